What follows belongs to an exercise in optimizing a design on an open flow for small area; a production flow would make more cautious choices.
RTL that was checked went through simulation tests only; none was proved equivalent to the original.
The runs stand in the order in which they began. Some may have run side by side, so a run need not build on the results above it, and the first need not be the original design.
The series may have gaps, and a smaller design here may also do less where the tests do not look.
The RTL of run 3 was laid out without a check of its function.
No driver is modelled on the clock port, so clocking that relies on it looks cheaper here than on a real chip.
Power and IR drop assume default switching activity.

==> flow/design.v <==
`default_nettype none
module cam_repl #(
    parameter int DATA_SIZE = 19,
    parameter int DEPTH     = 16,
    parameter int IDX_W     = $clog2(DEPTH),
    parameter int NSEARCH   = 3
) (
    input  logic                         clk,
    input  logic                         rst,
    input  logic                         flush,
    input  logic                         inv_en,
    input  logic [IDX_W-1:0]             inv_idx,
    input  logic                         wr_en,
    input  logic [IDX_W-1:0]             wr_idx,
    input  logic                         ins_en,
    input  logic [DATA_SIZE-1:0]         wdata,
    input  logic [IDX_W-1:0]             addr,
    output logic [DATA_SIZE-1:0]         data,
    output logic                         vld,
    input  logic [NSEARCH*DATA_SIZE-1:0] rdata,
    output logic [NSEARCH*DEPTH-1:0]     hit,
    output logic [NSEARCH-1:0]           hit_any,
    output logic [NSEARCH*IDX_W-1:0]     hit_idx,
    output logic [NSEARCH-1:0]           multi,
    output logic                         ins_done,
    output logic [IDX_W-1:0]             ins_idx,
    output logic                         full
);
    localparam logic [IDX_W-1:0] c_idx_one = IDX_W'(1);
    localparam logic [DEPTH-1:0] c_vec_one = DEPTH'(1);
    logic [DATA_SIZE-1:0] r_mem [DEPTH];
    logic [DEPTH-1:0]     r_valid;
    logic [IDX_W-1:0]     r_vp;
    logic                 r_ins_done;
    logic [IDX_W-1:0]     r_ins_idx;
    logic [DEPTH-1:0]     w_ins_match;
    logic [IDX_W-1:0]     w_ins_target;
    logic                 w_evict;
    function automatic logic [IDX_W-1:0] f_lowest(input logic [DEPTH-1:0] vec);
        logic [IDX_W-1:0] idx;
        idx = '0;
        for (int i = DEPTH - 1; i >= 0; i--) begin
            if (vec[i]) begin
                idx = IDX_W'(i);
            end
        end
        f_lowest = idx;
    endfunction
    genvar k, e;
    generate
        for (k = 0; k < NSEARCH; k++) begin : g_port
            logic [DATA_SIZE-1:0] w_key;
            logic [DEPTH-1:0]     w_hit;
            assign w_key = rdata[k*DATA_SIZE +: DATA_SIZE];
            for (e = 0; e < DEPTH; e++) begin : g_entry
                assign w_hit[e] = r_valid[e] && (r_mem[e] == w_key);
            end
            assign hit[k*DEPTH +: DEPTH]     = w_hit;
            assign hit_any[k]                = |w_hit;
            assign hit_idx[k*IDX_W +: IDX_W] = f_lowest(w_hit);
            assign multi[k]                  = (w_hit & (w_hit - c_vec_one)) != '0;
        end
        for (e = 0; e < DEPTH; e++) begin : g_ins_cmp
            assign w_ins_match[e] = r_valid[e] && (r_mem[e] == wdata);
        end
    endgenerate
    always_comb begin
        w_ins_target = r_vp;
        w_evict      = 1'b0;
        if (|w_ins_match) begin
            w_ins_target = f_lowest(w_ins_match);
        end else if (!(&r_valid)) begin
            w_ins_target = f_lowest(~r_valid);
        end else begin
            w_evict      = 1'b1;
        end
    end
    always_ff @(posedge clk) begin
        if (!rst) begin
            r_valid    <= '0;
            r_vp       <= '0;
            r_ins_done <= 1'b0;
            r_ins_idx  <= '0;
            for (int j = 0; j < DEPTH; j++) begin
                r_mem[j] <= '0;
            end
        end else begin
            r_ins_done <= 1'b0;
            if (flush) begin
                r_valid <= '0;
            end else if (inv_en) begin
                r_valid[inv_idx] <= 1'b0;
            end else if (wr_en) begin
                r_mem[wr_idx]   <= wdata;
                r_valid[wr_idx] <= 1'b1;
            end else if (ins_en) begin
                r_mem[w_ins_target]   <= wdata;
                r_valid[w_ins_target] <= 1'b1;
                r_ins_done            <= 1'b1;
                r_ins_idx             <= w_ins_target;
                if (w_evict) begin
                    r_vp <= r_vp + c_idx_one;
                end
            end
        end
    end
    assign data     = r_mem[addr];
    assign vld      = r_valid[addr];
    assign full     = &r_valid;
    assign ins_done = r_ins_done;
    assign ins_idx  = r_ins_idx;
endmodule
`default_nettype wire
==> flow/run.sh <==
#!/bin/bash
# synth_recipe.tcl (not shown) runs the flow's synth.tcl, then flattens the netlist and writes it again
# the make line also repeats each setting of config.mk as NAME=value (left out here)
make -C /OpenROAD-flow-scripts/flow DESIGN_CONFIG=/design/flow/config.mk WORK_HOME=/design/flow/orfs CLKGATE_MAP_FILE= SYNTH_SCRIPT=/design/flow/synth_recipe.tcl finish
==> flow/config.mk <==
export PLATFORM = sky130hd
export DESIGN_NAME = cam_repl
export DESIGN_NICKNAME = cam_repl
export VERILOG_FILES = /design/flow/design.v
export SDC_FILE = /design/flow/constraint.sdc
export NUM_CORES = 4
export LEC_CHECK = 0
export CAP_MARGIN = 20
export CORE_MARGIN = 2
export CORE_UTILIZATION = 40
export SETUP_SLACK_MARGIN = 0.3
export SLEW_MARGIN = 20
==> flow/constraint.sdc <==
create_clock -name core_clock -period 8.0 [get_ports {clk}]
set_input_delay 1.6000 -clock core_clock [delete_from_list [all_inputs] [get_ports {clk}]]
set_output_delay 1.6000 -clock core_clock [all_outputs]
set_load 0.01 [all_outputs]
==> results.cfg, run 1 <==
[sta]
tightest_slew_ns = 1.19
fin_ws_ns = 0.497
fin_crit_ns = 7.50
finalHoldViolations = 0
setup_viol = 0
clock_skew_ns = 0.0245
maxSlewHeadroom_pct = 20.4
timing.final.crit_share_pct = 93.8
rsz0062_at_grt = false
setup_tns_ns = 0
fmax_mhz = 133
holdWs_ns = 0.509
maxSlewViolCount = 0

[synthesis]
syn-cell-area_um2 = 33600
yosysSeqAreaShare_pct = 28.7
synth_nets = 3687
synthArstFlopShare_pct = 0
synth_cell_types = 79
synth_top_area_share_pct = 27.2
avgSynthCellArea_um2 = 9.38
synth.area.top_cells = edfxtp_1 27%, xor2_1 19%, xnor2_1 13%, mux4_2 6.7%, and2_1 5.5%
synth_seq_cells = 329
synth_enable_flop_cells = 304
synthFlopType = edfxtp_1
syn_inst = 3580
synth_top_area_cell = edfxtp_1
yosysWarnings = 1

[setup_path]
worstPathArrival_ns = 5.90
crit_family = buffers and inverters
worst-setup-path-type = in2out
crit_slowest_cell = clkdlybuf4s50_1
startpoint_type = input pin
cp_cell_sequence = clkdlybuf4s50_1, xor2_1, nor4_1, nand3_1, nor3_1, buf_4, nor3_1, and3_1, nand3_1, nor2_1, o22ai_1, a2111oi_0, nand2_1, clkdlybuf4s50_1
cp_max_fo = 6
required_ns = 6.40
cp-end-kind = primary output
reg2reg_depth = 13
cpPeakStageDelay_ns = 0.97
cp_num_buf_inv = 3
cp_num_cells = 14

[cells_and_area]
final_common_cell = xor2_1
flow.area_growth_from_synthesis_pct = 11.2
finalNonFillerCells = 4571
postLayoutCoreUtil_pct = 44.8
drive_above_1_share_pct = 12.8
fin_nets = 3563
final_cell_mix = 725 x xor2_1, 493 x xnor2_1, 304 x edfxtp_1

[grt]
grt_util_all_layers_pct = 41.5
antenna_found_initial = 22
grt_pass1_vias = 28052
grt_pass1_wl_um = 245000
overflow = 0
grt_start_max_net_pins = 57

[route]
drc_errors = 0
dr.pass1.iters = 6
antenna_left = 0
vias = 30209
routed_wl_um = 183000
drt-initial-drc-count = 4512
avgRoutedWirePerCell_um = 40.0
viasPerCell = 6.61

[job]
maxCapViolCount = 0

[clocking]
insertion_delay_ns = 0.59
clock_path_buffers = 3
cts_tree = done
cts_max_level = 2
ctsHoldBuffers = 0
root_buffer = clkbuf_16
postCtsSetupBuffers = 0
cts.clk_slew.worst_paths_ns = 0.06
numCtsBuffers = 40
cts.sinks = 329

[pwr]
pwr-share-seq_pct = 39.8
combPwrFrac_pct = 24.0
swShare_pct = 33.3
power.density_nw_per_um2 = 147
leakage_uw = 0.0136
vdd_ir_drop_max_uv = 138
p_switching_uw = 1820
clkPwrFrac_pct = 36.2
p_int_uw = 3660

[placed_design]
port_buffers = 185
gp_congestion = 1.06
post-place-cells = 4494
hpwlAfterDp_um = 140000
dp_slack_ns = 0.507

[floorplan]
die_h_um = 294
core.rowCount = 106
start_util_pct = 40.2
pin_count = 186
die_x_um = 294
coreArea_um2 = 83400
die-area_um2 = 86300

[hold_path]
worstHoldPathCells = 1
min_path_type = reg2reg

[status]
status = finished clean
==> layout make-up <==
class / instances / area (µm²)
Antenna cell: 5 / 12.5
Fill cell: 8006 / 46100
Inverter: 53 / 199
Clock buffer: 49 / 1060
Multi-Input combinational cell: 2622 / 21100
Clock inverter: 23 / 328
Timing Repair Buffer: 410 / 3660
Sequential cell: 329 / 9630
Tap cell: 1080 / 1350
==> stage by stage <==
step / total power, µW / instance area, µm²
2_1_floorplan: 2900 / 33600
3_3_place_gp: 3470 / 35900
3_5_place_dp: 3460 / 35900
4_1_cts: 5430 / 37300
5_1_grt: 5580 / 37300
6_report: 5480 / 37300
==> worst paths after layout <==
path,from,end,slack [ns]
setup / recovery,rdata[15],multi[0],0.50
hold / removal,r_ins_idx[0],r_ins_idx[0],0.51
setup reg to reg,r_mem[8][4],r_mem[2][3],2.42
hold reg to reg,r_ins_idx[0],r_ins_idx[0],0.51
==> layer usage <==
metal | wire [µm] | GRT usage [%] | part of all wire [%] | vias to the layer above
li1 | - | - | - | 11956
met1 | 69900 | 53.5 | 38 | 14924
met2 | 75000 | 60.0 | 41 | 2537
met3 | 23600 | 13.1 | 13 | 762
met4 | 14100 | 26.0 | 7.7 | 30
met5 | 182 | 0 | 0.10 | -
==> sequential cells by signal, indices dropped and copies added (netlist names) <==
register / cells
r_mem: 304
r_ins_done: 1
r_vp: 4
r_ins_idx: 4
r_valid: 16
==> what timing repair did <==
action	in CTS	in global routing
gates resized for setup	0	4
setup endpoints to repair	0	2
endpoints found under the hold margin	0	0
==> power by group through the flow <==
stage	sequential, µW	combinational, µW	clock, µW
6_report	2180	1310	1980
2_1_floorplan	1980	915	0
4_1_cts	2160	1270	2000
3_3_place_gp	2200	1270	0
3_5_place_dp	2200	1260	0
5_1_grt	2170	1360	2050
==> cell usage after synthesis (9+ instances only) <==
cell type,instances
inv_1,51
nand2b_1,28
nand4_1,208
o21ai_0,35
edfxtp_1,304
buf_1,83
nor4_1,221
and2_1,294
clkbuf_1,270
nor4b_1,29
clkbuf_2,56
dfxtp_1,25
nand3_1,50
a21oi_1,32
nor2b_1,14
nor3_1,53
nor2_1,97
xor2_1,725
buf_4,13
buf_6,31
mux4_2,100
xnor2_1,493
and3_1,23
ha_1,13
mux2i_1,9
nand2_1,61
buf_2,123
==> logic make-up (layout without fill, tap and decap cells) <==
family / after synthesis / count (layout) / synth area share, %
XOR/XNOR: 1222 / 1222 / 32.0
AND/OR/NAND/NOR: 1116 / 1116 / 19.9
buffers and inverters: 629 / 535 / 8.54
flip-flops: 329 / 329 / 28.7
AO/OA/AOI/OAI: 156 / 156 / 3.31
multiplexers: 109 / 109 / 6.98
adder cells (fa/ha/maj): 19 / 19 / 0.663
other: 0 / 5 / 0
==> inputs of run 2 (changes only) <==
--- a/flow/config.mk
+++ b/flow/config.mk
@@ -5,8 +5,9 @@
 export SDC_FILE = /design/flow/constraint.sdc
 export NUM_CORES = 4
 export LEC_CHECK = 0
+export ABC_AREA = 1
 export CAP_MARGIN = 20
 export CORE_MARGIN = 2
-export CORE_UTILIZATION = 40
+export CORE_UTILIZATION = 60
 export SETUP_SLACK_MARGIN = 0.3
 export SLEW_MARGIN = 20
==> run 2 against run 1 <==
Against the previous run:
- the flow now stops in global routing
- synthesized cell count is 26% higher
- synthesized area is 7.3% lower
==> results.cfg, run 2 <==
[status]
status = stopped before the end
haltStage = global routing
stop_error = [ERROR GRT-0116] Global routing finished with congestion. Check the congestion regions in the DRC Viewer.

[grt]
grt_pass1_wl_um = 351000
grt_pass1_vias = 45193
grt_start_max_net_pins = 164
overflow = 560
grt_util_all_layers_pct = 89.2

[synthesis]
synth_cell_types = 55
synthArstFlopShare_pct = 0
yosysSeqAreaShare_pct = 31.0
synth_top_area_share_pct = 29.3
synth_most_common_cell = nand2_1
synth_enable_flop_cells = 304
syn-cell-area_um2 = 31100
synthTopCellsByCount = 819 x nand2_1, 633 x o22ai_1, 477 x nor2_1
synth_nets = 4617
syn_inst = 4510
avgSynthCellArea_um2 = 6.90
synth_seq_cells = 329
synth.area.top_cells = edfxtp_1 29%, o22ai_1 13%, nand2_1 9.9%, nor2_1 5.8%, inv_1 5.7%
yosysWarnings = 1
synth_top_area_cell = edfxtp_1
synthFlopType = edfxtp_1

[placed_design]
port_buffers = 185
dp_slack_ns = 0.771
hpwlAfterDp_um = 146000
gp_congestion = 1.53

[floorplan]
die_h_um = 232
start_util_pct = 60.6
pin_count = 186
core.rowCount = 83
die_x_um = 232

[clocking]
cts_max_level = 2
postCtsSetupBuffers = 0
ctsHoldBuffers = 0
numCtsBuffers = 35
clock_path_buffers = 3
cts.sinks = 329
root_buffer = clkbuf_16
cts_resized = 0
==> run 2: changes by cell type after synthesis, moves of 104 or more <==
cell      change
nor2_1      +380
and2_1      -289
nand2_1     +758
xnor2_1     -434
a21oi_1     +201
inv_1       +418
a221oi_1    +104
o22ai_1     +629
o21ai_0     +203
nand4_1     -121
xor2_1      -601
==> run 2: worst max-delay path by stage <==
stage | start | to | slack, ns | cells after the start
after floorplan | rdata[12] | hit_idx[0] | 2.50 | 21
after global placement | rdata[21] | hit_idx[4] | 0.81 | 19
after detailed placement | rdata[21] | hit_idx[4] | 0.77 | 19
after CTS | rdata[21] | hit_idx[4] | 0.76 | 19
==> run 2: cell families after synthesis <==
group,synth area share [%]
AO/OA/AOI/OAI,28.7
XOR/XNOR,5.15
adder cells (fa/ha/maj),0.523
buffers and inverters,11.5
flip-flops,31.0
AND/OR/NAND/NOR,23.1
==> run 2: routing by layer <==
layer | track usage (%) | GRT overflow
met1 | 90.2 | 73
met2 | 96.1 | 229
met3 | 84.3 | 75
met4 | 83.8 | 170
met5 | 71.9 | 13
==> run 2: through the flow <==
| step | utilization, % | instances | area, µm² | hold slack (ns) |
|---|---|---|---|---|
| after CTS | 68.1 | 5273 | 34900 | 0.475 |
| after detailed placement | 66.0 | 5212 | 33900 | 0.465 |
| after global placement | 66.0 | 5212 | 33900 | 0.464 |
| after floorplan | - | 4510 | 31100 | 0.454 |
==> run 2: power groups by stage <==
stage	sequential, µW	clock (µW)	combinational [µW]
floorplan	2010	0	683
global placement	2080	0	1220
CTS	2050	1590	1220
detailed placement	2080	0	1220
==> inputs of run 3 (changes only) <==
==> flow/design.v (replaced) <==
`default_nettype none
module cam_repl #(
    parameter int DATA_SIZE = 19,
    parameter int DEPTH     = 16,
    parameter int IDX_W     = $clog2(DEPTH),
    parameter int NSEARCH   = 3
) (
    input  logic                         clk,
    input  logic                         rst,
    input  logic                         flush,
    input  logic                         inv_en,
    input  logic [IDX_W-1:0]             inv_idx,
    input  logic                         wr_en,
    input  logic [IDX_W-1:0]             wr_idx,
    input  logic                         ins_en,
    input  logic [DATA_SIZE-1:0]         wdata,
    input  logic [IDX_W-1:0]             addr,
    output logic [DATA_SIZE-1:0]         data,
    output logic                         vld,
    input  logic [NSEARCH*DATA_SIZE-1:0] rdata,
    output logic [NSEARCH*DEPTH-1:0]     hit,
    output logic [NSEARCH-1:0]           hit_any,
    output logic [NSEARCH*IDX_W-1:0]     hit_idx,
    output logic [NSEARCH-1:0]           multi,
    output logic                         ins_done,
    output logic [IDX_W-1:0]             ins_idx,
    output logic                         full
);
    logic [DATA_SIZE-1:0] r_mem [DEPTH];
    logic [DEPTH-1:0]     r_valid;
    logic [IDX_W-1:0]     r_vp;
    logic                 r_ins_done;
    logic [IDX_W-1:0]     r_ins_idx;
    function automatic logic [IDX_W+1:0] f_summary(input logic [DEPTH-1:0] vec);
        logic [DEPTH-1:0] any1;
        logic [DEPTH-1:0] mul1;
        logic [IDX_W-1:0] idx1 [DEPTH];
        for (int i = 0; i < DEPTH; i++) begin
            any1[i] = vec[i];
            mul1[i] = 1'b0;
            idx1[i] = '0;
        end
        for (int lvl = 0; lvl < IDX_W; lvl++) begin
            for (int i = 0; i < (DEPTH >> (lvl + 1)); i++) begin
                mul1[i] = mul1[2*i] | mul1[2*i+1] | (any1[2*i] & any1[2*i+1]);
                idx1[i] = any1[2*i] ? idx1[2*i] : (idx1[2*i+1] | IDX_W'(1 << lvl));
                any1[i] = any1[2*i] | any1[2*i+1];
            end
        end
        f_summary = {any1[0], mul1[0], any1[0] ? idx1[0] : IDX_W'(0)};
    endfunction
    genvar k, e;
    generate
        for (k = 0; k < NSEARCH; k++) begin : g_port
            logic [DATA_SIZE-1:0] w_key;
            logic [DEPTH-1:0]     w_hit;
            logic [IDX_W+1:0]     w_sum;
            assign w_key = rdata[k*DATA_SIZE +: DATA_SIZE];
            for (e = 0; e < DEPTH; e++) begin : g_entry
                assign w_hit[e] = r_valid[e] && (r_mem[e] == w_key);
            end
            assign w_sum                     = f_summary(w_hit);
            assign hit[k*DEPTH +: DEPTH]     = w_hit;
            assign hit_any[k]                = w_sum[IDX_W+1];
            assign multi[k]                  = w_sum[IDX_W];
            assign hit_idx[k*IDX_W +: IDX_W] = w_sum[IDX_W-1:0];
        end
    endgenerate
    logic [DEPTH-1:0] w_ins_match;
    logic [DEPTH-1:0] w_cand;
    logic [IDX_W+1:0] w_cand_sum;
    logic [IDX_W-1:0] w_ins_target;
    logic             w_any_match, w_any_cand, w_full;
    for (e = 0; e < DEPTH; e++) begin : g_ins_cmp
        assign w_ins_match[e] = r_valid[e] && (r_mem[e] == wdata);
    end
    assign w_any_match  = |w_ins_match;
    assign w_full       = &r_valid;
    assign w_cand       = w_any_match ? w_ins_match : ~r_valid;
    assign w_cand_sum   = f_summary(w_cand);
    assign w_any_cand   = w_cand_sum[IDX_W+1];
    assign w_ins_target = w_any_cand ? w_cand_sum[IDX_W-1:0] : r_vp;
    logic             w_do_wr, w_do_ins, w_wen;
    logic [IDX_W-1:0] w_widx;
    logic [DEPTH-1:0] w_we;
    assign w_do_wr  = !flush && !inv_en && wr_en;
    assign w_do_ins = !flush && !inv_en && !wr_en && ins_en;
    assign w_wen    = !flush && !inv_en && (wr_en || ins_en);
    assign w_widx   = wr_en ? wr_idx : w_ins_target;
    for (e = 0; e < DEPTH; e++) begin : g_we
        assign w_we[e] = w_wen && (w_widx == IDX_W'(e));
    end
    always_ff @(posedge clk) begin
        if (!rst) begin
            r_valid    <= '0;
            r_vp       <= '0;
            r_ins_done <= 1'b0;
            r_ins_idx  <= '0;
        end else begin
            r_ins_done <= w_do_ins;
            if (w_do_ins) r_ins_idx <= w_ins_target;
            if (w_do_ins && !w_any_cand) r_vp <= r_vp + IDX_W'(1);
            for (int j = 0; j < DEPTH; j++) begin
                if (flush || (inv_en && inv_idx == IDX_W'(j))) r_valid[j] <= 1'b0;
                else if (w_we[j])                             r_valid[j] <= 1'b1;
            end
        end
    end
    logic [DATA_SIZE-1:0] w_wdata_r;
    assign w_wdata_r = wdata & {DATA_SIZE{rst}};
    for (e = 0; e < DEPTH; e++) begin : g_mem
        logic [DATA_SIZE-1:0] q;
        always_ff @(posedge clk) begin
            if (w_we[e] || !rst) q <= w_wdata_r;
        end
        assign r_mem[e] = q;
    end
    always_comb begin
        data = '0;
        for (int j = 0; j < DEPTH; j++) begin
            data = data | (r_mem[j] & {DATA_SIZE{addr == IDX_W'(j)}});
        end
    end
    assign vld      = r_valid[addr];
    assign full     = w_full;
    assign ins_done = r_ins_done;
    assign ins_idx  = r_ins_idx;
endmodule
`default_nettype wire
==> flow/flow/run.sh (new file) <==
#!/bin/bash
# Own layout flow: the standard layout (standard.sh) with these changes:
#  * Synthesis is synth_recipe.tcl unchanged except that, right before
#    Yosys's abc call, every 2-input XOR (XNOR) gate is mapped to an
#    inverted sky130_fd_sc_hd__xnor2_1 (xor2_1) (flow/xor_map.v), and abc
#    runs flow/abc_area.script (two rounds of area-oriented mapping with
#    choices) on the rest. The register mapping is untouched.
#  * Port buffers: sky130_fd_sc_hd__buf_1 on outputs (flow/pre_gpl.tcl),
#    sky130_fd_sc_hd__buf_2 on inputs.
#  * CTS uses clkbuf_8 in clusters of up to 14 sinks and inserts no dummy
#    loads.
# Every tool writes its full output to ORFS's per-step logs under orfs/logs;
# make's own output goes to make.log in this folder.
set -euo pipefail
W=$PWD
{
  head -n 1 synth_recipe.tcl
  cat <<'T'
proc abc {args} {
  set i [lsearch -exact $args -script]
  if { $i >= 0 } { lset args [expr {$i + 1}] $::env(OWN_ABC_SCRIPT) }
  yosys techmap -map $::env(OWN_XOR_MAP)
  yosys abc {*}$args
}
T
  tail -n +2 synth_recipe.tcl
} > "$W/own_synth.tcl"
sed "s#SYNTH_SCRIPT=[^ ]*#SYNTH_SCRIPT=$W/own_synth.tcl#" standard.sh > "$W/own_standard.sh"
grep -q "SYNTH_SCRIPT=$W/own_synth.tcl" "$W/own_standard.sh"
export OWN_ABC_SCRIPT="$W/flow/abc_area.script"
export OWN_XOR_MAP="$W/flow/xor_map.v"
export PRE_GLOBAL_PLACE_TCL="$W/flow/pre_gpl.tcl"
export BUFFER_PORTS_ARGS="-inputs -buffer_cell sky130_fd_sc_hd__buf_2"
export CTS_ARGS="-sink_clustering_enable -repair_clock_nets -buf_list sky130_fd_sc_hd__clkbuf_8 -sink_clustering_size 14 -sink_clustering_max_diameter 60 -dont_use_dummy_load"
bash "$W/own_standard.sh" > "$W/make.log" 2>&1
==> flow/flow/abc_area.script (new file) <==
strash
dch -f
amap -F 4 -A 8 -C 2000
strash
dch -f
amap -F 4 -A 8 -C 2000
topo
==> flow/flow/pre_gpl.tcl (new file) <==
# Output ports get buf_1 buffers here; the input ports are buffered right
# after this by ORFS's own buffer_ports call (BUFFER_PORTS_ARGS).
buffer_ports -outputs -buffer_cell sky130_fd_sc_hd__buf_1
==> flow/flow/xor_map.v (new file) <==
module \$_XOR_ (input A, input B, output Y);
  wire t;
  sky130_fd_sc_hd__xnor2_1 _TECHMAP_REPLACE_ (.A(A), .B(B), .Y(t));
  \$_NOT_ inv (.A(t), .Y(Y));
endmodule
module \$_XNOR_ (input A, input B, output Y);
  wire t;
  sky130_fd_sc_hd__xor2_1 _TECHMAP_REPLACE_ (.A(A), .B(B), .X(t));
  \$_NOT_ inv (.A(t), .Y(Y));
endmodule
==> flow/standard.sh (new file) <==
#!/bin/bash
# synth_recipe.tcl (not shown) runs the flow's synth.tcl, then flattens the netlist and writes it again
# the make line also repeats each setting of config.mk as NAME=value (left out here)
make -C /OpenROAD-flow-scripts/flow DESIGN_CONFIG=/design/flow/config.mk WORK_HOME=/design/flow/orfs CLKGATE_MAP_FILE= SYNTH_SCRIPT=/design/flow/synth_recipe.tcl "${@:-finish}"
--- a/flow/config.mk
+++ b/flow/config.mk
@@ -6,8 +6,9 @@
 export NUM_CORES = 4
 export LEC_CHECK = 0
 export ABC_AREA = 1
-export CAP_MARGIN = 20
+export CAP_MARGIN = 10
 export CORE_MARGIN = 2
-export CORE_UTILIZATION = 60
-export SETUP_SLACK_MARGIN = 0.3
-export SLEW_MARGIN = 20
+export CORE_UTILIZATION = 40
+export GPL_TIMING_DRIVEN = 0
+export SETUP_SLACK_MARGIN = 0.5
+export SLEW_MARGIN = 10
removed: flow/run.sh
==> run 3 against run 2 <==
Against the previous run:
- synthesized cell count shrank 44%
- the run now finishes clean
- synthesized area shrank 15%
==> results.cfg, run 3 <==
[status]
status = finished clean

[pwr]
p_switching_uw = 1730
power.density_nw_per_um2 = 161
pwr-share-seq_pct = 48.8
vdd_ir_drop_max_uv = 136
clkPwrFrac_pct = 22.5
leakage_uw = 0.00815
p_int_uw = 3120
power_uw = 4850
swShare_pct = 35.7
combPwrFrac_pct = 28.7

[sta]
timing.final.crit_share_pct = 92.6
fin_ws_ns = 0.593
clock_skew_ns = 0.0679
maxSlewViolCount = 0
fin_crit_ns = 7.41
holdWs_ns = 0.496
setup_viol = 0
rsz0062_at_grt = false
finalHoldViolations = 0
tightest_slew_ns = 1.22
fmax_mhz = 135
maxSlewHeadroom_pct = 18.6

[setup_path]
cp_cell_sequence = buf_4, xnor2_1, nand4_1, nor2_1, nor4b_4, or4_1, nor4_2, clkinv_1, o21ai_0, nor3_2, o2111ai_1, nor3_2, clkinv_1, nor2_1, o21ai_0, o22ai_1, clkinv_1, or2_1, o21ai_4, buf_16
reg2reg_depth = 19
cpPeakStageDelay_ns = 0.70
crit_family = simple AND/OR/NAND/NOR gates
cp_num_cells = 20
worst-setup-path-type = in2reg
cp_num_buf_inv = 5
r2r-start = g_mem[9].q[5]
required_ns = 8.31
cp-end-kind = flop
startpoint_type = input pin
worstPathArrival_ns = 7.71
cp_max_fo = 17
crit_slowest_cell = nor2_1
r2r-end = g_mem[3].q[6]
worst-r2r-setup-slack_ns = 1.28
cpMostUsedCell = clkinv_1

[floorplan]
pin_count = 186
die_h_um = 261
coreArea_um2 = 65500
core.rowCount = 94
start_util_pct = 40.3
die_x_um = 261
die-area_um2 = 68100

[hold_path]
min_path_type = reg2reg
worstHoldStart = r_ins_idx[1]
min_to = r_ins_idx[1]
worstHoldPathCells = 1

[job]
maxCapViolCount = 0

[route]
dr.pass1.iters = 8
routed_wl_um = 137000
antenna_left = 0
avgRoutedWirePerCell_um = 37.1
vias = 23970
viasPerCell = 6.51
drc_errors = 0
drt-initial-drc-count = 3369

[cells_and_area]
largest-register = g_mem.q
fin_nets = 2911
final_common_cell = xnor2_1
largest_reg_flops = 304
reg_top3 = g_mem.q: 304 flops, r_valid: 16 flops
drive_above_1_share_pct = 8.35
flow.area_growth_from_synthesis_pct = 14.4
final_cell_mix = 1216 x xnor2_1, 330 x nand4_1, 304 x edfxtp_1
nFillCells = 6067
final_area_um2 = 30200

[synthesis]
synth_top_area_share_pct = 40.4
synth_seq_cells = 329
synth.area.top_cells = xnor2_1 40%, edfxtp_1 35%, nand4_1 7.8%, a222oi_1 2.1%, dfxtp_1 1.9%
synthArstFlopShare_pct = 0
synth_enable_flop_cells = 304
synth_nets = 2643
yosysWarnings = 6
synth_cell_types = 44
synthFlopType = edfxtp_1
yosysSeqAreaShare_pct = 36.5
avgSynthCellArea_um2 = 10.4
synthTopCellsByCount = 1218 x xnor2_1, 330 x nand4_1, 304 x edfxtp_1
syn-cell-area_um2 = 26400
syn_inst = 2548
synth_top_area_cell = xnor2_1
synth_most_common_cell = xnor2_1

[placed_design]
hpwlAfterDp_um = 102000
port_buffers = 185
gp_congestion = 1.00
dp_slack_ns = -1.06
placed_area_um2 = 29300

[clocking]
root_buffer = clkbuf_8
cts.sinks = 329
insertion_delay_ns = 0.66
cts_max_level = 2
ctsHoldBuffers = 0
cts_tree = done
cts.clk_slew.worst_paths_ns = 0.08
numCtsBuffers = 40
clock_path_buffers = 3

[grt]
grt_pass1_vias = 22948
grt_start_max_net_pins = 25
grt_pass1_wl_um = 185000
antenna_found_initial = 9
grt_util_all_layers_pct = 39.3
overflow = 0
==> run 3: changes by cell type after synthesis, sizes merged, moves of 117 or more <==
cell,delta
nand2,-756
nor4,-117
nor2,-375
nand4,+243
inv,-490
xor2,-124
buf,-127
clkbuf,-261
a21oi,-215
o22ai,-611
xnor2,+1159
o21ai,-210
==> run 3: metal layers <==
metal  track usage [%]  part of all wire, %  vias to the layer above  wire length [µm]
met2              63.7                   46                     1614             62600
met3              5.87                  8.2                      400             11300
met4              27.5                  8.5                        8             11700
met1              48.1                   37                    11979             51100
li1                  -                    -                     9969                 -
met5                 0                0.034                        -                46
==> run 3: final cells by class <==
type | count | area, µm² | share of cell area [%]
inverter | 48 | 180 | 0.597
clock buffer | 40 | 551 | 1.82
antenna | 5 | 12.5 | 0.0414
multi-input combinational | 2171 | 17000 | 56.3
sequential | 329 | 9630 | 31.9
timing repair buffer | 226 | 1750 | 5.79
tap | 864 | 1080 | 3.58
==> run 3: kinds of logic (layout without fill, tap and decap cells) <==
family / after synthesis / in the layout / share of synthesized area, %
and+or+nand+nor: 689 / 689 / 14.7
xor gates and xnor gates: 1218 / 1218 / 40.4
buffers and inverters: 48 / 314 / 0.683
adders and majority gates: 1 / 1 / 0.0474
other: 0 / 5 / 0
DFF: 329 / 329 / 36.5
AOI/OAI and AO/OA: 263 / 263 / 7.71
==> run 3: metrics by stage <==
stage | setup TNS, ns | util [%] | instances
floorplan | 0 | - | 2548
global placement | -1045.56 | 43.2 | 3597
detailed placement | -280.42 | 44.7 | 3623
CTS | 0 | 46.0 | 3676
global route | 0 | 46.1 | 3678
finish | 0 | 46.1 | 3683
==> run 3: power by group through the flow <==
stage               Sequential [µW]  Clock, µW  Combinational, µW
global placement               2410          0               1260
finish                         2360       1090               1390
global route                   2380       1150               1460
CTS                            2360       1100               1370
floorplan                      2290          0                820
detailed placement             2400          0               1340
==> run 3: worst max path at each step <==
stage / startpoint / to
finish: wdata[3] / g_mem[3].q[6]
global route: wdata[6] / g_mem[3].q[5]
CTS: wdata[6] / g_mem[7].q[5]
detailed placement: wdata[6] / g_mem[5].q[17]
global placement: wdata[6] / g_mem[10].q[17]
floorplan: wdata[3] / g_mem[12].q[0]
==> run 3: timing repair <==
item                                    CTS  global route
gates resized for setup                  21             5
setup buffers                            13             2
cloned                                    0             0
endpoints found under the setup margin  320           320
pin swaps                                10             4
==> run 3: worst reg2reg max path: stages (launching register included) <==
cell       delay, ns
edfxtp_1        0.54
xnor2_1         0.59
nand4_1         0.16
nor2_1          0.70
nor4b_4         0.56
or4_1           0.21
nor4_2          0.08
clkinv_1        0.21
o21ai_0         0.19
nor3_2          0.29
o2111ai_1       0.32
nor3_2          0.32
clkinv_1        0.21
nor2_1          0.22
o21ai_0         0.20
o22ai_1         0.33
clkinv_1        0.15
or2_1           0.48
o21ai_4         0.43
buf_16          0.22
==> inputs of run 4 (changes only) <==
--- a/flow/design.v
+++ b/flow/design.v
@@ -67,19 +67,20 @@
         end
     endgenerate
     logic [DEPTH-1:0] w_ins_match;
-    logic [DEPTH-1:0] w_cand;
-    logic [IDX_W+1:0] w_cand_sum;
+    logic [IDX_W+1:0] w_match_sum;
+    logic [IDX_W+1:0] w_free_sum;
     logic [IDX_W-1:0] w_ins_target;
-    logic             w_any_match, w_any_cand, w_full;
+    logic             w_any_match, w_any_free, w_full;
     for (e = 0; e < DEPTH; e++) begin : g_ins_cmp
         assign w_ins_match[e] = r_valid[e] && (r_mem[e] == wdata);
     end
-    assign w_any_match  = |w_ins_match;
-    assign w_full       = &r_valid;
-    assign w_cand       = w_any_match ? w_ins_match : ~r_valid;
-    assign w_cand_sum   = f_summary(w_cand);
-    assign w_any_cand   = w_cand_sum[IDX_W+1];
-    assign w_ins_target = w_any_cand ? w_cand_sum[IDX_W-1:0] : r_vp;
+    assign w_match_sum  = f_summary(w_ins_match);
+    assign w_free_sum   = f_summary(~r_valid);
+    assign w_any_match  = w_match_sum[IDX_W+1];
+    assign w_any_free   = w_free_sum[IDX_W+1];
+    assign w_full       = ~w_any_free;
+    assign w_ins_target = w_any_match ? w_match_sum[IDX_W-1:0] :
+                          w_any_free  ? w_free_sum[IDX_W-1:0]  : r_vp;
     logic             w_do_wr, w_do_ins, w_wen;
     logic [IDX_W-1:0] w_widx;
     logic [DEPTH-1:0] w_we;
@@ -99,7 +100,7 @@
         end else begin
             r_ins_done <= w_do_ins;
             if (w_do_ins) r_ins_idx <= w_ins_target;
-            if (w_do_ins && !w_any_cand) r_vp <= r_vp + IDX_W'(1);
+            if (w_do_ins && !w_any_match && !w_any_free) r_vp <= r_vp + IDX_W'(1);
             for (int j = 0; j < DEPTH; j++) begin
                 if (flush || (inv_en && inv_idx == IDX_W'(j))) r_valid[j] <= 1'b0;
                 else if (w_we[j])                             r_valid[j] <= 1'b1;
--- a/flow/config.mk
+++ b/flow/config.mk
@@ -10,5 +10,5 @@
 export CORE_MARGIN = 2
 export CORE_UTILIZATION = 40
 export GPL_TIMING_DRIVEN = 0
-export SETUP_SLACK_MARGIN = 0.5
+export SETUP_SLACK_MARGIN = 0.2
 export SLEW_MARGIN = 10
==> run 4 against run 3 <==
Against the previous run:
- largest power group unchanged
- clock-buffer cell count shrank 4
- critical path type is now in2out
- critical endpoint is now hit_idx[8]
- design area decreased by 0.99%
- first-iteration DRC count up 0.86%
- combinational power decreased by 17%
==> results.cfg, run 4 <==
[floorplan]
coreArea_um2 = 65900
core.rowCount = 94
die-area_um2 = 68600
start_util_pct = 40.4
pin_count = 186
die_x_um = 262
die_h_um = 262

[setup_path]
cp_cell_sequence = buf_2, xnor2_1, nand4_1, or3_1, nor3_1, nor2_1, nand2_1, o21ai_0, o32ai_1, buf_1
worstPathArrival_ns = 4.98
cp-end-kind = primary output
startpoint_type = input pin
worst-setup-path-type = in2out
required_ns = 6.40
cpPeakStageDelay_ns = 0.84
crit_slowest_cell = nor3_1
cp_max_fo = 16

[job]
maxCapViolCount = 0

[sta]
fin_crit_ns = 6.58
tightest_slew_ns = 1.34
fin_ws_ns = 1.42
rsz0062_at_grt = false
maxSlewHeadroom_pct = 10.5
maxSlewViolCount = 0
timing.final.crit_share_pct = 82.3
fmax_mhz = 152
clock_skew_ns = 0.0941
finalHoldViolations = 0
setup_viol = 0

[pwr]
p_int_uw = 2890
power.density_nw_per_um2 = 146
swShare_pct = 33.9
leakage_uw = 0.00797
combPwrFrac_pct = 26.5
pwr-share-seq_pct = 50.3
p_switching_uw = 1480
clkPwrFrac_pct = 23.2
vdd_ir_drop_max_uv = 123

[synthesis]
synth.area.top_cells = xnor2_1 40%, edfxtp_1 34%, nand4_1 7.4%, a222oi_1 2.0%, dfxtp_1 1.9%
synth_cell_types = 44
synth_top_area_share_pct = 40.1
yosysWarnings = 7
synthTopCellsByCount = 1218 x xnor2_1, 313 x nand4_1, 304 x edfxtp_1
synthArstFlopShare_pct = 0
synth_enable_flop_cells = 304
synthFlopType = edfxtp_1
avgSynthCellArea_um2 = 10.2
yosysSeqAreaShare_pct = 36.2
synth_most_common_cell = xnor2_1
syn-cell-area_um2 = 26600
synth_top_area_cell = xnor2_1
syn_inst = 2602
synth_seq_cells = 329
synth_nets = 2697

[cells_and_area]
finalNonFillerCells = 3711
final_cell_mix = 1218 x xnor2_1, 313 x nand4_1, 304 x edfxtp_1
seq_area_um2 = 9630
flow.area_growth_from_synthesis_pct = 12.3
fin_nets = 2941
final_common_cell = xnor2_1
largest_reg_flops = 304
drive_above_1_share_pct = 6.72
nFillCells = 6225
multiInputGateArea_um2 = 17100
reg_top3 = g_mem.q: 304 flops, r_valid: 16 flops
largest-register = g_mem.q

[grt]
grt_start_max_net_pins = 27
grt_pass1_wl_um = 174000
overflow = 0
grt_pass1_vias = 23177
grt_util_all_layers_pct = 36.3
antenna_found_initial = 4

[status]
status = finished clean

[clocking]
ctsHoldBuffers = 0
cts_max_level = 2
cts_resized = 0
clock_path_buffers = 3
numCtsBuffers = 36
postCtsSetupBuffers = 0
cts_tree = done
insertion_delay_ns = 0.65
root_buffer = clkbuf_8
cts.sinks = 329
cts.clk_slew.worst_paths_ns = 0.08

[placed_design]
hpwlAfterDp_um = 95700
gp_congestion = 1.04
port_buffers = 185
post-place-cells = 3672
dp_slack_ns = 1.26

[route]
viasPerCell = 6.48
routed_wl_um = 127000
drt-initial-drc-count = 3398
drc_errors = 0
dr.pass1.iters = 8
antenna_left = 0
vias = 24058
avgRoutedWirePerCell_um = 34.2

[hold_path]
min_path_type = reg2reg
==> run 4: cell types whose count changed after synthesis, sizes merged, moves of 7 or more <==
cell    change
or2         +8
o21ai      -14
nand4b     -11
nand4      -17
nand3       +9
nor3       +11
nor4b       -7
nand2      +29
or3        +18
==> run 4: cell families after synthesis <==
group                      synth area share [%]
and+or+nand+nor                            15.5
AOI/OAI and AO/OA                          7.48
buffers and inverters                     0.762
adders and majority gates                0.0470
DFF                                        36.2
xor gates and xnor gates                   40.1
==> run 4: final timing paths <==
check / start / endpoint / slack [ns] / cells after the start
hold / removal: r_vp[1] / r_vp[1] / 0.49 / 2
setup reg to reg: g_mem[5].q[7] / g_mem[3].q[17] / 2.63 / 11
setup / recovery: rdata[47] / hit_idx[8] / 1.42 / 10
hold reg to reg: r_vp[1] / r_vp[1] / 0.49 / 2
==> run 4: metrics by stage <==
step | utilization, % | total power (µW) | area, µm² | hold WS, ns | setup TNS, ns
floorplan | - | 2840 | 26600 | 0.450 | 0
global placement | 43.3 | 3290 | 28500 | 0.463 | -339.01
detailed placement | 44.6 | 3360 | 29400 | 0.481 | 0
CTS | 45.4 | 4360 | 29900 | 0.493 | 0
global route | 45.4 | 4500 | 29900 | 0.524 | 0
finish | 45.4 | 4370 | 29900 | 0.495 | 0
==> run 4: final cells by class <==
cell class | instances | share of cell area (%)
multi-input combinational | 2219 | 57.2
sequential | 329 | 32.2
timing repair buffer | 206 | 4.62
tap | 864 | 3.62
clock buffer | 36 | 1.66
inverter | 54 | 0.678
antenna | 3 | 0.0251
==> run 4: per-layer routing <==
metal | track usage (%) | share of wire (%) | vias up
met3 | 5.58 | 9.0 | 392
met2 | 58.8 | 46 | 1642
li1 | - | - | 10074
met4 | 26.1 | 8.7 | 0
met1 | 44.1 | 37 | 11950
met5 | 0 | 0 | -
==> run 4: power groups by stage <==
stage	Sequential, µW	Combinational (µW)	Clock (µW)
global placement	2240	1050	0
floorplan	2170	671	0
finish	2200	1160	1010
detailed placement	2230	1130	0
global route	2210	1220	1080
CTS	2190	1140	1030
==> run 4: worst max-delay path, delay by kind of cell <==
kind | cells | cell delay, ns
XOR/XNOR | 1 | 0.20
buffers and inverters | 2 | 0.69
AND/OR/NAND/NOR | 5 | 2.12
AO/OA/AOI/OAI | 2 | 0.35
==> inputs of run 5 (changes only) <==
--- a/flow/flow/run.sh
+++ b/flow/flow/run.sh
@@ -3,10 +3,12 @@
 #  * Synthesis is synth_recipe.tcl unchanged except that, right before
 #    Yosys's abc call, every 2-input XOR (XNOR) gate is mapped to an
 #    inverted sky130_fd_sc_hd__xnor2_1 (xor2_1) (flow/xor_map.v), and abc
-#    runs flow/abc_area.script (two rounds of area-oriented mapping with
+#    runs flow/abc_area.script (three rounds of area-oriented mapping with
 #    choices) on the rest. The register mapping is untouched.
 #  * Port buffers: sky130_fd_sc_hd__buf_1 on outputs (flow/pre_gpl.tcl),
 #    sky130_fd_sc_hd__buf_2 on inputs.
+#  * The resizer may not use buf_12 or buf_16 (flow/no_big_buf.tcl, run
+#    before the resize, CTS and global-route steps).
 #  * CTS uses clkbuf_8 in clusters of up to 14 sinks and inserts no dummy
 #    loads.
 # Every tool writes its full output to ORFS's per-step logs under orfs/logs;
@@ -31,5 +33,8 @@
 export OWN_XOR_MAP="$W/flow/xor_map.v"
 export PRE_GLOBAL_PLACE_TCL="$W/flow/pre_gpl.tcl"
 export BUFFER_PORTS_ARGS="-inputs -buffer_cell sky130_fd_sc_hd__buf_2"
+export PRE_RESIZE_TCL="$W/flow/no_big_buf.tcl"
+export PRE_CTS_TCL="$W/flow/no_big_buf.tcl"
+export PRE_GLOBAL_ROUTE_TCL="$W/flow/no_big_buf.tcl"
 export CTS_ARGS="-sink_clustering_enable -repair_clock_nets -buf_list sky130_fd_sc_hd__clkbuf_8 -sink_clustering_size 14 -sink_clustering_max_diameter 60 -dont_use_dummy_load"
 bash "$W/own_standard.sh" > "$W/make.log" 2>&1
==> flow/flow/abc_area.script (replaced) <==
strash
dch -f
amap -F 4 -A 8 -C 2000
strash
dch -f
amap -F 4 -A 8 -C 2000
strash
dch -f
amap -F 4 -A 8 -C 2000
topo
==> flow/flow/no_big_buf.tcl (new file) <==
# Keep the resizer from using the largest buffers when it repairs slew,
# capacitance and timing; smaller buffers do on these short nets.
set_dont_use {sky130_fd_sc_hd__buf_12 sky130_fd_sc_hd__buf_16}
==> run 5 against run 4 <==
Against the previous run:
- design area is 1.2% lower
- die area decreased by 0.80%
- synthesized cell count decreased by 2.0%
- clock-buffer cell count unchanged
- highest routed layer is now met5
- sequential power hardly changed
- largest power group unchanged
- total power down 0.33%
==> results.cfg, run 5 <==
[cells_and_area]
reg_top3 = g_mem.q: 304 flops, r_valid: 16 flops
final_cell_mix = 1218 x xnor2_1, 323 x nand4_1, 304 x edfxtp_1
finalNonFillerCells = 3664
postLayoutCoreUtil_pct = 45.1
drive_above_1_share_pct = 7.29
final_common_cell = xnor2_1
largest-register = g_mem.q
nFillCells = 6173
seq_area_um2 = 9630
largest_reg_flops = 304
fin_nets = 2894
final_area_um2 = 29500
multiInputGateArea_um2 = 16900
flow.area_growth_from_synthesis_pct = 11.9

[sta]
tightest_slew_ns = 1.27
timing.final.crit_share_pct = 85.0
maxSlewViolCount = 0
fmax_mhz = 147
holdWs_ns = 0.537
rsz0062_at_grt = false
fin_crit_ns = 6.80
maxSlewHeadroom_pct = 15.0
setup_tns_ns = 0
finalHoldViolations = 0
clock_skew_ns = 0.0942
setup_viol = 0

[pwr]
swShare_pct = 33.9
p_int_uw = 2880
combPwrFrac_pct = 26.3
vdd_ir_drop_max_uv = 140
p_switching_uw = 1480
pwr-share-seq_pct = 50.6
power.density_nw_per_um2 = 148
clkPwrFrac_pct = 23.1
leakage_uw = 0.00782

[grt]
grt_pass1_wl_um = 179000
antenna_found_initial = 6
grt_pass1_vias = 22760
overflow = 0
grt_util_all_layers_pct = 37.6
grt_start_max_net_pins = 25

[floorplan]
coreArea_um2 = 65500
die-area_um2 = 68100
die_x_um = 261
core.rowCount = 94
start_util_pct = 40.3
pin_count = 186
die_h_um = 261

[synthesis]
yosysSeqAreaShare_pct = 36.5
synth_top_area_cell = xnor2_1
synth.area.top_cells = xnor2_1 40%, edfxtp_1 35%, nand4_1 7.7%, a222oi_1 2.2%, dfxtp_1 1.9%
synthArstFlopShare_pct = 0
synth_top_area_share_pct = 40.4
synthFlopType = edfxtp_1
synth_nets = 2644
synthTopCellsByCount = 1218 x xnor2_1, 323 x nand4_1, 304 x edfxtp_1
synth_most_common_cell = xnor2_1
synth_seq_cells = 329
yosysWarnings = 7
syn-cell-area_um2 = 26400
synth_cell_types = 45
synth_enable_flop_cells = 304
avgSynthCellArea_um2 = 10.4
syn_inst = 2549

[placed_design]
gp_congestion = 1.01
post-place-cells = 3625
placed_area_um2 = 29000
hpwlAfterDp_um = 99200
port_buffers = 185

[job]
maxCapViolCount = 0

[setup_path]
required_ns = 6.40
cp-end-kind = primary output
startpoint_type = input pin
worst-setup-path-type = in2out
worstPathArrival_ns = 5.20
cp_max_fo = 16

[route]
viasPerCell = 6.42
dr.pass1.iters = 8
vias = 23524
routed_wl_um = 130000
antenna_left = 0
avgRoutedWirePerCell_um = 35.5
drt-initial-drc-count = 3461
drc_errors = 0

[clocking]
cts_tree = done
cts.clk_slew.worst_paths_ns = 0.08
postCtsSetupBuffers = 0
cts_resized = 0
cts.sinks = 329
insertion_delay_ns = 0.65
numCtsBuffers = 36
ctsHoldBuffers = 0

[status]
status = finished clean

[hold_path]
min_path_type = reg2reg
-- run 5: path summary, 6_finish.rpt --
kind / start / to / slack [ns] / cells past startpoint
hold reg to reg: r_vp[3] / r_vp[3] / 0.54 / 2
hold / removal: r_vp[3] / r_vp[3] / 0.54 / 2
setup reg to reg: g_mem[0].q[5] / g_mem[9].q[14] / 2.53 / 14
setup / recovery: rdata[46] / hit_idx[9] / 1.20 / 11
-- run 5: logic make-up after synthesis --
group	count (synthesis)	synth area share [%]
compound gates	248	7.50
buf+inv	51	0.725
fa+ha+maj	1	0.0474
simple gates	702	14.9
xor+xnor	1218	40.4
flops	329	36.5
-- run 5: power by group through the flow --
stage,Combinational [µW],Clock [µW],Sequential [µW]
finish,1150,1010,2210
global route,1210,1070,2210
CTS,1130,1020,2200
detailed placement,1130,0,2240
global placement,1060,0,2250
floorplan,666,0,2170
-- run 5: cell type report --
cell class | count | share of cell area, %
inverters | 51 | 0.652
multi-input cells | 2169 | 57.3
clock buffers | 36 | 1.68
well taps | 864 | 3.66
flip-flops and latches | 329 | 32.6
diodes | 3 | 0.0254
repair buffers | 212 | 4.12
-- run 5: metrics by stage --
stage	worst slack, ns	total power [µW]
3_3_place_gp	-1.54	3310
6_report	1.20	4360
2_1_floorplan	2.40	2830
4_1_cts	1.41	4350
5_1_grt	1.13	4500
3_5_place_dp	1.26	3370
-- run 5: metal layers --
metal  GRT usage, %  part of all wire [%]  vias up
li1               -                     -     9920
met1           45.7                    37    11742
met2           61.5                    46     1511
met3           6.98                   9.2      349
met4           24.1                   8.0        2
met5              0                 0.010        -
-- run 5: critical path, stage by stage --
cell	delay, ns
buf_2	0.51
xnor2_1	0.19
nand4_1	0.23
or3_1	0.58
nor3_1	0.93
nor2_1	0.19
nand2_1	0.22
nor2_1	0.12
o21ai_0	0.22
o32ai_1	0.21
buf_1	0.19
==> inputs of run 6 (changes only) <==
--- a/flow/flow/run.sh
+++ b/flow/flow/run.sh
@@ -1,10 +1,8 @@
 #!/bin/bash
 # Own layout flow: the standard layout (standard.sh) with these changes:
-#  * Synthesis is synth_recipe.tcl unchanged except that, right before
-#    Yosys's abc call, every 2-input XOR (XNOR) gate is mapped to an
-#    inverted sky130_fd_sc_hd__xnor2_1 (xor2_1) (flow/xor_map.v), and abc
+#  * Synthesis is synth_recipe.tcl unchanged except that Yosys's abc call
 #    runs flow/abc_area.script (three rounds of area-oriented mapping with
-#    choices) on the rest. The register mapping is untouched.
+#    choices). The register mapping is untouched.
 #  * Port buffers: sky130_fd_sc_hd__buf_1 on outputs (flow/pre_gpl.tcl),
 #    sky130_fd_sc_hd__buf_2 on inputs.
 #  * The resizer may not use buf_12 or buf_16 (flow/no_big_buf.tcl, run
@@ -21,7 +19,6 @@
 proc abc {args} {
   set i [lsearch -exact $args -script]
   if { $i >= 0 } { lset args [expr {$i + 1}] $::env(OWN_ABC_SCRIPT) }
-  yosys techmap -map $::env(OWN_XOR_MAP)
   yosys abc {*}$args
 }
 T
@@ -30,7 +27,6 @@
 sed "s#SYNTH_SCRIPT=[^ ]*#SYNTH_SCRIPT=$W/own_synth.tcl#" standard.sh > "$W/own_standard.sh"
 grep -q "SYNTH_SCRIPT=$W/own_synth.tcl" "$W/own_standard.sh"
 export OWN_ABC_SCRIPT="$W/flow/abc_area.script"
-export OWN_XOR_MAP="$W/flow/xor_map.v"
 export PRE_GLOBAL_PLACE_TCL="$W/flow/pre_gpl.tcl"
 export BUFFER_PORTS_ARGS="-inputs -buffer_cell sky130_fd_sc_hd__buf_2"
 export PRE_RESIZE_TCL="$W/flow/no_big_buf.tcl"
removed: flow/flow/xor_map.v
==> run 6 against run 5 <==
Against the previous run:
- the flow now stops in global routing
- synthesized area decreased by 5.4%
- synthesized cell count increased by 8.0%
==> results.cfg, run 6 <==
[floorplan]
start_util_pct = 40.5
die_x_um = 254
die_h_um = 254
core.rowCount = 91
pin_count = 186

[grt]
overflow = 1
grt_pass1_wl_um = 368000
grt_util_all_layers_pct = 83.3
grt_start_max_net_pins = 26
grt_pass1_vias = 40026

[synthesis]
synth_seq_cells = 329
synth.area.top_cells = edfxtp_1 37%, o22ai_1 20%, a221oi_1 7.3%, clkinv_1 6.6%, a222oi_1 4.0%
synth_xor_area_share_pct = 0
synth_comb_area_leader = compound AO/OA/AOI/OAI gates
synthArstFlopShare_pct = 0
syn_inst = 2753
synthTopCellsByCount = 802 x o22ai_1, 442 x clkinv_1, 304 x edfxtp_1
synthSimpleGateAreaFrac_pct = 11.0
avgSynthCellArea_um2 = 9.08
syn-cell-area_um2 = 25000
synth_nets = 2848
yosysWarnings = 7
synth_cell_types = 45
synthFlopType = edfxtp_1
synth_adder_area_share_pct = 0.0501
synth_top_area_cell = edfxtp_1
synth_top_area_share_pct = 36.5
synthMuxAreaShare_pct = 0
synth-compound-area-share_pct = 43.7
synth_most_common_cell = o22ai_1
yosysSeqAreaShare_pct = 38.5
synth_enable_flop_cells = 304

[status]
haltStage = global routing
status = stopped before the end
stop_error = [ERROR GRT-0116] Global routing finished with congestion. Check the congestion regions in the DRC Viewer.

[placed_design]
hpwlAfterDp_um = 162000
gp_congestion = 1.28
dp_slack_ns = -0.799
placed_area_um2 = 28200
port_buffers = 185

[clocking]
numCtsBuffers = 41
postCtsSetupBuffers = 0
cts.sinks = 329
[run 6: how the worst max path moves through the flow]
stage	endpoint	startpoint	cells past startpoint	slack, ns
floorplan	g_mem[10].q[0]	wdata[14]	14	1.33
global placement	g_mem[4].q[11]	wdata[4]	15	-3.01
detailed placement	g_mem[14].q[5]	wdata[15]	16	-0.80
CTS	g_mem[1].q[4]	wdata[11]	20	0.20
[run 6: through the flow]
step / total power (µW) / std cells
2_1_floorplan: 2700 / 2753
3_3_place_gp: 3590 / 3775
3_5_place_dp: 3620 / 3853
4_1_cts: 4710 / 3894
[run 6: logic make-up after synthesis]
family / Yosys count
AND/OR/NAND/NOR: 484
buffers and inverters: 442
flip-flops: 329
AO/OA/AOI/OAI: 1497
adder cells (fa/ha/maj): 1
[run 6: layer usage]
metal | overflow | GRT usage [%]
met5 | 0 | 57.5
met2 | 1 | 90.2
met1 | 0 | 85.0
met3 | 0 | 78.1
met4 | 0 | 77.6
[run 6: what timing repair did]
action,CTS
hold buffers,0
setup endpoints to repair,233
resized for setup,9
[run 6: power groups by stage]
| stage | sequential (µW) | clock [µW] | combinational [µW] |
|---|---|---|---|
| 4_1_cts | 2190 | 1120 | 1390 |
| 3_5_place_dp | 2230 | 0 | 1390 |
| 3_3_place_gp | 2250 | 0 | 1340 |
| 2_1_floorplan | 2120 | 0 | 580 |
==> inputs of run 7 (changes only) <==
==> flow/flow/run.sh (replaced) <==
#!/bin/bash
# Own layout flow: the standard layout (standard.sh) with these changes:
#  * Synthesis is synth_recipe.tcl unchanged except that, right before
#    Yosys's abc call, every 2-input XOR (XNOR) gate is mapped to an
#    inverted sky130_fd_sc_hd__xnor2_1 (xor2_1) (flow/xor_map.v), and abc
#    runs flow/abc_area.script (three rounds of area-oriented mapping with
#    choices) on the rest. The register mapping is untouched.
#  * Port buffers: sky130_fd_sc_hd__buf_1 on outputs (flow/pre_gpl.tcl),
#    sky130_fd_sc_hd__buf_2 on inputs.
#  * The resizer may not use buf_12 or buf_16 (flow/no_big_buf.tcl, run
#    before the resize, CTS and global-route steps).
#  * CTS uses clkbuf_4 in clusters of up to 8 sinks and inserts no dummy
#    loads.
# Every tool writes its full output to ORFS's per-step logs under orfs/logs;
# make's own output goes to make.log in this folder.
set -euo pipefail
W=$PWD
{
  head -n 1 synth_recipe.tcl
  cat <<'T'
proc abc {args} {
  set i [lsearch -exact $args -script]
  if { $i >= 0 } { lset args [expr {$i + 1}] $::env(OWN_ABC_SCRIPT) }
  yosys techmap -map $::env(OWN_XOR_MAP)
  yosys abc {*}$args
}
T
  tail -n +2 synth_recipe.tcl
} > "$W/own_synth.tcl"
sed "s#SYNTH_SCRIPT=[^ ]*#SYNTH_SCRIPT=$W/own_synth.tcl#" standard.sh > "$W/own_standard.sh"
grep -q "SYNTH_SCRIPT=$W/own_synth.tcl" "$W/own_standard.sh"
export OWN_ABC_SCRIPT="$W/flow/abc_area.script"
export OWN_XOR_MAP="$W/flow/xor_map.v"
export PRE_GLOBAL_PLACE_TCL="$W/flow/pre_gpl.tcl"
export BUFFER_PORTS_ARGS="-inputs -buffer_cell sky130_fd_sc_hd__buf_2"
export PRE_RESIZE_TCL="$W/flow/no_big_buf.tcl"
export PRE_CTS_TCL="$W/flow/no_big_buf.tcl"
export PRE_GLOBAL_ROUTE_TCL="$W/flow/no_big_buf.tcl"
export CTS_ARGS="-sink_clustering_enable -repair_clock_nets -buf_list sky130_fd_sc_hd__clkbuf_4 -sink_clustering_size 8 -sink_clustering_max_diameter 50 -dont_use_dummy_load"
bash "$W/own_standard.sh" > "$W/make.log" 2>&1
==> flow/flow/xor_map.v (new file) <==
module \$_XOR_ (input A, input B, output Y);
  wire t;
  sky130_fd_sc_hd__xnor2_1 _TECHMAP_REPLACE_ (.A(A), .B(B), .Y(t));
  \$_NOT_ inv (.A(t), .Y(Y));
endmodule
module \$_XNOR_ (input A, input B, output Y);
  wire t;
  sky130_fd_sc_hd__xor2_1 _TECHMAP_REPLACE_ (.A(A), .B(B), .X(t));
  \$_NOT_ inv (.A(t), .Y(Y));
endmodule
==> run 7 against run 6 <==
Against the previous run:
- now clean on timing, DRC and antenna
- synthesized cell count is 7.4% lower
- synthesized area is 5.7% higher
==> results.cfg, run 7 <==
[status]
status = finished clean

[setup_path]
r2r-end = g_mem[9].q[14]
worstPathArrival_ns = 5.25
startpoint_type = input pin
cp_max_fo = 16
r2r-start = g_mem[4].q[0]
worst-setup-path-type = in2out
cpPeakStageDelay_ns = 0.97
cpMostUsedCell = nor2_1
crit_family = simple AND/OR/NAND/NOR gates
cp_num_buf_inv = 2
cp_cell_sequence = buf_2, xnor2_1, nand4_1, or3_1, nor3_1, nor2_1, nand2_1, nor2_1, o21ai_0, o32ai_1, buf_1
reg2reg_depth = 13
crit_slowest_cell = nor3_1
worst-r2r-setup-slack_ns = 2.67
cp-end-kind = primary output
required_ns = 6.40

[pwr]
leakage_uw = 0.00781
vdd_ir_drop_max_uv = 110
power.density_nw_per_um2 = 144

[sta]
fin_ws_ns = 1.15
timing.final.crit_share_pct = 85.6
maxSlewHeadroom_pct = 12.6
tightest_slew_ns = 1.31
rsz0062_at_grt = false
finalHoldViolations = 0
fmax_mhz = 146
maxSlewViolCount = 0
setup_tns_ns = 0
fin_crit_ns = 6.85
setup_viol = 0
clock_skew_ns = 0.175

[synthesis]
synth_top_area_share_pct = 40.4
avgSynthCellArea_um2 = 10.4
synth_xor_area_share_pct = 40.4
synth_top_area_cell = xnor2_1
synth-compound-area-share_pct = 7.50
synthMuxAreaShare_pct = 0
synth.area.top_cells = xnor2_1 40%, edfxtp_1 35%, nand4_1 7.7%, a222oi_1 2.2%, dfxtp_1 1.9%
yosysSeqAreaShare_pct = 36.5
syn-cell-area_um2 = 26400
synthArstFlopShare_pct = 0
synthFlopType = edfxtp_1
synth_most_common_cell = xnor2_1
synthSimpleGateAreaFrac_pct = 14.9
synthTopCellsByCount = 1218 x xnor2_1, 323 x nand4_1, 304 x edfxtp_1
synth_adder_area_share_pct = 0.0474
yosysWarnings = 7
syn_inst = 2549
synth_seq_cells = 329
synth_cell_types = 45
synth_enable_flop_cells = 304
synth_comb_area_leader = XOR/XNOR gates
synth_nets = 2644

[hold_path]
min_to = r_ins_idx[1]
min_path_type = reg2reg
worstHoldPathCells = 1
worstHoldStart = r_ins_idx[1]

[placed_design]
placed_area_um2 = 29000
gp_congestion = 1.01
port_buffers = 185
hpwlAfterDp_um = 99200
dp_slack_ns = 1.26
post-place-cells = 3625

[cells_and_area]
nFillCells = 6192
final_cell_mix = 1218 x xnor2_1, 323 x nand4_1, 304 x edfxtp_1
final_common_cell = xnor2_1
flow.area_growth_from_synthesis_pct = 11.5
reg_top3 = g_mem.q: 304 flops, r_valid: 16 flops
drive_above_1_share_pct = 7.89
final_area_um2 = 29400
largest_reg_flops = 304
fin_nets = 2912
largest-register = g_mem.q
finalNonFillerCells = 3680

[floorplan]
die_h_um = 261
pin_count = 186
coreArea_um2 = 65500
die_x_um = 261
start_util_pct = 40.3
core.rowCount = 94
die-area_um2 = 68100

[job]
maxCapViolCount = 0

[grt]
antenna_found_initial = 4
overflow = 0
grt_util_all_layers_pct = 37.6
grt_pass1_vias = 22902
grt_start_max_net_pins = 25
grt_pass1_wl_um = 178000

[clocking]
numCtsBuffers = 54
ctsHoldBuffers = 0
cts.sinks = 329
cts.clk_slew.worst_paths_ns = 0.09
postCtsSetupBuffers = 0
cts_tree = done
cts_resized = 0
insertion_delay_ns = 0.87

[route]
viasPerCell = 6.43
drt-initial-drc-count = 3169
vias = 23665
routed_wl_um = 130000
drc_errors = 0
dr.pass1.iters = 7
avgRoutedWirePerCell_um = 35.3
antenna_left = 0
-- run 7: cell types whose count changed after synthesis, moves of 126 or more --
cell / change
a221oi_1: -197
or4_1: -126
nand4_1: +271
xnor2_1: +1218
o22ai_1: -774
clkinv_1: -391
-- run 7: worst max-delay path by stage --
stage	startpoint	to	slack, ns	cells after the start
after floorplan	wdata[13]	g_mem[1].q[0]	2.40	13
after global placement	wdata[2]	g_mem[6].q[17]	-1.54	13
after detailed placement	wdata[5]	g_mem[10].q[17]	1.26	15
after CTS	rdata[55]	hit_idx[9]	1.41	11
after global routing	rdata[29]	hit_idx[4]	1.12	10
final	rdata[45]	hit_idx[9]	1.15	11
-- run 7: cell families (layout without fill, tap and decap cells) --
kind of cell             after synthesis  in the layout
adder cells (fa/ha/maj)                1              1
flip-flops                           329            329
XOR/XNOR                            1218           1218
AO/OA/AOI/OAI                        248            248
AND/OR/NAND/NOR                      702            702
other                                  0              1
buffers and inverters                 51            317
-- run 7: layout make-up --
type	count	area [µm²]	area share, %
repair buffers	212	1220	4.13
well taps	864	1080	3.67
flip-flops and latches	329	9630	32.7
inverters	51	193	0.654
diodes	1	2.50	0.00850
clock buffers	54	405	1.38
multi-input cells	2169	16900	57.5
-- run 7: power breakdown --
group	internal, µW	switching (µW)
clock network	306	596
logic	488	660
registers	1990	215
-- run 7: routing by layer --
layer / vias to the layer above / track usage, % / wire [µm]
met4: 2 / 26.2 / 10800
met3: 354 / 7.60 / 12500
li1: 9981 / - / -
met2: 1551 / 60.7 / 59400
met5: - / 0 / 16
met1: 11777 / 45.0 / 47400
-- run 7: through the flow --
step	hold slack, ns	total power [µW]	utilization [%]
6_report	0.535	4250	45.0
5_1_grt	0.564	4400	45.0
2_1_floorplan	0.480	2830	-
4_1_cts	0.534	4250	44.9
3_5_place_dp	0.514	3370	44.3
3_3_place_gp	0.497	3310	43.2
==> inputs of run 8 (changes only) <==
==> flow/run.sh (new file) <==
#!/bin/bash
# synth_recipe.tcl (not shown) runs the flow's synth.tcl, then flattens the netlist and writes it again
# the make line also repeats each setting of config.mk as NAME=value (left out here)
make -C /OpenROAD-flow-scripts/flow DESIGN_CONFIG=/design/flow/config.mk WORK_HOME=/design/flow/orfs CLKGATE_MAP_FILE= SYNTH_SCRIPT=/design/flow/synth_recipe.tcl finish
--- a/flow/config.mk
+++ b/flow/config.mk
@@ -9,6 +9,9 @@
 export CAP_MARGIN = 10
 export CORE_MARGIN = 2
 export CORE_UTILIZATION = 40
+export CTS_BUF_LIST = sky130_fd_sc_hd__clkbuf_8
+export CTS_CLUSTER_DIAMETER = 60
+export CTS_CLUSTER_SIZE = 14
 export GPL_TIMING_DRIVEN = 0
 export SETUP_SLACK_MARGIN = 0.2
 export SLEW_MARGIN = 10
removed: flow/flow/run.sh
removed: flow/flow/abc_area.script
removed: flow/flow/no_big_buf.tcl
removed: flow/flow/pre_gpl.tcl
removed: flow/flow/xor_map.v
removed: flow/standard.sh
==> run 8 against run 7 <==
Against the previous run:
- the run now fails in global routing
- synthesized area is 13% higher
- synthesized cell count is 71% higher
==> results.cfg, run 8 <==
[synthesis]
synth_nets = 4457
synth_seq_cells = 329
syn_inst = 4362
yosysSeqAreaShare_pct = 32.3
yosysWarnings = 7
synthArstFlopShare_pct = 0
synth_top_area_cell = edfxtp_1
synth_enable_flop_cells = 304
avgSynthCellArea_um2 = 6.83
synth_cell_types = 51
synthFlopType = edfxtp_1
syn-cell-area_um2 = 29800
synth_most_common_cell = nand2_1
synth_top_area_share_pct = 30.7
synthTopCellsByCount = 1334 x nand2_1, 573 x o22ai_1, 500 x inv_1
synth.area.top_cells = edfxtp_1 31%, nand2_1 17%, o22ai_1 12%, inv_1 6.3%, a221oi_1 4.3%

[clocking]
clock_path_buffers = 3
root_buffer = clkbuf_8
numCtsBuffers = 44
cts.sinks = 329
ctsHoldBuffers = 0
cts_max_level = 2

[grt]
grt_util_all_layers_pct = 84.5
grt_start_max_net_pins = 20
grt_pass1_vias = 44371
grt_pass1_wl_um = 441000
overflow = 207

[placed_design]
port_buffers = 127
dp_slack_ns = -0.203
hpwlAfterDp_um = 216000
gp_congestion = 1.36

[floorplan]
die_h_um = 277
start_util_pct = 40.2
pin_count = 186
die_x_um = 277
core.rowCount = 100

[status]
haltStage = global routing
status = stopped before the end
stop_error = [ERROR GRT-0116] Global routing finished with congestion. Check the congestion regions in the DRC Viewer.
[run 8: cell count changes after synthesis, moves of 134 or more]
cell,change
a221oi_1,+134
inv_1,+500
nand2_1,+1274
nand4_1,-221
nor2_1,+228
o22ai_1,+545
xnor2_1,-1165
[run 8: worst min-delay path by stage]
stage             from       to  slack [ns]  cells past startpoint
2_1_floorplan  r_vp[2]  r_vp[2]        0.45                      2
3_5_place_dp   r_vp[3]  r_vp[3]        0.49                      2
4_1_cts        r_vp[3]  r_vp[3]        0.50                      2
3_3_place_gp   r_vp[3]  r_vp[3]        0.47                      2
[run 8: timing repair]
item,in CTS
resized for setup,5
pin swaps,2
setup endpoints to repair,8
hold endpoints to repair,0
setup buffers,4
[run 8: per-layer routing]
metal | GRT usage [%] | overflow
met3 | 77.4 | 19
met5 | 65.9 | 1
met2 | 92.6 | 91
met1 | 86.6 | 16
met4 | 77.4 | 80
[run 8: power groups by stage]
stage | sequential [µW] | clock (µW) | combinational, µW
2_1_floorplan | 2110 | 0 | 796
3_3_place_gp | 2230 | 0 | 1690
3_5_place_dp | 2220 | 0 | 1710
4_1_cts | 2180 | 1480 | 1720
[run 8: stage by stage]
step	hold WS (ns)	total power, µW	instance area (µm²)	util [%]	std cells
floorplan	0.449	2910	29800	-	4362
global placement	0.471	3920	32300	43.5	5458
detailed placement	0.486	3930	32900	44.4	5483
CTS	0.498	5380	33900	45.7	5565
[run 8: kinds of logic after synthesis]
group / count (synthesis) / share of synthesized area, %
adders and majority gates: 1 / 0.0420
DFF: 329 / 32.3
and+or+nand+nor: 2029 / 28.5
xor gates and xnor gates: 151 / 4.44
buffers and inverters: 807 / 11.7
AOI/OAI and AO/OA: 1045 / 23.0
==> inputs of run 9 (changes only) <==
==> flow/flow/run.sh (new file) <==
#!/bin/bash
# Own layout flow: the standard layout (standard.sh) with these changes:
#  * Synthesis is synth_recipe.tcl unchanged except that, right before
#    Yosys's abc call, every 2-input XOR (XNOR) gate is mapped to an
#    inverted sky130_fd_sc_hd__xnor2_1 (xor2_1) (flow/xor_map.v), and abc
#    runs flow/abc_area.script (three rounds of area-oriented mapping with
#    choices) on the rest. The register mapping is untouched.
#  * Port buffers: sky130_fd_sc_hd__buf_1 on outputs (flow/pre_gpl.tcl),
#    sky130_fd_sc_hd__buf_2 on inputs.
#  * The resizer may not use buf_12 or buf_16 (flow/no_big_buf.tcl, run
#    before the resize, CTS and global-route steps).
#  * CTS uses clkbuf_8 in clusters of up to 14 sinks and inserts no dummy
#    loads.
# Every tool writes its full output to ORFS's per-step logs under orfs/logs;
# make's own output goes to make.log in this folder.
set -euo pipefail
W=$PWD
{
  head -n 1 synth_recipe.tcl
  cat <<'T'
proc abc {args} {
  set i [lsearch -exact $args -script]
  if { $i >= 0 } { lset args [expr {$i + 1}] $::env(OWN_ABC_SCRIPT) }
  yosys techmap -map $::env(OWN_XOR_MAP)
  yosys abc {*}$args
}
T
  tail -n +2 synth_recipe.tcl
} > "$W/own_synth.tcl"
sed "s#SYNTH_SCRIPT=[^ ]*#SYNTH_SCRIPT=$W/own_synth.tcl#" standard.sh > "$W/own_standard.sh"
grep -q "SYNTH_SCRIPT=$W/own_synth.tcl" "$W/own_standard.sh"
export OWN_ABC_SCRIPT="$W/flow/abc_area.script"
export OWN_XOR_MAP="$W/flow/xor_map.v"
export PRE_GLOBAL_PLACE_TCL="$W/flow/pre_gpl.tcl"
export BUFFER_PORTS_ARGS="-inputs -buffer_cell sky130_fd_sc_hd__buf_2"
export PRE_RESIZE_TCL="$W/flow/no_big_buf.tcl"
export PRE_CTS_TCL="$W/flow/no_big_buf.tcl"
export PRE_GLOBAL_ROUTE_TCL="$W/flow/no_big_buf.tcl"
export CTS_ARGS="-sink_clustering_enable -repair_clock_nets -buf_list sky130_fd_sc_hd__clkbuf_8 -sink_clustering_size 14 -sink_clustering_max_diameter 60 -dont_use_dummy_load"
bash "$W/own_standard.sh" > "$W/make.log" 2>&1
==> flow/flow/abc_area.script (new file) <==
strash
dch -f
amap -F 4 -A 8 -C 2000
strash
dch -f
amap -F 4 -A 8 -C 2000
strash
dch -f
amap -F 4 -A 8 -C 2000
topo
==> flow/flow/no_big_buf.tcl (new file) <==
# Keep the resizer from using the largest buffers when it repairs slew,
# capacitance and timing; smaller buffers do on these short nets.
set_dont_use {sky130_fd_sc_hd__buf_12 sky130_fd_sc_hd__buf_16}
==> flow/flow/pre_gpl.tcl (new file) <==
# Output ports get buf_1 buffers here; the input ports are buffered right
# after this by ORFS's own buffer_ports call (BUFFER_PORTS_ARGS).
buffer_ports -outputs -buffer_cell sky130_fd_sc_hd__buf_1
==> flow/flow/xor_map.v (new file) <==
module \$_XOR_ (input A, input B, output Y);
  wire t;
  sky130_fd_sc_hd__xnor2_1 _TECHMAP_REPLACE_ (.A(A), .B(B), .Y(t));
  \$_NOT_ inv (.A(t), .Y(Y));
endmodule
module \$_XNOR_ (input A, input B, output Y);
  wire t;
  sky130_fd_sc_hd__xor2_1 _TECHMAP_REPLACE_ (.A(A), .B(B), .X(t));
  \$_NOT_ inv (.A(t), .Y(Y));
endmodule
==> flow/standard.sh (new file) <==
#!/bin/bash
# synth_recipe.tcl (not shown) runs the flow's synth.tcl, then flattens the netlist and writes it again
# the make line also repeats each setting of config.mk as NAME=value (left out here)
make -C /OpenROAD-flow-scripts/flow DESIGN_CONFIG=/design/flow/config.mk WORK_HOME=/design/flow/orfs CLKGATE_MAP_FILE= SYNTH_SCRIPT=/design/flow/synth_recipe.tcl "${@:-finish}"
==> flow/config.mk (replaced) <==
export PLATFORM = sky130hd
export DESIGN_NAME = cam_repl
export DESIGN_NICKNAME = cam_repl
export VERILOG_FILES = /design/flow/design.v
export SDC_FILE = /design/flow/constraint.sdc
export NUM_CORES = 4
export LEC_CHECK = 0
export ABC_AREA = 1
export CAP_MARGIN = 12
export CORE_MARGIN = 2
export CORE_UTILIZATION = 45
export GPL_TIMING_DRIVEN = 0
export SETUP_SLACK_MARGIN = 0.2
export SLEW_MARGIN = 12
removed: flow/run.sh
==> run 9 against run 8 <==
Against the previous run:
- the run now finishes clean
- synthesized area fell by 11%
- synthesized cell count fell by 42%
==> results.cfg, run 9 <==
[setup_path]
cp_max_fo = 16
cp_cell_sequence = buf_2, xnor2_1, nand4_1, or3_1, nor3_1, nor2_1, nand2_1, nor2_1, o21ai_0, o32ai_1, buf_1
cpMostUsedCell = nor2_1
r2r-start = g_mem[0].q[6]
crit_slowest_cell = nor3_1
worstPathArrival_ns = 5.13
required_ns = 6.40
reg2reg_depth = 14
worst-setup-path-type = in2out
worst-r2r-setup-slack_ns = 2.53
startpoint_type = input pin
r2r-end = g_mem[9].q[17]
cp-end-kind = primary output
cpPeakStageDelay_ns = 1.00

[sta]
clock_skew_ns = 0.0703
rsz0062_at_grt = false
tightest_slew_ns = 1.27
timing.final.crit_share_pct = 84.1
fin_crit_ns = 6.73
maxSlewViolCount = 0
finalHoldViolations = 0
fmax_mhz = 149
maxSlewHeadroom_pct = 14.4
setup_viol = 0

[placed_design]
port_buffers = 185
hpwlAfterDp_um = 96200
gp_congestion = 1.06
placed_area_um2 = 28900

[cells_and_area]
flow.area_growth_from_synthesis_pct = 11.3
final_common_cell = xnor2_1
largest_reg_flops = 304
drive_above_1_share_pct = 7.30
final_area_um2 = 29400
reg_top3 = g_mem.q: 304 flops, r_valid: 16 flops
fin_nets = 2891
largest-register = g_mem.q
final_cell_mix = 1218 x xnor2_1, 323 x nand4_1, 304 x edfxtp_1
nFillCells = 5272

[route]
dr.pass1.iters = 9
avgRoutedWirePerCell_um = 35.7
drt-initial-drc-count = 3676
vias = 23707
antenna_left = 0
routed_wl_um = 127000
drc_errors = 0
viasPerCell = 6.66

[status]
status = finished clean

[floorplan]
coreArea_um2 = 57800
pin_count = 186
die_h_um = 246
die-area_um2 = 60600
core.rowCount = 88
die_x_um = 246
start_util_pct = 45.7

[synthesis]
synth.area.top_cells = xnor2_1 40%, edfxtp_1 35%, nand4_1 7.7%, a222oi_1 2.2%, dfxtp_1 1.9%
synth_nets = 2644
avgSynthCellArea_um2 = 10.4
synth_top_area_share_pct = 40.4
synthArstFlopShare_pct = 0
synth_seq_cells = 329
synth_top_area_cell = xnor2_1
yosysWarnings = 7
yosysSeqAreaShare_pct = 36.5
synthTopCellsByCount = 1218 x xnor2_1, 323 x nand4_1, 304 x edfxtp_1
syn-cell-area_um2 = 26400
syn_inst = 2549
synth_most_common_cell = xnor2_1
synth_enable_flop_cells = 304
synth_cell_types = 45
synthFlopType = edfxtp_1

[clocking]
cts.sinks = 329
numCtsBuffers = 34
insertion_delay_ns = 0.62
cts.clk_slew.worst_paths_ns = 0.07
ctsHoldBuffers = 0
cts_tree = done
cts_resized = 0
postCtsSetupBuffers = 0

[hold_path]
min_path_type = reg2reg
worstHoldPathCells = 1
worstHoldStart = r_ins_idx[2]
min_to = r_ins_idx[2]

[grt]
antenna_found_initial = 5
grt_util_all_layers_pct = 41.4
grt_pass1_vias = 22911
grt_pass1_wl_um = 176000
grt_start_max_net_pins = 24
overflow = 0

[pwr]
leakage_uw = 0.00780
power.density_nw_per_um2 = 147
power_uw = 4320
vdd_ir_drop_max_uv = 142

[job]
maxCapViolCount = 0
-- run 9: cell types whose count changed after synthesis, sizes merged, moves of 94 or more --
cell,previous run,this run
a221oi,145,11
buf,180,0
xor2,98,0
nor4,105,11
nor2,341,102
o21ai,144,23
nand4,102,323
xnor2,53,1218
nand2,1344,60
inv,525,0
o22ai,573,28
-- run 9: worst max path at each step --
stage / start / endpoint / cells past startpoint
floorplan: wdata[13] / g_mem[1].q[0] / 13
detailed placement: wdata[1] / g_mem[3].q[17] / 15
finish: rdata[29] / hit_idx[5] / 11
CTS: rdata[29] / hit_idx[5] / 11
global placement: wdata[2] / g_mem[3].q[17] / 13
global route: rdata[39] / hit_idx[8] / 11
-- run 9: routing by layer --
| layer | vias to the layer above | GRT usage (%) | wire (µm) |
|---|---|---|---|
| met3 | 438 | 8.51 | 13000 |
| met1 | 11612 | 49.7 | 45400 |
| li1 | 9915 | - | - |
| met2 | 1732 | 65.1 | 56900 |
| met4 | 10 | 31.5 | 11800 |
| met5 | - | 0 | 56 |
-- run 9: final cells by class --
type | instances | area (µm²) | area share [%]
Multi-Input combinational cell | 2169 | 16900 | 57.6
Clock buffer | 34 | 468 | 1.59
Tap cell | 765 | 957 | 3.26
Sequential cell | 329 | 9630 | 32.8
Antenna cell | 1 | 2.50 | 0.00852
Timing Repair Buffer | 211 | 1190 | 4.06
Inverter | 51 | 193 | 0.656
-- run 9: cell families (layout without fill, tap and decap cells) --
group	Yosys count	in the layout	synth area share, %
adders and majority gates	1	1	0.0474
other	0	1	0
buffers and inverters	51	296	0.725
AOI/OAI and AO/OA	248	248	7.50
and+or+nand+nor	702	702	14.9
DFF	329	329	36.5
xor gates and xnor gates	1218	1218	40.4
-- run 9: critical path: cells and delay by family --
kind / cells / cell delay, ns
AO/OA/AOI/OAI: 2 / 0.35
buffers and inverters: 2 / 0.67
AND/OR/NAND/NOR: 6 / 2.29
XOR/XNOR: 1 / 0.19
-- run 9: through the flow --
stage | TNS [ns] | hold slack (ns) | std cells | util [%] | setup slack [ns]
after floorplan | 0 | 0.480 | 2549 | - | 2.40
after global placement | -429.69 | 0.498 | 3499 | 48.7 | -1.77
after detailed placement | 0 | 0.502 | 3525 | 50.0 | 1.22
after CTS | 0 | 0.519 | 3559 | 50.8 | 1.49
after global routing | 0 | 0.536 | 3559 | 50.8 | 1.20
final | 0 | 0.516 | 3560 | 50.8 | 1.27
-- run 9: power breakdown --
group / total [µW] / switching [µW] / internal [µW]
clock network: 971 / 590 / 380
registers: 2200 / 214 / 1990
logic: 1150 / 658 / 488
==> inputs of run 10 (changes only) <==
--- a/flow/flow/run.sh
+++ b/flow/flow/run.sh
@@ -9,7 +9,7 @@
 #    sky130_fd_sc_hd__buf_2 on inputs.
 #  * The resizer may not use buf_12 or buf_16 (flow/no_big_buf.tcl, run
 #    before the resize, CTS and global-route steps).
-#  * CTS uses clkbuf_8 in clusters of up to 14 sinks and inserts no dummy
+#  * CTS uses clkbuf_4 in clusters of up to 8 sinks and inserts no dummy
 #    loads.
 # Every tool writes its full output to ORFS's per-step logs under orfs/logs;
 # make's own output goes to make.log in this folder.
@@ -36,5 +36,5 @@
 export PRE_RESIZE_TCL="$W/flow/no_big_buf.tcl"
 export PRE_CTS_TCL="$W/flow/no_big_buf.tcl"
 export PRE_GLOBAL_ROUTE_TCL="$W/flow/no_big_buf.tcl"
-export CTS_ARGS="-sink_clustering_enable -repair_clock_nets -buf_list sky130_fd_sc_hd__clkbuf_8 -sink_clustering_size 14 -sink_clustering_max_diameter 60 -dont_use_dummy_load"
+export CTS_ARGS="-sink_clustering_enable -repair_clock_nets -buf_list sky130_fd_sc_hd__clkbuf_4 -sink_clustering_size 8 -sink_clustering_max_diameter 50 -dont_use_dummy_load"
 bash "$W/own_standard.sh" > "$W/make.log" 2>&1
==> run 10 against run 9 <==
Against the previous run:
- die area unchanged
- critical path depth unchanged
- clock power decreased by 6.7%
- fmax increased by 0.87%
- largest power group unchanged
- highest routed layer unchanged
- clock skew increased by 0.080 ns
- register-to-register slack improved by 0.07 ns
- synthesized cell count unchanged
- sequential share of layout area increased by 0.073 points
- setup slack improved by 0.058 ns
- synthesized area unchanged
==> results.cfg, run 10 <==
[synthesis]
syn_inst = 2549
synth_top_area_share_pct = 40.4
synth_most_common_cell = xnor2_1
synth_top_area_cell = xnor2_1
synth_enable_flop_cells = 304
synthFlopType = edfxtp_1
synthArstFlopShare_pct = 0
synth_cell_types = 45
synthTopCellsByCount = 1218 x xnor2_1, 323 x nand4_1, 304 x edfxtp_1
synth_seq_cells = 329
yosysWarnings = 7
yosysSeqAreaShare_pct = 36.5
syn-cell-area_um2 = 26400
avgSynthCellArea_um2 = 10.4
synth.area.top_cells = xnor2_1 40%, edfxtp_1 35%, nand4_1 7.7%, a222oi_1 2.2%, dfxtp_1 1.9%
synth_nets = 2644

[sta]
finalHoldViolations = 0
setup_tns_ns = 0
setup_viol = 0
fmax_mhz = 150
clock_skew_ns = 0.150
maxSlewHeadroom_pct = 19.4
tightest_slew_ns = 1.20
timing.final.crit_share_pct = 83.3
maxSlewViolCount = 0
fin_crit_ns = 6.67
rsz0062_at_grt = false

[setup_path]
required_ns = 6.40
worstPathArrival_ns = 5.07
cp-end-kind = primary output
worst-setup-path-type = in2out
cp_max_fo = 16
startpoint_type = input pin

[route]
antenna_left = 0
avgRoutedWirePerCell_um = 35.6
vias = 23822
viasPerCell = 6.65
drc_errors = 0
routed_wl_um = 127000
dr.pass1.iters = 9
drt-initial-drc-count = 3645

[pwr]
pwr-share-seq_pct = 51.8
p_switching_uw = 1480
swShare_pct = 34.7
clkPwrFrac_pct = 21.3
vdd_ir_drop_max_uv = 123
leakage_uw = 0.00780
power.density_nw_per_um2 = 145
p_int_uw = 2780
combPwrFrac_pct = 26.9

[cells_and_area]
postLayoutCoreUtil_pct = 50.7
largest-register = g_mem.q
finalNonFillerCells = 3581
fin_nets = 2910
drive_above_1_share_pct = 7.93
final_area_um2 = 29300
final_common_cell = xnor2_1
flow.area_growth_from_synthesis_pct = 11.0
final_cell_mix = 1218 x xnor2_1, 323 x nand4_1, 304 x edfxtp_1
reg_top3 = g_mem.q: 304 flops, r_valid: 16 flops
largest_reg_flops = 304

[hold_path]
min_path_type = reg2reg

[floorplan]
core.rowCount = 88
die_h_um = 246
die-area_um2 = 60600
start_util_pct = 45.7
coreArea_um2 = 57800
die_x_um = 246
pin_count = 186

[grt]
grt_pass1_vias = 23095
antenna_found_initial = 8
grt_start_max_net_pins = 24
overflow = 0
grt_pass1_wl_um = 176000
grt_util_all_layers_pct = 41.5

[job]
maxCapViolCount = 0

[clocking]
postCtsSetupBuffers = 0
cts.sinks = 329
ctsHoldBuffers = 0
cts_resized = 0
numCtsBuffers = 53
cts.clk_slew.worst_paths_ns = 0.07
insertion_delay_ns = 0.88
cts_tree = done

[placed_design]
port_buffers = 185
gp_congestion = 1.06
hpwlAfterDp_um = 96200
post-place-cells = 3525
placed_area_um2 = 28900

[status]
status = finished clean
[run 10: cell counts after synthesis]
No cell type changed its count.
[run 10: per-stage QoR]
| step | hold slack, ns | power, µW | setup slack, ns |
|---|---|---|---|
| final | 0.518 | 4260 | 1.33 |
| after global routing | 0.541 | 4390 | 1.20 |
| after CTS | 0.520 | 4240 | 1.49 |
| after detailed placement | 0.502 | 3360 | 1.22 |
| after global placement | 0.498 | 3300 | -1.77 |
| after floorplan | 0.480 | 2830 | 2.40 |
[run 10: logic make-up (layout without fill, tap and decap cells)]
family / after synthesis / count (layout) / share of synthesized area [%]
XOR/XNOR: 1218 / 1218 / 40.4
AND/OR/NAND/NOR: 702 / 702 / 14.9
flip-flops: 329 / 329 / 36.5
AO/OA/AOI/OAI: 248 / 248 / 7.50
buffers and inverters: 51 / 315 / 0.725
adder cells (fa/ha/maj): 1 / 1 / 0.0474
other: 0 / 3 / 0
[run 10: final timing paths]
kind	startpoint	endpoint	slack, ns	cells after the start
setup / recovery	rdata[40]	hit_idx[8]	1.33	11
setup reg to reg	g_mem[0].q[0]	g_mem[9].q[18]	2.60	14
hold reg to reg	r_ins_idx[2]	r_ins_idx[2]	0.52	1
hold / removal	r_ins_idx[2]	r_ins_idx[2]	0.52	1
[run 10: per-layer routing]
metal  wire (µm)  GRT usage, %
met1       46400          50.7
met2       56900          65.4
met3       12400          7.49
met4       11600          31.2
met5          58             0
[run 10: worst max-delay path, cell delays in order]
cell	delay, ns
buf_2	0.49
xnor2_1	0.21
nand4_1	0.31
or3_1	0.53
nor3_1	0.85
nor2_1	0.19
nand2_1	0.20
nor2_1	0.10
o21ai_0	0.19
o32ai_1	0.19
buf_1	0.17
[run 10: final cells by class]
class                      count  area, µm²
fill                        5294      28500
sequential                   329       9630
timing repair buffer         211       1190
multi-input combinational   2169      16900
tap                          765        957
antenna                        3       7.51
inverter                      51        193
clock buffer                  53        398
[run 10: power by group through the flow]
stage / Combinational [µW] / Clock, µW / Sequential, µW
floorplan: 666 / 0 / 2170
global placement: 1050 / 0 / 2250
detailed placement: 1120 / 0 / 2240
CTS: 1120 / 919 / 2200
global route: 1200 / 975 / 2210
finish: 1150 / 906 / 2200

[separate check: timing with driven ports]
In the flow no input, the clock included, has a driving cell. The finished layouts below were timed again as built, in two steps. Step 1 (the two cells are an assumption about what drives the block):
set clk [get_ports {clk}]
set_driving_cell -lib_cell sky130_fd_sc_hd__clkbuf_16 $clk
set_driving_cell -lib_cell sky130_fd_sc_hd__buf_2 [delete_from_list [all_inputs] $clk]
Step 2 adds t to the input delays and takes it off the output delays; t is the mean of the earliest and latest rising clock arrival at the registers after step 1. Input paths then give back, and output paths get back, about the clock's delay inside the block. a / b / c = no drivers / after step 1 / after step 2; a / b = the first two.
| run | shift t [ns] | setup slack, ns | clock arrival spread, ns |
|---|---|---|---|
| run 1 | 0.650 | 0.497 / 0.455 / 0.455 | 0.025 / 0.024 |
| run 3 | 0.679 | 0.593 / 0.624 / -0.055 | 0.068 / 0.068 |
| run 4 | 0.666 | 1.415 / 1.375 / 1.024 | 0.094 / 0.094 |
| run 5 | 0.661 | 1.196 / 1.169 / 1.018 | 0.095 / 0.094 |
| run 7 | 0.834 | 1.153 / 1.129 / 1.099 | 0.175 / 0.175 |
| run 9 | 0.644 | 1.275 / 1.252 / 0.991 | 0.070 / 0.070 |
| run 10 | 0.861 | 1.333 / 1.308 / 1.028 | 0.150 / 0.150 |
With both steps, setup timing fails in run 3, where it was met with ideal ports. The setup slack of run 3, which loses most, moves by +0.031 ns with the drivers and by -0.648 ns with both steps.
